Context: an optimization exercise on an open-source flow, tuned for small area. The choices shown serve that exercise and are no tape-out recipe.
In this exercise RTL edits were held to simulation tests only and were not proved equivalent to the original.
Runs are listed by start time; runs that overlapped did not see each other's results, and the first one shown may already differ from the original design.
The series may have gaps, and a smaller design here may also do less where the tests do not look.

--- design/flow/run.sh ---
#!/bin/bash
# synth_recipe.tcl (not shown) runs the flow's synth.tcl, then flattens the netlist and writes it again
# the make line also repeats each setting of config.mk as NAME=value (left out here)
make -C /OpenROAD-flow-scripts/flow DESIGN_CONFIG=/design/flow/config.mk WORK_HOME=/design/flow/orfs CLKGATE_MAP_FILE= SYNTH_SCRIPT=/design/flow/synth_recipe.tcl finish
--- design/flow/config.mk ---
export PLATFORM = sky130hd
export DESIGN_NAME = regAluTop
export DESIGN_NICKNAME = regAluTop
export VERILOG_FILES = /design/flow/design.v
export SDC_FILE = /design/flow/constraint.sdc
export NUM_CORES = 4
export LEC_CHECK = 0
export CAP_MARGIN = 20
export CORE_MARGIN = 2
export CORE_UTILIZATION = 40
export SLEW_MARGIN = 20
--- design/flow/design.v ---
package regAluPkg;
	localparam int dataW = 16;      
	localparam int swW = 10;        
	localparam int regAddrW = 4;    
	localparam int numRegs = 1 << regAddrW;
	localparam int flagW = 5;
	localparam int flagC = 0;   
	localparam int flagL = 1;   
	localparam int flagF = 2;   
	localparam int flagZ = 3;   
	localparam int flagN = 4;   
	typedef enum logic [3:0] {
		ADD = 4'h0,
		SUB = 4'h1,    
		AND = 4'h2,
		OR  = 4'h3,
		XOR = 4'h4,
		NOT = 4'h5,    
		LSH = 4'h6,    
		RSH = 4'h7,    
		MOV = 4'h8,
		CMP = 4'h9     
	} aluOp_t;         
	typedef enum logic {
		IDLE,
		PENDING
	} captState_t;
	typedef struct packed {
		aluOp_t op;
		logic immSel;                  
		logic [regAddrW-1:0] rdest;
		logic [regAddrW-1:0] rsrc;
		logic [dataW-1:0] imm;         
	} aluCmd_t;
	typedef struct packed {
		aluOp_t op;
		logic [regAddrW-1:0] rdest;
		logic [dataW-1:0] a;           
		logic [dataW-1:0] b;           
	} exOperands_t;
	typedef struct packed {
		logic [regAddrW-1:0] rdest;
		logic [dataW-1:0] value;
		logic [flagW-1:0] flags;
		logic writeEn;                 
	} aluResult_t;
endpackage
module switchCapture (
	input logic clk,
	input logic rstN,
	input logic [regAluPkg::swW-1:0] dataIn,
	input logic ldReg,      
	input logic ldSetup,
	input logic ldImm,
	input logic ldInst,
	input logic cmdReady,
	output logic cmdValid,
	output regAluPkg::aluCmd_t cmd
);
	logic [3:0] btnMeta;
	logic [3:0] btnSync;
	logic [3:0] btnPrev;
	logic [3:0] btnFall;
	regAluPkg::aluCmd_t fields;        
	regAluPkg::captState_t state;
	always_ff @(posedge clk or negedge rstN) begin
		if (!rstN) begin
			btnMeta <= '1;      
			btnSync <= '1;
			btnPrev <= '1;
		end else begin
			btnMeta <= {ldInst, ldImm, ldSetup, ldReg};
			btnSync <= btnMeta;
			btnPrev <= btnSync;
		end
	end
	assign btnFall = btnPrev & ~btnSync;
	always_ff @(posedge clk or negedge rstN) begin
		if (!rstN) begin
			fields <= '0;
		end else begin
			if (btnFall[0]) begin              
				fields.rdest <= dataIn[9:6];
				fields.rsrc <= dataIn[3:0];
			end
			if (btnFall[1]) begin              
				fields.op <= regAluPkg::aluOp_t'(dataIn[3:0]);
				fields.immSel <= dataIn[4];
			end
			if (btnFall[2]) begin              
				fields.imm <= {dataIn, {(regAluPkg::dataW - regAluPkg::swW){1'b0}}};
			end
		end
	end
	always_ff @(posedge clk or negedge rstN) begin
		if (!rstN) begin
			state <= regAluPkg::IDLE;
			cmd <= '0;
		end else begin
			case (state)
				regAluPkg::IDLE: begin
					if (btnFall[3]) begin
						cmd <= fields;
						state <= regAluPkg::PENDING;
					end
				end
				regAluPkg::PENDING: begin
					if (cmdReady) state <= regAluPkg::IDLE;   
				end
				default: state <= regAluPkg::IDLE;
			endcase
		end
	end
	assign cmdValid = (state == regAluPkg::PENDING);
endmodule
module regFile (
	input logic clk,
	input logic rstN,
	input logic [regAluPkg::regAddrW-1:0] rdAddrA,
	input logic [regAluPkg::regAddrW-1:0] rdAddrB,
	input logic wrEn,
	input logic [regAluPkg::regAddrW-1:0] wrAddr,
	input logic [regAluPkg::dataW-1:0] wrData,
	output logic [regAluPkg::dataW-1:0] rdDataA,
	output logic [regAluPkg::dataW-1:0] rdDataB
);
	logic [regAluPkg::dataW-1:0] regs [regAluPkg::numRegs];
	always_ff @(posedge clk or negedge rstN) begin
		if (!rstN) begin
			for (int i = 0; i < regAluPkg::numRegs; i++) begin
				regs[i] <= '0;
			end
		end else if (wrEn) begin
			regs[wrAddr] <= wrData;
		end
	end
	assign rdDataA = regs[rdAddrA];
	assign rdDataB = regs[rdAddrB];
endmodule
module operandFetch (
	input logic clk,
	input logic rstN,
	input logic cmdValid,
	input regAluPkg::aluCmd_t cmd,
	input logic opReady,
	input logic [regAluPkg::dataW-1:0] rdDataA,
	input logic [regAluPkg::dataW-1:0] rdDataB,
	input logic wrEn,                                 
	input logic [regAluPkg::regAddrW-1:0] wrAddr,
	input logic [regAluPkg::dataW-1:0] wrData,
	output logic cmdReady,
	output logic [regAluPkg::regAddrW-1:0] rdAddrA,
	output logic [regAluPkg::regAddrW-1:0] rdAddrB,
	output logic opValid,
	output regAluPkg::exOperands_t ops
);
	logic [regAluPkg::dataW-1:0] destVal;
	logic [regAluPkg::dataW-1:0] srcVal;
	logic cmdTake;
	assign rdAddrA = cmd.rdest;
	assign rdAddrB = cmd.rsrc;
	always_comb begin
		destVal = rdDataA;
		srcVal = rdDataB;
		if (wrEn && (wrAddr == cmd.rdest)) destVal = wrData;
		if (wrEn && (wrAddr == cmd.rsrc)) srcVal = wrData;
	end
	assign cmdReady = !opValid || opReady;
	assign cmdTake = cmdValid && cmdReady;
	always_ff @(posedge clk or negedge rstN) begin
		if (!rstN) begin
			opValid <= 1'b0;
		end else if (cmdTake) begin
			opValid <= 1'b1;
		end else if (opReady) begin
			opValid <= 1'b0;      
		end
	end
	always_ff @(posedge clk) begin
		if (cmdTake) begin
			ops.op <= cmd.op;
			ops.rdest <= cmd.rdest;
			ops.a <= destVal;
			ops.b <= cmd.immSel ? cmd.imm : srcVal;   
		end
	end
endmodule
module aluExec (
	input logic clk,
	input logic rstN,
	input logic opValid,
	input regAluPkg::exOperands_t ops,
	input logic resultReady,
	output logic opReady,
	output logic wrEn,
	output logic [regAluPkg::regAddrW-1:0] wrAddr,
	output logic [regAluPkg::dataW-1:0] wrData,
	output logic resultValid,
	output regAluPkg::aluResult_t result
);
	logic [regAluPkg::dataW:0] sumExt;       
	logic [regAluPkg::dataW:0] diffExt;      
	logic [regAluPkg::dataW-1:0] aluValue;
	logic [regAluPkg::flagW-1:0] aluFlags;
	logic opTake;
	logic doWrite;
	assign sumExt = {1'b0, ops.a} + {1'b0, ops.b};
	assign diffExt = {1'b0, ops.a} - {1'b0, ops.b};
	always_comb begin
		case (ops.op)
			regAluPkg::ADD: aluValue = sumExt[regAluPkg::dataW-1:0];
			regAluPkg::SUB: aluValue = diffExt[regAluPkg::dataW-1:0];
			regAluPkg::CMP: aluValue = diffExt[regAluPkg::dataW-1:0];    
			regAluPkg::AND: aluValue = ops.a & ops.b;
			regAluPkg::OR: aluValue = ops.a | ops.b;
			regAluPkg::XOR: aluValue = ops.a ^ ops.b;
			regAluPkg::NOT: aluValue = ~ops.b;
			regAluPkg::LSH: aluValue = ops.a << ops.b[3:0];
			regAluPkg::RSH: aluValue = ops.a >> ops.b[3:0];
			default: aluValue = ops.b;             
		endcase
	end
	always_comb begin
		aluFlags = '0;
		case (ops.op)
			regAluPkg::ADD: begin
				aluFlags[regAluPkg::flagC] = sumExt[regAluPkg::dataW];
				aluFlags[regAluPkg::flagF] = (ops.a[regAluPkg::dataW-1] == ops.b[regAluPkg::dataW-1]) &&
					(sumExt[regAluPkg::dataW-1] != ops.a[regAluPkg::dataW-1]);
			end
			regAluPkg::SUB: begin
				aluFlags[regAluPkg::flagC] = diffExt[regAluPkg::dataW];
				aluFlags[regAluPkg::flagF] = (ops.a[regAluPkg::dataW-1] != ops.b[regAluPkg::dataW-1]) &&
					(diffExt[regAluPkg::dataW-1] != ops.a[regAluPkg::dataW-1]);
			end
			default: ;    
		endcase
		aluFlags[regAluPkg::flagL] = ops.a < ops.b;
		aluFlags[regAluPkg::flagZ] = (aluValue == '0);
		aluFlags[regAluPkg::flagN] = $signed(ops.a) < $signed(ops.b);
	end
	assign opReady = !resultValid || resultReady;
	assign opTake = opValid && opReady;
	assign doWrite = (ops.op != regAluPkg::CMP);
	assign wrEn = opTake && doWrite;
	assign wrAddr = ops.rdest;
	assign wrData = aluValue;
	always_ff @(posedge clk or negedge rstN) begin
		if (!rstN) begin
			resultValid <= 1'b0;
		end else if (opTake) begin
			resultValid <= 1'b1;
		end else if (resultReady) begin
			resultValid <= 1'b0;
		end
	end
	always_ff @(posedge clk) begin
		if (opTake) begin
			result.rdest <= ops.rdest;
			result.value <= aluValue;
			result.flags <= aluFlags;
			result.writeEn <= doWrite;
		end
	end
endmodule
module hexDisplay (
	input logic clk,
	input logic rstN,
	input logic wrEn,
	input logic [regAluPkg::dataW-1:0] wrData,
	output logic [regAluPkg::dataW-1:0] shownValue,
	output logic [6:0] seg3,     
	output logic [6:0] seg2,
	output logic [6:0] seg1,
	output logic [6:0] seg0
);
	function automatic logic [6:0] hexSeg(input logic [3:0] nib);
		case (nib)
			4'h0: hexSeg = ~7'b0111111;
			4'h1: hexSeg = ~7'b0000110;
			4'h2: hexSeg = ~7'b1011011;
			4'h3: hexSeg = ~7'b1001111;
			4'h4: hexSeg = ~7'b1100110;
			4'h5: hexSeg = ~7'b1101101;
			4'h6: hexSeg = ~7'b1111101;
			4'h7: hexSeg = ~7'b0000111;
			4'h8: hexSeg = ~7'b1111111;
			4'h9: hexSeg = ~7'b1100111;
			4'hA: hexSeg = ~7'b1110111;
			4'hB: hexSeg = ~7'b1111100;   
			4'hC: hexSeg = ~7'b1011000;   
			4'hD: hexSeg = ~7'b1011110;   
			4'hE: hexSeg = ~7'b1111001;
			default: hexSeg = ~7'b1110001;   
		endcase
	endfunction
	always_ff @(posedge clk or negedge rstN) begin
		if (!rstN) shownValue <= '0;
		else if (wrEn) shownValue <= wrData;    
	end
	assign seg3 = hexSeg(shownValue[regAluPkg::dataW-1 -: 4]);
	assign seg2 = hexSeg(shownValue[11:8]);
	assign seg1 = hexSeg(shownValue[7:4]);
	assign seg0 = hexSeg(shownValue[3:0]);
endmodule
module regAluTop (
	input logic clk,
	input logic rstN,
	input logic [regAluPkg::swW-1:0] dataIn,
	input logic ldReg,
	input logic ldSetup,
	input logic ldImm,
	input logic ldInst,
	input logic resultReady,
	output logic resultValid,
	output regAluPkg::aluResult_t result,
	output logic [6:0] seg3,
	output logic [6:0] seg2,
	output logic [6:0] seg1,
	output logic [6:0] seg0
);
	logic cmdValid;
	logic cmdReady;
	regAluPkg::aluCmd_t cmd;
	logic opValid;
	logic opReady;
	regAluPkg::exOperands_t ops;
	logic [regAluPkg::regAddrW-1:0] rdAddrA;
	logic [regAluPkg::regAddrW-1:0] rdAddrB;
	logic [regAluPkg::dataW-1:0] rdDataA;
	logic [regAluPkg::dataW-1:0] rdDataB;
	logic wrEn;
	logic [regAluPkg::regAddrW-1:0] wrAddr;
	logic [regAluPkg::dataW-1:0] wrData;
	switchCapture capture (
		.clk(clk),
		.rstN(rstN),
		.dataIn(dataIn),
		.ldReg(ldReg),
		.ldSetup(ldSetup),
		.ldImm(ldImm),
		.ldInst(ldInst),
		.cmdReady(cmdReady),
		.cmdValid(cmdValid),
		.cmd(cmd)
	);
	operandFetch fetch (
		.clk(clk),
		.rstN(rstN),
		.cmdValid(cmdValid),
		.cmd(cmd),
		.opReady(opReady),
		.rdDataA(rdDataA),
		.rdDataB(rdDataB),
		.wrEn(wrEn),          
		.wrAddr(wrAddr),
		.wrData(wrData),
		.cmdReady(cmdReady),
		.rdAddrA(rdAddrA),
		.rdAddrB(rdAddrB),
		.opValid(opValid),
		.ops(ops)
	);
	regFile rf (
		.clk(clk),
		.rstN(rstN),
		.rdAddrA(rdAddrA),
		.rdAddrB(rdAddrB),
		.wrEn(wrEn),
		.wrAddr(wrAddr),
		.wrData(wrData),
		.rdDataA(rdDataA),
		.rdDataB(rdDataB)
	);
	aluExec exec (
		.clk(clk),
		.rstN(rstN),
		.opValid(opValid),
		.ops(ops),
		.resultReady(resultReady),
		.opReady(opReady),
		.wrEn(wrEn),
		.wrAddr(wrAddr),
		.wrData(wrData),
		.resultValid(resultValid),
		.result(result)
	);
	hexDisplay display (
		.clk(clk),
		.rstN(rstN),
		.wrEn(wrEn),
		.wrData(wrData),
		.shownValue(),
		.seg3(seg3),
		.seg2(seg2),
		.seg1(seg1),
		.seg0(seg0)
	);
endmodule
--- design/flow/constraint.sdc ---
create_clock -name core_clock -period 7.0 [get_ports {clk}]
set_input_delay 1.4000 -clock core_clock [delete_from_list [all_inputs] [get_ports {clk}]]
set_output_delay 1.4000 -clock core_clock [all_outputs]
set_load 0.01 [all_outputs]
==> out/metrics.cfg, run 1 <==
[synthesis]
synthesized_instance_count=2540
yosysSeqAreaShare_pct=45.2
number_of_enable_type_register_cells_in_the_synthesized_netlist=66
post_synth.cell_area_avg_um2=9.00
number_of_library_cell_types_mapped_by_synthesis=78
synth.yosys.warnings=6
mappedNetlistArea_um2=22900
dominantRegCellSynth=dfrtp_1
synth_async_sr_flop_share_pct=83.5
synth.ff_latch_count=399

[global_route]
total_grt_usage_pct=29.7
first_global_vias=20062
met3_usage_pct=7.76
antenna_violations_before_repair=5
grt_busiest_layer=met2
grt-ovfl-total=0
grtUsageMet1_pct=39.3
grt_max_degree=170
global_route_wire_length_before_repair_um=132000
grtUsageMet2_pct=46.0

[finish]
number_of_nets_in_the_final_layout=2624
syn_to_final_growth_pct=14.3
layout-drive-gt1-share_pct=11.5
most_common_cell_after_layout_fill_and_taps_aside=nand2_1
layout_common_cells=nand2_1, dfrtp_1, o21ai_0, a22oi_1, nor2_1

[routing]
drt-wirelength-per-cell_um=27.0
drt_pre_antenna_iters=8
vias_per_cell=6.39
drt_iter0_markers=3102
totalWireLength_um=89600
post-route-drc-count=0
route.vias.total=21231
route.antenna.remaining_nets=0

[floorplan]
ios=72
row_count=87
die_w_um=243
fp.dieH_um=243
placeableCoreArea_um2=56500
initial_core_util_pct=40.5
fp.dieArea_um2=59100

[clock_network]
tritoncts_num_sinks=399
clk_path_buf_depth=3
cts_made_buffers=44
tritoncts=built
cts_hold_buffers=0
clock_insertion_delay_worst_skew_ps=610
root_buffer=clkbuf_16
htreeDepth=2
post_cts.resized_instances=0
clkTransAtPathRegs_ps=60
cts_setup_buffers=0

[critical_path]
timing.reg2reg.worst_path_depth=12
cp.arrival_ps=5120
crit_end=fetch.ops[11]
setup.reg_to_reg.worst_slack_ps=2210
critPathMaxFanout=45
critPathLaunch=fetch.ops[2]
criticalPathCategory=reg2reg
worst_ep_required_time_ps=7330
crit_path_start_kind=register
worstReg2RegEnd=fetch.ops[11]
timing.rr.start=fetch.ops[2]
timing.critical_path.to_type=register

[placement]
placer_congestion_estimate=0.969
io_buffer_count=71
dp_hpwl_um=58200

[sta]
max_slew.worst_pin.slew_ps=1260
rsz_0062_raised_after_global_routing=false
max_clock_freq_mhz=209
layout_min_cycle_time_ps=4790
setup-tns-final_ps=0
slew_headroom_pct=15.9
finalMaxSlewViolations=0
layout_skew_ps=42.8
final-setup-viol-count=0
final_min_period_over_clock_period_pct=68.5
finalHoldViolCount=0

[worst_hold_path]
hold_path.class=reg2reg

[outcome]
status=no timing/DRC/antenna violations

[flow_run]
drv.max_cap_violation_count=0

[cell usage after synthesis (11+ instances only)]
master | n | area share [%]
nand2b_1 | 24 | 0.66
clkbuf_1 | 155 | 2.5
a22o_1 | 28 | 1.1
mux2i_1 | 51 | 2.2
nand4_1 | 43 | 1.2
nor4_1 | 11 | 0.30
a211oi_1 | 17 | 0.56
dfrtp_1 | 321 | 35
a22oi_1 | 172 | 5.6
nor2_1 | 158 | 2.6
inv_1 | 78 | 1.3
nand3_1 | 46 | 1.0
xnor2_1 | 15 | 0.57
nor2b_1 | 16 | 0.44
mux2_2 | 73 | 3.6
dfstp_2 | 12 | 1.4
edfxtp_1 | 66 | 8.7
nand2_1 | 521 | 8.6
o21ai_0 | 215 | 4.7
buf_2 | 20 | 0.44
ha_1 | 73 | 4.0
a221oi_1 | 37 | 1.4
nor3_1 | 34 | 0.74
o22ai_1 | 49 | 1.3
a21oi_1 | 97 | 2.1
o211ai_1 | 16 | 0.53
[per-stage QoR]
stage | std cells | util, % | hold WS [ps] | setup WS, ps | area, um^2
floorplan | 2540 | - | 345 | 2980 | 22900
global route | 3320 | 46.2 | 358 | 1820 | 26100
global placement | 3237 | 43.3 | 346 | 2240 | 24500
finish | 3321 | 46.2 | 355 | 2210 | 26100
CTS | 3317 | 46.1 | 356 | 2290 | 26000
detailed placement | 3239 | 43.3 | 347 | 2130 | 24500
[per-layer routing]
metal / part of all wire, % / vias up
met5: 0.056 / -
met4: 4.8 / 8
met3: 11 / 330
met2: 44 / 1443
met1: 40 / 10291
li1: - / 9159
[sequential cells by signal (all words and copies together), names as in the netlist]
| name | count |
|---|---|
| capture.btnMeta | 4 |
| capture.btnPrev | 4 |
| capture.btnSync | 4 |
| capture.cmd | 23 |
| capture.fields | 23 |
| capture.state | 1 |
| display.shownValue | 16 |
| exec.result | 26 |
| exec.resultValid | 1 |
| fetch.opValid | 1 |
| fetch.ops | 40 |
| rf.regs | 256 |
[worst min path at each step]
stage | start | to | slack [ps] | depth (start not counted)
6_report | capture.btnMeta[2] | capture.btnSync[2] | 360 | 0
5_1_grt | capture.btnMeta[2] | capture.btnSync[2] | 360 | 0
4_1_cts | capture.btnMeta[0] | capture.btnSync[0] | 360 | 0
3_5_place_dp | capture.btnMeta[1] | capture.btnSync[1] | 350 | 0
3_3_place_gp | capture.btnMeta[2] | capture.btnSync[2] | 350 | 0
2_1_floorplan | capture.btnMeta[0] | capture.btnSync[0] | 350 | 0
[critical path, cell delays in order, from the launching register on]
cell	delay [ps]
edfxtp_1	320
buf_4	380
inv_1	420
ha_1	610
o21ai_0	220
o21a_1	270
o41ai_2	470
nand2_1	100
a221o_1	340
o22ai_1	230
o2111a_1	710
mux2i_1	170
mux2_2	290
[cell families after synthesis]
family | share of synthesized area (%)
AO/OA/AOI/OAI | 21.6
XOR/XNOR | 0.728
adder cells (fa/ha/maj) | 4.17
buffers and inverters | 4.72
flip-flops | 45.2
multiplexers | 6.80
AND/OR/NAND/NOR | 16.8
[area by class of cell]
type	count	area (um^2)
Clock inverter	21	315
Clock buffer	57	1250
Inverter	82	308
Fill cell	5368	30400
Multi-Input combinational cell	1868	11700
Sequential cell	399	10300
Antenna cell	1	2.50
Tap cell	756	946
Timing Repair Buffer	137	1260
Power of run 1 is not shown: the default activity estimate is doubtful for this run.
==> run 2: changes to the inputs <==
==> design/flow/design.v (replaced) <==
package regAluPkg;
	localparam int dataW = 16;      
	localparam int swW = 10;        
	localparam int regAddrW = 4;    
	localparam int numRegs = 1 << regAddrW;
	localparam int flagW = 5;
	localparam int flagC = 0;   
	localparam int flagL = 1;   
	localparam int flagF = 2;   
	localparam int flagZ = 3;   
	localparam int flagN = 4;   
	localparam logic [3:0] opADD = 4'h0;
	localparam logic [3:0] opSUB = 4'h1;
	localparam logic [3:0] opAND = 4'h2;
	localparam logic [3:0] opOR  = 4'h3;
	localparam logic [3:0] opXOR = 4'h4;
	localparam logic [3:0] opNOT = 4'h5;
	localparam logic [3:0] opLSH = 4'h6;
	localparam logic [3:0] opRSH = 4'h7;
	localparam logic [3:0] opMOV = 4'h8;
	localparam logic [3:0] opCMP = 4'h9;
	typedef struct packed {
		logic [3:0] op;
		logic immSel;
		logic [regAddrW-1:0] rdest;
		logic [swW-1:0] bSel;
	} aluCmd_t;
	typedef struct packed {
		logic [regAddrW-1:0] rdest;
		logic [dataW-1:0] value;
		logic [flagW-1:0] flags;
		logic writeEn;                 
	} aluResult_t;
endpackage
module switchCapture (
	input logic clk,
	input logic rstN,
	input logic [regAluPkg::swW-1:0] dataIn,
	input logic ldReg,      
	input logic ldSetup,
	input logic ldImm,
	input logic ldInst,
	input logic cmdReady,
	output logic cmdValid,
	output regAluPkg::aluCmd_t cmd
);
	logic [3:0] prsMeta;
	logic [3:0] prsSync;
	logic [3:0] prsPrev;
	logic [3:0] btnFall;
	logic [3:0] fOp;
	logic fImmSel;
	logic [regAluPkg::regAddrW-1:0] fRdest;
	logic [regAluPkg::regAddrW-1:0] fRsrc;
	logic [regAluPkg::swW-1:0] fImm;
	always_ff @(posedge clk or negedge rstN) begin
		if (!rstN) begin
			prsMeta <= '0;
			prsSync <= '0;
			prsPrev <= '0;
		end else begin
			prsMeta <= ~{ldInst, ldImm, ldSetup, ldReg};
			prsSync <= prsMeta;
			prsPrev <= prsSync;
		end
	end
	assign btnFall = prsSync & ~prsPrev;
	always_ff @(posedge clk or negedge rstN) begin
		if (!rstN) begin
			fRdest <= '0;
			fRsrc <= '0;
			fOp <= '0;
			fImmSel <= 1'b0;
			fImm <= '0;
		end else begin
			if (btnFall[0]) begin
				fRdest <= dataIn[9:6];
				fRsrc <= dataIn[3:0];
			end
			if (btnFall[1]) begin
				fOp <= dataIn[3:0];
				fImmSel <= dataIn[4];
			end
			if (btnFall[2]) fImm <= dataIn;
		end
	end
	always_ff @(posedge clk or negedge rstN) begin
		if (!rstN) cmdValid <= 1'b0;
		else if (!cmdValid) cmdValid <= btnFall[3];
		else if (cmdReady) cmdValid <= 1'b0;      
	end
	always_ff @(posedge clk) begin
		if (!cmdValid && btnFall[3]) begin
			cmd.op <= fOp;
			cmd.immSel <= fImmSel;
			cmd.rdest <= fRdest;
			cmd.bSel <= fImmSel ? fImm : {6'b0, fRsrc};
		end
	end
endmodule
module regFile (
	input logic clk,
	input logic rstN,
	input logic [regAluPkg::regAddrW-1:0] rdAddrA,
	input logic [regAluPkg::regAddrW-1:0] rdAddrB,
	input logic immSel,
	input logic [regAluPkg::swW-1:0] imm,
	input logic wrEn,
	input logic [regAluPkg::regAddrW-1:0] wrAddr,
	input logic [regAluPkg::dataW-1:0] wrData,
	output logic [regAluPkg::dataW-1:0] rdDataA,
	output logic [regAluPkg::dataW-1:0] rdDataB
);
	localparam int immLo = regAluPkg::dataW - regAluPkg::swW;
	logic [regAluPkg::dataW-1:0] regs [regAluPkg::numRegs];
	logic [regAluPkg::numRegs-1:0] written;
	logic [regAluPkg::numRegs-1:0] selA;
	logic [regAluPkg::numRegs-1:0] selB;
	always_ff @(posedge clk or negedge rstN) begin
		if (!rstN) written <= '0;
		else if (wrEn) written[wrAddr] <= 1'b1;
	end
	always_ff @(posedge clk) begin
		if (wrEn) regs[wrAddr] <= wrData;
	end
	rfReadSel decA (.addr(rdAddrA), .en(1'b1), .written(written), .sel(selA));
	rfReadSel decB (.addr(rdAddrB), .en(!immSel), .written(written), .sel(selB));
	for (genvar b = 0; b < regAluPkg::dataW; b++) begin : gBit
		logic [regAluPkg::numRegs-1:0] column;
		for (genvar r = 0; r < regAluPkg::numRegs; r++) begin : gReg
			assign column[r] = regs[r][b];
		end
		rfReadBit bitA (.sel(selA), .column(column), .q(rdDataA[b]));
		if (b < immLo) begin : gLow
			rfReadBit bitB (.sel(selB), .column(column), .q(rdDataB[b]));
		end else begin : gImm
			rfReadBitImm bitB (.sel(selB), .column(column), .immSel(immSel), .imm(imm[b-immLo]), .q(rdDataB[b]));
		end
	end
endmodule
module rfReadSel (
	input logic [regAluPkg::regAddrW-1:0] addr,
	input logic en,
	input logic [regAluPkg::numRegs-1:0] written,
	output logic [regAluPkg::numRegs-1:0] sel
);
	always_comb begin
		for (int i = 0; i < regAluPkg::numRegs; i++) sel[i] = en && written[i] && (addr == i);
	end
endmodule
module rfReadBit (
	input logic [regAluPkg::numRegs-1:0] sel,
	input logic [regAluPkg::numRegs-1:0] column,
	output logic q
);
	assign q = |(sel & column);
endmodule
module rfReadBitImm (
	input logic [regAluPkg::numRegs-1:0] sel,
	input logic [regAluPkg::numRegs-1:0] column,
	input logic immSel,
	input logic imm,
	output logic q
);
	assign q = |(sel & column) | (immSel & imm);
endmodule
module operandFetch (
	input logic clk,
	input logic rstN,
	input logic cmdValid,
	input regAluPkg::aluCmd_t cmd,
	input logic opReady,
	output logic cmdReady,
	output logic opValid,
	output regAluPkg::aluCmd_t ops
);
	logic cmdTake;
	assign cmdReady = !opValid || opReady;
	assign cmdTake = cmdValid && cmdReady;
	always_ff @(posedge clk or negedge rstN) begin
		if (!rstN) opValid <= 1'b0;
		else if (cmdReady) opValid <= cmdValid;
	end
	always_ff @(posedge clk) begin
		if (cmdTake) ops <= cmd;
	end
endmodule
module aluExec (
	input logic clk,
	input logic rstN,
	input logic opValid,
	input logic [3:0] op,
	input logic [regAluPkg::regAddrW-1:0] rdest,
	input logic [regAluPkg::dataW-1:0] a,
	input logic [regAluPkg::dataW-1:0] b,
	input logic resultReady,
	output logic opReady,
	output logic wrEn,
	output logic [regAluPkg::dataW-1:0] wrData,
	output logic resultValid,
	output regAluPkg::aluResult_t result
);
	logic [regAluPkg::dataW-1:0] aluValue;
	logic [regAluPkg::flagW-1:0] aluFlags;
	logic isCmp;
	logic opTake;
	aluCore core (.op(op), .a(a), .b(b), .value(aluValue), .flags(aluFlags), .isCmp(isCmp));
	assign opReady = !resultValid || resultReady;
	assign opTake = opValid && opReady;
	assign wrEn = opTake && !isCmp;
	assign wrData = aluValue;
	always_ff @(posedge clk or negedge rstN) begin
		if (!rstN) resultValid <= 1'b0;
		else if (opReady) resultValid <= opValid;
	end
	always_ff @(posedge clk) begin
		if (opTake) begin
			result.rdest <= rdest;
			result.value <= aluValue;
			result.flags <= aluFlags;
			result.writeEn <= !isCmp;
		end
	end
endmodule
module aluCore (
	input logic [3:0] op,
	input logic [regAluPkg::dataW-1:0] a,
	input logic [regAluPkg::dataW-1:0] b,
	output logic [regAluPkg::dataW-1:0] value,
	output logic [regAluPkg::flagW-1:0] flags,
	output logic isCmp
);
	localparam int W = regAluPkg::dataW;
	logic isAdd, isSub, sub, arith, isLsh, isRsh;
	logic [3:0] truth;
	logic [W:0] carry;
	logic [W:0] lt;
	logic [W-1:0] shr;
	aluDecode dec (.op(op), .isAdd(isAdd), .isSub(isSub), .isCmp(isCmp), .sub(sub), .arith(arith),
		.isLsh(isLsh), .isRsh(isRsh), .truth(truth));
	aluShift shifter (.a(a), .left(isLsh), .amount(b[3:0]), .y(shr));
	assign carry[0] = sub;
	assign lt[0] = 1'b0;
	for (genvar i = 0; i < W; i++) begin : gBit
		aluBit slice (.a(a[i]), .b(b[i]), .sub(sub), .cin(carry[i]), .ltIn(lt[i]),
			.arith(arith), .isRsh(isRsh), .isLsh(isLsh), .shrR(shr[i]), .shrL(shr[W-1-i]),
			.truth(truth), .value(value[i]), .cout(carry[i+1]), .ltOut(lt[i+1]));
	end
	aluFlags fl (.value(value), .c15(carry[W-1]), .c16(carry[W]), .lt(lt[W]), .a15(a[W-1]), .b15(b[W-1]),
		.isAdd(isAdd), .isSub(isSub), .flags(flags));
endmodule
module aluDecode (
	input logic [3:0] op,
	output logic isAdd,
	output logic isSub,
	output logic isCmp,
	output logic sub,
	output logic arith,
	output logic isLsh,
	output logic isRsh,
	output logic [3:0] truth     
);
	always_comb begin
		isAdd = (op == regAluPkg::opADD);
		isSub = (op == regAluPkg::opSUB);
		isCmp = (op == regAluPkg::opCMP);
		sub = isSub || isCmp;
		arith = isAdd || sub;
		isLsh = (op == regAluPkg::opLSH);
		isRsh = (op == regAluPkg::opRSH);
		case (op)
			regAluPkg::opADD, regAluPkg::opSUB, regAluPkg::opCMP,
			regAluPkg::opLSH, regAluPkg::opRSH: truth = 4'b0000;
			regAluPkg::opAND: truth = 4'b1000;
			regAluPkg::opOR: truth = 4'b1110;
			regAluPkg::opXOR: truth = 4'b0110;
			regAluPkg::opNOT: truth = 4'b0101;
			default: truth = 4'b1010;     
		endcase
	end
endmodule
module aluShift (
	input logic [regAluPkg::dataW-1:0] a,
	input logic left,
	input logic [3:0] amount,
	output logic [regAluPkg::dataW-1:0] y
);
	logic [regAluPkg::dataW-1:0] x;
	always_comb begin
		for (int i = 0; i < regAluPkg::dataW; i++) x[i] = left ? a[regAluPkg::dataW-1-i] : a[i];
	end
	assign y = x >> amount;
endmodule
module aluBit (
	input logic a,
	input logic b,
	input logic sub,
	input logic cin,
	input logic ltIn,
	input logic arith,
	input logic isRsh,
	input logic isLsh,
	input logic shrR,
	input logic shrL,
	input logic [3:0] truth,
	output logic value,
	output logic cout,
	output logic ltOut
);
	logic s;
	assign {cout, s} = a + (b ^ sub) + cin;
	assign ltOut = (!a && b) || (!(a ^ b) && ltIn);
	assign value = truth[{a, b}] || (arith && s) || (isRsh && shrR) || (isLsh && shrL);
endmodule
module aluFlags (
	input logic [regAluPkg::dataW-1:0] value,
	input logic c15,
	input logic c16,
	input logic lt,
	input logic a15,
	input logic b15,
	input logic isAdd,
	input logic isSub,
	output logic [regAluPkg::flagW-1:0] flags
);
	always_comb begin
		flags[regAluPkg::flagC] = (isAdd && c16) || (isSub && lt);
		flags[regAluPkg::flagL] = lt;
		flags[regAluPkg::flagF] = (isAdd || isSub) && (c15 ^ c16);
		flags[regAluPkg::flagZ] = (value == '0);
		flags[regAluPkg::flagN] = (a15 ^ b15) ? a15 : lt;
	end
endmodule
module hexDisplay (
	input logic clk,
	input logic rstN,
	input logic wrEn,
	input logic [regAluPkg::dataW-1:0] wrData,
	output logic [6:0] seg3,     
	output logic [6:0] seg2,
	output logic [6:0] seg1,
	output logic [6:0] seg0
);
	logic [regAluPkg::dataW-1:0] shownValue;
	function automatic logic [6:0] hexSeg(input logic [3:0] nib);
		case (nib)
			4'h0: hexSeg = ~7'b0111111;
			4'h1: hexSeg = ~7'b0000110;
			4'h2: hexSeg = ~7'b1011011;
			4'h3: hexSeg = ~7'b1001111;
			4'h4: hexSeg = ~7'b1100110;
			4'h5: hexSeg = ~7'b1101101;
			4'h6: hexSeg = ~7'b1111101;
			4'h7: hexSeg = ~7'b0000111;
			4'h8: hexSeg = ~7'b1111111;
			4'h9: hexSeg = ~7'b1100111;
			4'hA: hexSeg = ~7'b1110111;
			4'hB: hexSeg = ~7'b1111100;   
			4'hC: hexSeg = ~7'b1011000;   
			4'hD: hexSeg = ~7'b1011110;   
			4'hE: hexSeg = ~7'b1111001;
			default: hexSeg = ~7'b1110001;   
		endcase
	endfunction
	always_ff @(posedge clk or negedge rstN) begin
		if (!rstN) shownValue <= '0;
		else if (wrEn) shownValue <= wrData;    
	end
	assign seg3 = hexSeg(shownValue[15:12]);
	assign seg2 = hexSeg(shownValue[11:8]);
	assign seg1 = hexSeg(shownValue[7:4]);
	assign seg0 = hexSeg(shownValue[3:0]);
endmodule
module regAluTop (
	input logic clk,
	input logic rstN,
	input logic [regAluPkg::swW-1:0] dataIn,
	input logic ldReg,
	input logic ldSetup,
	input logic ldImm,
	input logic ldInst,
	input logic resultReady,
	output logic resultValid,
	output regAluPkg::aluResult_t result,
	output logic [6:0] seg3,
	output logic [6:0] seg2,
	output logic [6:0] seg1,
	output logic [6:0] seg0
);
	logic cmdValid;
	logic cmdReady;
	regAluPkg::aluCmd_t cmd;
	logic opValid;
	logic opReady;
	regAluPkg::aluCmd_t ops;
	logic [regAluPkg::dataW-1:0] rdDataA;
	logic [regAluPkg::dataW-1:0] opB;
	logic wrEn;
	logic [regAluPkg::dataW-1:0] wrData;
	switchCapture capture (
		.clk(clk),
		.rstN(rstN),
		.dataIn(dataIn),
		.ldReg(ldReg),
		.ldSetup(ldSetup),
		.ldImm(ldImm),
		.ldInst(ldInst),
		.cmdReady(cmdReady),
		.cmdValid(cmdValid),
		.cmd(cmd)
	);
	operandFetch fetch (
		.clk(clk),
		.rstN(rstN),
		.cmdValid(cmdValid),
		.cmd(cmd),
		.opReady(opReady),
		.cmdReady(cmdReady),
		.opValid(opValid),
		.ops(ops)
	);
	regFile rf (
		.clk(clk),
		.rstN(rstN),
		.rdAddrA(ops.rdest),
		.rdAddrB(ops.bSel[3:0]),
		.immSel(ops.immSel),
		.imm(ops.bSel),
		.wrEn(wrEn),
		.wrAddr(ops.rdest),
		.wrData(wrData),
		.rdDataA(rdDataA),
		.rdDataB(opB)
	);
	aluExec exec (
		.clk(clk),
		.rstN(rstN),
		.opValid(opValid),
		.op(ops.op),
		.rdest(ops.rdest),
		.a(rdDataA),
		.b(opB),
		.resultReady(resultReady),
		.opReady(opReady),
		.wrEn(wrEn),
		.wrData(wrData),
		.resultValid(resultValid),
		.result(result)
	);
	hexDisplay display (
		.clk(clk),
		.rstN(rstN),
		.wrEn(wrEn),
		.wrData(wrData),
		.seg3(seg3),
		.seg2(seg2),
		.seg1(seg1),
		.seg0(seg0)
	);
endmodule
--- a/design/flow/config.mk
+++ b/design/flow/config.mk
@@ -8,4 +8,6 @@
 export CAP_MARGIN = 20
 export CORE_MARGIN = 2
-export CORE_UTILIZATION = 40
+export CORE_UTILIZATION = 60
+export PLACE_DENSITY = 0.7
 export SLEW_MARGIN = 20
+export SYNTH_HIERARCHICAL = 1
==> run 2 against run 1 <==
  * The layout now fails its checks (setup timing)
  * First-iteration DRC count down 9.8%
  * Via count shrank 30%
  * Non-clock buffer count grew 146
  * Global-route usage rose by 10 points
  * Synthesized area down 14%
  * Clock skew fell by 18 ps
  * Sequential share of layout area increased by 7.6 points
  * Routed wire length shrank 24%
  * Largest cell class is now sequential cells
  * Highest routed layer is now met4
==> out/metrics.cfg, run 2 <==
[finish]
layout-drive-gt1-share_pct=31.8
largest_register_ffs=256
register_area_um2=11400
largestRegisters=rf.regs: 256 flops, exec.result: 26 flops
final_cells=2091
layout_common_cells=edfxtp_1, buf_4, a22o_1, a221oi_2
largest_register=rf.regs
multiInputGateArea_um2=8100
syn_to_final_growth_pct=23.2
number_of_nets_in_the_final_layout=1688
most_common_cell_after_layout_fill_and_taps_aside=edfxtp_1
layout.filler_cells=2069

[synthesis]
synth.yosys.warnings=15
synthesized_instance_count=1317
yosysMostFrequentCell=edfxtp_1
dominantRegCellSynth=edfxtp_1
yosysSeqAreaShare_pct=58.1
synth.ff_latch_count=390
synth.largest_area_cell=edfxtp_1
post_synth.cell_area_avg_um2=14.9
number_of_enable_type_register_cells_in_the_synthesized_netlist=320
synth_async_sr_flop_share_pct=17.9
synth_commonest_cells=edfxtp_1, a22o_1, a221oi_2
area_share_of_the_largest_cell_type_after_synthesis_pct=49.1
synth.top_cells.by_area=edfxtp_1, dfrtp_1, a221oi_2
number_of_library_cell_types_mapped_by_synthesis=82
mappedNetlistArea_um2=19600

[global_route]
global_route_wire_length_before_repair_um=96500
grt_max_degree=71
grt-ovfl-total=0
antenna_violations_before_repair=2
first_global_vias=14542
total_grt_usage_pct=40.2

[critical_path]
criticalPathCategory=reg2reg
crit_path_slowest_cell=edfxtp_1
timing.reg2reg.worst_path_depth=26
crit_end=exec.result[4]
path_buf_inv=1
critPathLaunch=fetch.ops[1]
setup.reg_to_reg.worst_slack_ps=-1440
gate_family_responsible_for_the_most_delay_along_the_worst_path=adder cells
worstReg2RegEnd=exec.result[4]
timing.critical_path.to_type=register
critPathMaxFanout=15
cp.arrival_ps=8860
timing.critical_path.mode_cell=fa_2
timing.critical_path.depth=26
timing.critical_path.slowest_cell_delay_ps=430
worst_ep_required_time_ps=7420
timing.rr.start=fetch.ops[1]
crit_path_start_kind=register

[clock_network]
root_buffer=clkbuf_16
clock_insertion_delay_worst_skew_ps=560
htreeDepth=2
clkTransAtPathRegs_ps=60
cts_hold_buffers=0
tritoncts=built
tritoncts_num_sinks=390
cts_made_buffers=41
clk_path_buf_depth=3

[floorplan]
placeableCoreArea_um2=32300
fp.dieArea_um2=34100
ios=72
initial_core_util_pct=60.6
fp.dieH_um=185
row_count=66
die_w_um=185

[routing]
drt_pre_antenna_iters=6
route.vias.total=14943
vias_per_cell=7.15
drt_iter0_markers=2799
totalWireLength_um=67900
post-route-drc-count=0
route.antenna.remaining_nets=0
drt-wirelength-per-cell_um=32.5

[outcome]
status=complete, but fails checks
so_faults=setup timing

[sta]
timing.final.ws_setup_ps=-1440
layout_skew_ps=24.6
rsz_0062_raised_after_global_routing=true
max_clock_freq_mhz=118
max_slew.worst_pin.slew_ps=1050
slew_headroom_pct=29.6
finalHoldViolCount=0
finalMaxSlewViolations=0
final_min_period_over_clock_period_pct=121
final-setup-viol-count=93
layout_min_cycle_time_ps=8440

[worst_hold_path]
hold_path.class=reg2reg

[flow_run]
drv.max_cap_violation_count=0

[placement]
dp_slack_ps=-1450
placedCellCount=1980
io_buffer_count=71
placer_congestion_estimate=0.981
dp_hpwl_um=43700

## run 2: how the worst min path moves through the flow
stage | startpoint | endpoint | slack [ps] | cells past startpoint
finish | capture.prsMeta[0] | capture.prsSync[0] | 350 | 0
global route | capture.prsMeta[0] | capture.prsSync[0] | 360 | 0
global placement | capture.prsMeta[3] | capture.prsSync[3] | 330 | 0
CTS | capture.prsMeta[3] | capture.prsSync[3] | 360 | 0
floorplan | capture.prsMeta[0] | capture.prsSync[0] | 330 | 0
detailed placement | capture.prsMeta[2] | capture.prsSync[2] | 340 | 0
## run 2: area by class of cell
| type | count | area share, % |
|---|---|---|
| Antenna cell | 1 | 0.0104 |
| Clock buffer | 47 | 4.35 |
| Clock inverter | 29 | 1.53 |
| Inverter | 42 | 0.665 |
| Multi-Input combinational cell | 857 | 33.6 |
| Sequential cell | 390 | 47.1 |
| Tap cell | 442 | 2.29 |
| Timing Repair Buffer | 283 | 10.4 |
## run 2: worst register-to-register path, cell delays in order (launching register included)
cell,delay [ps]
edfxtp_1,430
and2b_1,210
and3_4,180
buf_4,230
a22o_1,290
a221oi_2,220
nand4_1,260
xor2_1,230
fa_2,400
fa_2,360
fa_2,360
fa_2,350
fa_2,350
fa_2,350
fa_2,340
fa_2,350
fa_2,350
fa_2,360
fa_2,350
fa_2,350
fa_2,360
fa_2,390
fa_2,420
a222oi_1,310
nand2b_1,140
nor4_2,140
and4_1,230
## run 2: logic make-up after synthesis
group	count (synthesis)	share of synthesized area, %
xor+xnor	18	0.806
compound gates	391	19.5
other cells	2	0.0384
buf+inv	74	1.78
mux	88	7.07
fa+ha+maj	57	4.25
simple gates	297	8.44
flops	390	58.1
## run 2: metrics by stage
step	hold WS [ps]	area, um^2	util (%)	setup TNS, ps
2_1_floorplan	331	19700	-	-77370
3_3_place_gp	333	22200	68.6	-63710
3_5_place_dp	342	22200	68.6	-73460
4_1_cts	355	23900	74.1	-69010
5_1_grt	364	24100	74.6	-96960
6_report	354	24100	74.6	-82240
## run 2: timing repair
item                                    CTS  global route
hold endpoints to repair                  0             0
resized for setup                        20            32
pin swaps                                17             9
gates cloned                              2             7
setup buffers                            33            16
endpoints found under the setup margin   93           258
## run 2: metal layers
layer  routed length [um]  part of all wire (%)  track usage, %  vias up
met5                    0                     0               0        -
met4                 4470                   6.6            23.6        0
met3                 9640                    14            11.4      266
met2                29500                    43            59.2     1278
met1                24200                    36            53.4     7306
li1                     -                     -               -     6093
## run 2: Yosys stat by module, one instance, submodules excluded, excerpt
| module | flip-flops and latches | times used | cells |
|---|---|---|---|
| aluBit | 0 | 16 | 8 |
| aluCore | 0 | 1 | 1 |
| aluDecode | 0 | 1 | 21 |
| aluExec | 27 | 1 | 32 |
| aluFlags | 0 | 1 | 12 |
| aluShift | 0 | 1 | 111 |
| hexDisplay | 16 | 1 | 178 |
| operandFetch | 20 | 1 | 23 |
| regFile | 272 | 1 | 352 |
| rfReadBit | 0 | 22 | 9 |
| rfReadBitImm | 0 | 10 | 11 |
| rfReadSel | 0 | 2 | 25 |
| switchCapture | 55 | 1 | 101 |
Power of run 2 is not shown: the default activity estimate is doubtful for this run.
==> run 3: changes to the inputs <==
--- a/design/flow/design.v
+++ b/design/flow/design.v
@@ -214,12 +214,26 @@
 		else if (opReady) resultValid <= opValid;
 	end
+	logic [regAluPkg::regAddrW-1:0] resRdest;
+	logic [regAluPkg::dataW-1:0] resValue;
+	logic [regAluPkg::flagW-1:0] resFlags;
+	logic resWriteEn;
 	always_ff @(posedge clk) begin
 		if (opTake) begin
-			result.rdest <= rdest;
-			result.value <= aluValue;
-			result.flags <= aluFlags;
-			result.writeEn <= !isCmp;
+			resRdest <= rdest;
+			resValue <= aluValue;
+			resFlags[regAluPkg::flagN] <= aluFlags[regAluPkg::flagN];
+			resFlags[regAluPkg::flagF] <= aluFlags[regAluPkg::flagF];
+			resFlags[regAluPkg::flagL] <= aluFlags[regAluPkg::flagL];
+			resFlags[regAluPkg::flagC] <= aluFlags[regAluPkg::flagC];
+			resWriteEn <= !isCmp;
 		end
 	end
+	always_comb begin
+		result.rdest = resRdest;
+		result.value = resValue;
+		result.flags = resFlags;
+		result.flags[regAluPkg::flagZ] = (resValue == '0);
+		result.writeEn = resWriteEn;
+	end
 endmodule
 module aluCore (
@@ -235,17 +249,23 @@
 	logic [3:0] truth;
 	logic [W:0] carry;
-	logic [W:0] lt;
+	logic ltAll;
 	logic [W-1:0] shr;
 	aluDecode dec (.op(op), .isAdd(isAdd), .isSub(isSub), .isCmp(isCmp), .sub(sub), .arith(arith),
 		.isLsh(isLsh), .isRsh(isRsh), .truth(truth));
 	aluShift shifter (.a(a), .left(isLsh), .amount(b[3:0]), .y(shr));
-	assign carry[0] = sub;
-	assign lt[0] = 1'b0;
+	logic [W-1:0] bx, p, g, pl, gl;
+	assign bx = b ^ {W{sub}};
+	assign p = a ^ bx;
+	assign g = a & bx;
+	assign pl = ~(a ^ b);
+	assign gl = ~a & b;
+	aluCarry adder (.p(p), .g(g), .cin(sub), .carry(carry));
+	aluLess less (.p(pl), .g(gl), .lt(ltAll));
 	for (genvar i = 0; i < W; i++) begin : gBit
-		aluBit slice (.a(a[i]), .b(b[i]), .sub(sub), .cin(carry[i]), .ltIn(lt[i]),
+		aluBit slice (.a(a[i]), .b(b[i]), .s(p[i] ^ carry[i]),
 			.arith(arith), .isRsh(isRsh), .isLsh(isLsh), .shrR(shr[i]), .shrL(shr[W-1-i]),
-			.truth(truth), .value(value[i]), .cout(carry[i+1]), .ltOut(lt[i+1]));
+			.truth(truth), .value(value[i]));
 	end
-	aluFlags fl (.value(value), .c15(carry[W-1]), .c16(carry[W]), .lt(lt[W]), .a15(a[W-1]), .b15(b[W-1]),
+	aluFlags fl (.value(value), .c15(carry[W-1]), .c16(carry[W]), .lt(ltAll), .a15(a[W-1]), .b15(b[W-1]),
 		.isAdd(isAdd), .isSub(isSub), .flags(flags));
 endmodule
@@ -295,7 +315,5 @@
 	input logic a,
 	input logic b,
-	input logic sub,
-	input logic cin,
-	input logic ltIn,
+	input logic s,
 	input logic arith,
 	input logic isRsh,
@@ -304,13 +322,49 @@
 	input logic shrL,
 	input logic [3:0] truth,
-	output logic value,
-	output logic cout,
-	output logic ltOut
-);
-	logic s;
-	assign {cout, s} = a + (b ^ sub) + cin;
-	assign ltOut = (!a && b) || (!(a ^ b) && ltIn);
+	output logic value
+);
 	assign value = truth[{a, b}] || (arith && s) || (isRsh && shrR) || (isLsh && shrL);
 endmodule
+module aluCarry (
+	input logic [15:0] p,
+	input logic [15:0] g,
+	input logic cin,
+	output logic [16:0] carry
+);
+	logic [3:0] gg, gp;
+	logic [4:0] gc;
+	always_comb begin
+		for (int k = 0; k < 4; k++) begin
+			gg[k] = g[4*k+3] | (p[4*k+3] & g[4*k+2]) | (p[4*k+3] & p[4*k+2] & g[4*k+1]) |
+				(p[4*k+3] & p[4*k+2] & p[4*k+1] & g[4*k]);
+			gp[k] = &p[4*k +: 4];
+		end
+		gc[0] = cin;
+		gc[1] = gg[0] | (gp[0] & cin);
+		gc[2] = gg[1] | (gp[1] & gg[0]) | (gp[1] & gp[0] & cin);
+		gc[3] = gg[2] | (gp[2] & gg[1]) | (gp[2] & gp[1] & gg[0]) | (gp[2] & gp[1] & gp[0] & cin);
+		gc[4] = gg[3] | (gp[3] & gc[3]);
+		for (int k = 0; k < 4; k++) begin
+			carry[4*k] = gc[k];
+			for (int j = 1; j < 4; j++) carry[4*k+j] = g[4*k+j-1] | (p[4*k+j-1] & carry[4*k+j-1]);
+		end
+		carry[16] = gc[4];
+	end
+endmodule
+module aluLess (
+	input logic [15:0] p,
+	input logic [15:0] g,
+	output logic lt
+);
+	logic [3:0] gg, gp;
+	always_comb begin
+		for (int k = 0; k < 4; k++) begin
+			gg[k] = g[4*k+3] | (p[4*k+3] & g[4*k+2]) | (p[4*k+3] & p[4*k+2] & g[4*k+1]) |
+				(p[4*k+3] & p[4*k+2] & p[4*k+1] & g[4*k]);
+			gp[k] = &p[4*k +: 4];
+		end
+		lt = gg[3] | (gp[3] & gg[2]) | (gp[3] & gp[2] & gg[1]) | (gp[3] & gp[2] & gp[1] & gg[0]);
+	end
+endmodule
 module aluFlags (
 	input logic [regAluPkg::dataW-1:0] value,
@@ -328,5 +382,5 @@
 		flags[regAluPkg::flagL] = lt;
 		flags[regAluPkg::flagF] = (isAdd || isSub) && (c15 ^ c16);
-		flags[regAluPkg::flagZ] = (value == '0);
+		flags[regAluPkg::flagZ] = 1'b0;     
 		flags[regAluPkg::flagN] = (a15 ^ b15) ? a15 : lt;
 	end
==> design/flow/flow/run.sh (new file) <==
#!/bin/bash
# Own layout flow: the standard synthesis, its combinational gates mapped
# again by ABC for area (every register keeps its cell and instance name),
# then the standard layout steps on that netlist. Each tool's output
# goes to a log file of its own in this folder.
set -euo pipefail
R=orfs/results/${FLOW_PLATFORM}/regAluTop/base
LIB=$FLOW_HOME/platforms/${FLOW_PLATFORM}/lib/sky130_fd_sc_hd__tt_025C_1v80.lib

# 1. Standard synthesis (the check's own)
bash standard.sh synth > flow_1_synth.log 2>&1
cp "$R/1_2_yosys.v" std_synth.v

# 2. Area re-mapping of the gates between the registers
LIB="$LIB" IN=std_synth.v OUT=remapped.v ABC_SCRIPT=flow/remap.abc \
	yosys -c flow/remap.tcl > flow_2_remap.log 2>&1
cp remapped.v "$R/1_2_yosys.v"

# 3. Standard layout from that netlist: small port buffers, clock tree
#    without dummy loads
export BUFFER_PORTS_ARGS="-buffer_cell sky130_fd_sc_hd__buf_1"
export CTS_ARGS="-sink_clustering_enable -repair_clock_nets -dont_use_dummy_load -buf_list {sky130_fd_sc_hd__clkbuf_4 sky130_fd_sc_hd__clkbuf_8}"
bash standard.sh finish > flow_3_layout.log 2>&1
==> design/flow/flow/remap.abc (new file) <==
strash
&get -n
&dch
&nf -R 1000
&put
==> design/flow/flow/remap.tcl (new file) <==
# Re-map the combinational logic of the standard synthesis netlist for area.
# Registers (and every sequential or special cell) stay as they are, with
# their instance names; only the gates between them are mapped again by ABC.
# Environment: LIB (liberty), IN (netlist), OUT (netlist), ABC_SCRIPT.
yosys -import
read_liberty -ignore_miss_func $::env(LIB)
foreach m {sky130_fd_sc_hd__clkdlybuf4s15_1 sky130_fd_sc_hd__clkdlybuf4s15_2 sky130_fd_sc_hd__clkdlybuf4s18_1 sky130_fd_sc_hd__clkdlybuf4s18_2 sky130_fd_sc_hd__clkdlybuf4s25_1 sky130_fd_sc_hd__clkdlybuf4s25_2 sky130_fd_sc_hd__clkdlybuf4s50_1 sky130_fd_sc_hd__clkdlybuf4s50_2 sky130_fd_sc_hd__conb_1 sky130_fd_sc_hd__decap_12 sky130_fd_sc_hd__decap_3 sky130_fd_sc_hd__decap_4 sky130_fd_sc_hd__decap_6 sky130_fd_sc_hd__decap_8 sky130_fd_sc_hd__dfbbn_1 sky130_fd_sc_hd__dfbbn_2 sky130_fd_sc_hd__dfbbp_1 sky130_fd_sc_hd__dfrbp_1 sky130_fd_sc_hd__dfrbp_2 sky130_fd_sc_hd__dfrtn_1 sky130_fd_sc_hd__dfrtp_1 sky130_fd_sc_hd__dfrtp_2 sky130_fd_sc_hd__dfrtp_4 sky130_fd_sc_hd__dfsbp_1 sky130_fd_sc_hd__dfsbp_2 sky130_fd_sc_hd__dfstp_1 sky130_fd_sc_hd__dfstp_2 sky130_fd_sc_hd__dfstp_4 sky130_fd_sc_hd__dfxbp_1 sky130_fd_sc_hd__dfxbp_2 sky130_fd_sc_hd__dfxtp_1 sky130_fd_sc_hd__dfxtp_2 sky130_fd_sc_hd__dfxtp_4 sky130_fd_sc_hd__diode_2 sky130_fd_sc_hd__dlclkp_1 sky130_fd_sc_hd__dlclkp_2 sky130_fd_sc_hd__dlclkp_4 sky130_fd_sc_hd__dlrbn_1 sky130_fd_sc_hd__dlrbn_2 sky130_fd_sc_hd__dlrbp_1 sky130_fd_sc_hd__dlrbp_2 sky130_fd_sc_hd__dlrtn_1 sky130_fd_sc_hd__dlrtn_2 sky130_fd_sc_hd__dlrtn_4 sky130_fd_sc_hd__dlrtp_1 sky130_fd_sc_hd__dlrtp_2 sky130_fd_sc_hd__dlrtp_4 sky130_fd_sc_hd__dlxbn_1 sky130_fd_sc_hd__dlxbn_2 sky130_fd_sc_hd__dlxbp_1 sky130_fd_sc_hd__dlxtn_1 sky130_fd_sc_hd__dlxtn_2 sky130_fd_sc_hd__dlxtn_4 sky130_fd_sc_hd__dlxtp_1 sky130_fd_sc_hd__dlygate4sd1_1 sky130_fd_sc_hd__dlygate4sd2_1 sky130_fd_sc_hd__dlygate4sd3_1 sky130_fd_sc_hd__dlymetal6s2s_1 sky130_fd_sc_hd__dlymetal6s4s_1 sky130_fd_sc_hd__dlymetal6s6s_1 sky130_fd_sc_hd__ebufn_1 sky130_fd_sc_hd__ebufn_2 sky130_fd_sc_hd__ebufn_4 sky130_fd_sc_hd__ebufn_8 sky130_fd_sc_hd__edfxbp_1 sky130_fd_sc_hd__edfxtp_1 sky130_fd_sc_hd__einvn_0 sky130_fd_sc_hd__einvn_1 sky130_fd_sc_hd__einvn_2 sky130_fd_sc_hd__einvn_4 sky130_fd_sc_hd__einvn_8 sky130_fd_sc_hd__einvp_1 sky130_fd_sc_hd__einvp_2 sky130_fd_sc_hd__einvp_4 sky130_fd_sc_hd__einvp_8 sky130_fd_sc_hd__lpflow_bleeder_1 sky130_fd_sc_hd__lpflow_clkbufkapwr_1 sky130_fd_sc_hd__lpflow_clkbufkapwr_16 sky130_fd_sc_hd__lpflow_clkbufkapwr_2 sky130_fd_sc_hd__lpflow_clkbufkapwr_4 sky130_fd_sc_hd__lpflow_clkbufkapwr_8 sky130_fd_sc_hd__lpflow_clkinvkapwr_1 sky130_fd_sc_hd__lpflow_clkinvkapwr_16 sky130_fd_sc_hd__lpflow_clkinvkapwr_2 sky130_fd_sc_hd__lpflow_clkinvkapwr_4 sky130_fd_sc_hd__lpflow_clkinvkapwr_8 sky130_fd_sc_hd__lpflow_decapkapwr_12 sky130_fd_sc_hd__lpflow_decapkapwr_3 sky130_fd_sc_hd__lpflow_decapkapwr_4 sky130_fd_sc_hd__lpflow_decapkapwr_6 sky130_fd_sc_hd__lpflow_decapkapwr_8 sky130_fd_sc_hd__lpflow_inputiso0n_1 sky130_fd_sc_hd__lpflow_inputiso0p_1 sky130_fd_sc_hd__lpflow_inputiso1n_1 sky130_fd_sc_hd__lpflow_inputiso1p_1 sky130_fd_sc_hd__lpflow_inputisolatch_1 sky130_fd_sc_hd__lpflow_isobufsrc_1 sky130_fd_sc_hd__lpflow_isobufsrc_16 sky130_fd_sc_hd__lpflow_isobufsrc_2 sky130_fd_sc_hd__lpflow_isobufsrc_4 sky130_fd_sc_hd__lpflow_isobufsrc_8 sky130_fd_sc_hd__lpflow_isobufsrckapwr_16 sky130_fd_sc_hd__lpflow_lsbuf_lh_hl_isowell_tap_1 sky130_fd_sc_hd__lpflow_lsbuf_lh_hl_isowell_tap_2 sky130_fd_sc_hd__lpflow_lsbuf_lh_hl_isowell_tap_4 sky130_fd_sc_hd__lpflow_lsbuf_lh_isowell_4 sky130_fd_sc_hd__lpflow_lsbuf_lh_isowell_tap_1 sky130_fd_sc_hd__lpflow_lsbuf_lh_isowell_tap_2 sky130_fd_sc_hd__lpflow_lsbuf_lh_isowell_tap_4 sky130_fd_sc_hd__probe_p_8 sky130_fd_sc_hd__probec_p_8 sky130_fd_sc_hd__sdfbbn_1 sky130_fd_sc_hd__sdfbbn_2 sky130_fd_sc_hd__sdfbbp_1 sky130_fd_sc_hd__sdfrbp_1 sky130_fd_sc_hd__sdfrbp_2 sky130_fd_sc_hd__sdfrtn_1 sky130_fd_sc_hd__sdfrtp_1 sky130_fd_sc_hd__sdfrtp_2 sky130_fd_sc_hd__sdfrtp_4 sky130_fd_sc_hd__sdfsbp_1 sky130_fd_sc_hd__sdfsbp_2 sky130_fd_sc_hd__sdfstp_1 sky130_fd_sc_hd__sdfstp_2 sky130_fd_sc_hd__sdfstp_4 sky130_fd_sc_hd__sdfxbp_1 sky130_fd_sc_hd__sdfxbp_2 sky130_fd_sc_hd__sdfxtp_1 sky130_fd_sc_hd__sdfxtp_2 sky130_fd_sc_hd__sdfxtp_4 sky130_fd_sc_hd__sedfxbp_1 sky130_fd_sc_hd__sedfxbp_2 sky130_fd_sc_hd__sedfxtp_1 sky130_fd_sc_hd__sedfxtp_2 sky130_fd_sc_hd__sedfxtp_4} { catch {setattr -mod -set keep_hierarchy 1 $m} }
read_verilog $::env(IN)
hierarchy -top regAluTop
flatten regAluTop
opt_clean regAluTop
abc -script $::env(ABC_SCRIPT) -liberty $::env(LIB) -dont_use sky130_fd_sc_hd__lpflow_* -dont_use sky130_fd_sc_hd__probe* regAluTop
yosys rename -hide w:*.*
opt_clean -purge regAluTop
splitnets regAluTop
opt_clean -purge regAluTop
hilomap -singleton -hicell sky130_fd_sc_hd__conb_1 HI -locell sky130_fd_sc_hd__conb_1 LO regAluTop
insbuf -buf sky130_fd_sc_hd__buf_1 A X regAluTop
setattr -mod -set blackbox 1 sky130_fd_sc_hd__*
check regAluTop
tee -o $::env(OUT).stat stat -liberty $::env(LIB) regAluTop
write_verilog -noattr $::env(OUT)
==> design/flow/standard.sh (new file) <==
#!/bin/bash
# synth_recipe.tcl (not shown) runs the flow's synth.tcl, then flattens the netlist and writes it again
# the make line also repeats each setting of config.mk as NAME=value (left out here)
make -C /OpenROAD-flow-scripts/flow DESIGN_CONFIG=/design/flow/config.mk WORK_HOME=/design/flow/orfs CLKGATE_MAP_FILE= SYNTH_SCRIPT=/design/flow/synth_recipe.tcl "${@:-finish}"
--- a/design/flow/config.mk
+++ b/design/flow/config.mk
@@ -9,4 +9,5 @@
 export CORE_MARGIN = 2
 export CORE_UTILIZATION = 60
+export CTS_BUF_LIST = sky130_fd_sc_hd__clkbuf_4 sky130_fd_sc_hd__clkbuf_8
 export PLACE_DENSITY = 0.7
 export SLEW_MARGIN = 20
removed: design/flow/run.sh
==> run 3 against run 2 <==
  * The run now finishes clean
  * Final area shrank 16%
  * Synthesized area fell by 8.4%
  * Clock skew rose by 75 ps
  * Worst setup slack better by 2300 ps
  * Count of clock-buffer cells in the layout is 13 higher
  * Fmax grew 38%
  * Non-clock buffer count is 119 lower
  * Die area shrank 8.2%
  * Sequential cell count shrank 1
  * Global-route usage is 1.1 points higher
  * Critical path type unchanged
  * Largest cell class unchanged
==> out/metrics.cfg, run 3 <==
[outcome]
status=no timing/DRC/antenna violations

[clock_network]
clock_insertion_delay_worst_skew_ps=640
root_buffer=clkbuf_8
cts_setup_buffers=0
clkTransAtPathRegs_ps=60
cts_hold_buffers=0
tritoncts_num_sinks=389
tritoncts=built
clk_path_buf_depth=3
cts_made_buffers=60
htreeDepth=2
post_cts.resized_instances=0

[synthesis]
mappedNetlistArea_um2=17900
synthesized_instance_count=1412
synth.yosys.warnings=17
post_synth.cell_area_avg_um2=12.7

[critical_path]
timing.rr.start=fetch.ops[14]
critPathMaxFanout=18
worst_ep_required_time_ps=7560
timing.critical_path.to_type=register
crit_path_start_kind=register
criticalPathCategory=reg2reg
cp.arrival_ps=6680
worstReg2RegEnd=display.shownValue[15]
setup.reg_to_reg.worst_slack_ps=880
timing.reg2reg.worst_path_depth=21

[routing]
route.antenna.remaining_nets=0
route.vias.total=15141
post-route-drc-count=0
totalWireLength_um=63600
drt_iter0_markers=3587
vias_per_cell=7.46
drt-wirelength-per-cell_um=31.3
drt_pre_antenna_iters=9

[sta]
max_clock_freq_mhz=163
timing.hold.ws_ps=351
layout_min_cycle_time_ps=6120
max_slew.worst_pin.slew_ps=987
rsz_0062_raised_after_global_routing=false
finalMaxSlewViolations=0
final_min_period_over_clock_period_pct=87.4
setup-tns-final_ps=0
layout_skew_ps=99.6
timing.final.ws_setup_ps=879
finalHoldViolCount=0
slew_headroom_pct=34.2
final-setup-viol-count=0

[global_route]
total_grt_usage_pct=41.3
antenna_violations_before_repair=0
global_route_wire_length_before_repair_um=92700
grt-ovfl-total=0
first_global_vias=14412
grt_max_degree=71

[placement]
dp_slack_ps=794
dp_hpwl_um=43300
io_buffer_count=71
placer_congestion_estimate=1.10

[flow_run]
drv.max_cap_violation_count=0

[finish]
number_of_nets_in_the_final_layout=1658
largest_register=rf.regs
largest_register_ffs=256
largestRegisters=rf.regs: 256 flops, capture.cmd: 19 flops, fetch.ops: 19 flops
most_common_cell_after_layout_fill_and_taps_aside=edfxtp_1
syn_to_final_growth_pct=13.3
insertedDiodeCount=0
layout_common_cells=edfxtp_1, nand2_1, nor2_1, buf_4, a222oi_1
layout-drive-gt1-share_pct=10.7

[floorplan]
initial_core_util_pct=60.6
die_w_um=177
fp.dieH_um=177
ios=72
fp.dieArea_um2=31300
row_count=63
placeableCoreArea_um2=29600

[worst_hold_path]
hold_path.class=reg2reg
holdCritStartpoint=capture.prsMeta[3]
hold_path_end=capture.prsSync[3]
holdPathStages=0

run 3: cell types whose count changed in the layout (fill, tap and decap cells not counted), moves of 34 or more:
| cell | previous run | this run |
|---|---|---|
| clkdlybuf4s50_1 | 70 | 0 |
| buf_1 | 0 | 70 |
| a21oi_1 | 10 | 56 |
| a22o_1 | 99 | 23 |
| nor2_1 | 52 | 107 |
| a221oi_2 | 98 | 0 |
| nand2_1 | 57 | 143 |
| clkbuf_8 | 0 | 60 |
| buf_4 | 190 | 94 |
| clkbuf_16 | 45 | 0 |
| mux2_1 | 0 | 34 |
| ha_1 | 39 | 0 |
| inv_1 | 38 | 0 |
| a222oi_1 | 26 | 93 |
run 3: area by class of cell:
cell class | count | area (um^2)
clock buffer | 60 | 826
fill | 2177 | 9270
inverter | 25 | 93.8
multi-input combinational | 1001 | 6590
sequential | 389 | 11300
tap | 390 | 488
timing repair buffer | 164 | 968
run 3: how the worst max path moves through the flow:
stage / from / end / slack (ps) / cells past startpoint
finish: fetch.ops[14] / display.shownValue[15] / 880 / 21
global route: fetch.ops[12] / display.shownValue[15] / 650 / 23
CTS: fetch.ops[14] / exec.resValue[15] / 750 / 19
detailed placement: fetch.ops[14] / rf.regs[4][15] / 790 / 19
global placement: fetch.ops[14] / rf.regs[4][15] / 1020 / 19
floorplan: fetch.ops[14] / exec.resValue[15] / 1480 / 20
run 3: through the flow:
stage / area (um^2) / std cells / utilization (%)
3_3_place_gp: 19500 / 1969 / 65.8
6_report: 20300 / 2029 / 68.7
4_1_cts: 20300 / 2029 / 68.6
5_1_grt: 20300 / 2029 / 68.7
3_5_place_dp: 19500 / 1969 / 65.8
2_1_floorplan: 17900 / 1415 / -
run 3: critical path: stages (launching register included):
cell,delay [ps]
edfxtp_1,640
nor3b_1,420
and3_1,640
a222oi_1,120
and4_1,260
nand3_1,140
buf_4,230
o21ai_0,150
o21ai_0,340
maj3_1,260
and2_0,230
a21oi_1,90
or2_0,290
or3_1,360
o22ai_1,280
and3_1,260
clkinv_1,80
a21oi_1,270
xnor2_1,130
o21ai_2,580
nor2_1,110
nor2_1,140
run 3: layer usage:
metal | share of wire (%) | up-vias | track usage (%)
met5 | 0 | - | 0
met2 | 42 | 1426 | 59.3
met1 | 35 | 7192 | 57.3
li1 | - | 6197 | -
met3 | 16 | 326 | 12.4
met4 | 6.5 | 0 | 21.2
Power of run 3 is not shown: the default activity estimate is doubtful for this run.
==> run 4: changes to the inputs <==
==> design/flow/run.sh (new file) <==
#!/bin/bash
# synth_recipe.tcl (not shown) runs the flow's synth.tcl, then flattens the netlist and writes it again
# the make line also repeats each setting of config.mk as NAME=value (left out here)
make -C /OpenROAD-flow-scripts/flow DESIGN_CONFIG=/design/flow/config.mk WORK_HOME=/design/flow/orfs CLKGATE_MAP_FILE= SYNTH_SCRIPT=/design/flow/synth_recipe.tcl finish
removed: design/flow/flow/run.sh
removed: design/flow/flow/remap.abc
removed: design/flow/flow/remap.tcl
removed: design/flow/standard.sh
==> run 4 against run 3 <==
  * Critical path type unchanged
  * Highest routed layer is now met5
  * Clock skew down 76 ps
  * Critical path depth fell by 8
  * Sequential cell count unchanged
==> out/metrics.cfg, run 4 <==
[routing]
drt-wirelength-per-cell_um=30.9
drt_iter0_markers=2018
route.antenna.remaining_nets=0
route.vias.total=14538
post-route-drc-count=0
vias_per_cell=7.13
drt_pre_antenna_iters=6
totalWireLength_um=63000

[sta]
max_slew.worst_pin.slew_ps=1110
finalHoldViolCount=0
slew_headroom_pct=26.2
layout_skew_ps=24.0
setup-tns-final_ps=0
finalMaxSlewViolations=0
max_clock_freq_mhz=165
layout_min_cycle_time_ps=6080
final-setup-viol-count=0
rsz_0062_raised_after_global_routing=false
final_min_period_over_clock_period_pct=86.8

[floorplan]
ios=72
fp.dieArea_um2=34600
fp.dieH_um=186
placeableCoreArea_um2=32600
row_count=66
die_w_um=186
initial_core_util_pct=61.0

[critical_path]
timing.critical_path.mode_cell=and3_1
crit_path_slowest_cell=a222oi_1
cp.arrival_ps=6220
timing.critical_path.to_type=register
criticalPathCategory=reg2reg
worst_ep_required_time_ps=7150
critPathMaxFanout=18
timing.critical_path.slowest_cell_delay_ps=650
crit_path_start_kind=register
chain_of_cells_forming_the_critical_path=and3_1, and3_1, a22o_1, a221oi_2, nand4_1, ha_1, nand3_1, or3_1, o21ai_2, a21o_1, xor2_1, a222oi_1, nand2b_1

[finish]
insertedDiodeCount=0
layout-drive-gt1-share_pct=23.7
layout.filler_cells=2296
syn_to_final_growth_pct=14.2
largest_register_ffs=256
layout_common_cells=edfxtp_1, a221oi_2, a22o_1, dfrtp_1, clkdlybuf4s50_1
final_cells=2040
largestRegisters=rf.regs: 256 flops, capture.cmd: 19 flops, fetch.ops: 19 flops
number_of_nets_in_the_final_layout=1621
largest_register=rf.regs
most_common_cell_after_layout_fill_and_taps_aside=edfxtp_1

[placement]
io_buffer_count=71
dp_hpwl_um=40900
placedCellCount=1922
placer_congestion_estimate=0.991

[global_route]
total_grt_usage_pct=37.1
grt_max_degree=71
grt-ovfl-total=0
antenna_violations_before_repair=1
global_route_wire_length_before_repair_um=91200
first_global_vias=14123

[clock_network]
htreeDepth=3
clkTransAtPathRegs_ps=70
cts_made_buffers=66
cts_hold_buffers=0
tritoncts_num_sinks=389
post_cts.resized_instances=0
clk_path_buf_depth=3
clock_insertion_delay_worst_skew_ps=610
cts_setup_buffers=0
root_buffer=clkbuf_8
tritoncts=built

[worst_hold_path]
hold_path.class=reg2reg

[outcome]
status=no timing/DRC/antenna violations

[flow_run]
drv.max_cap_violation_count=0

[synthesis]
mappedNetlistArea_um2=19900
synth.yosys.warnings=17
post_synth.cell_area_avg_um2=14.4
synthesized_instance_count=1381

==> run 4: cell types whose count changed in the layout (fill, tap and decap cells not counted), moves of 67 or more <==
| cell | before | now |
|---|---|---|
| a221oi_2 | 0 | 100 |
| nand2_1 | 143 | 63 |
| a22o_1 | 23 | 99 |
| buf_1 | 70 | 0 |
| clkdlybuf4s50_1 | 0 | 70 |
| a222oi_1 | 93 | 26 |
==> run 4: path summary, 6_finish.rpt <==
kind | depth (start not counted) | endpoint | start | slack, ps
hold / removal | 0 | capture.prsSync[0] | capture.prsMeta[0] | 350
setup / recovery | 13 | rf.regs[15][13] | fetch.ops[10] | 920
setup reg to reg | 13 | rf.regs[15][13] | fetch.ops[10] | 920
hold reg to reg | 0 | capture.prsSync[0] | capture.prsMeta[0] | 350
max in group asynchronous | 1 | rf.written[1] | rstN | 5420
min in group asynchronous | 1 | capture.prsMeta[3] | rstN | 930
==> run 4: worst max-delay path: cells and delay by family (launching register included) <==
| family | cells | cell delay [ps] |
|---|---|---|
| xor gates and xnor gates | 1 | 150 |
| DFF | 1 | 590 |
| and+or+nand+nor | 6 | 2530 |
| AOI/OAI and AO/OA | 5 | 1700 |
| adders and majority gates | 1 | 640 |
==> run 4: metrics by stage <==
stage          hold WS [ps]  cell area [um^2]  utilization [%]  setup WS [ps]
5_1_grt                 358             22700             69.6            727
6_report                347             22700             69.6            921
3_3_place_gp            335             21400             65.7           1220
4_1_cts                 348             22700             69.6           1120
2_1_floorplan           331             19900                -           2350
3_5_place_dp            335             21400             65.7           1120
==> run 4: layout make-up <==
| class | count | area [um^2] | area share, % |
|---|---|---|---|
| clock buffers | 91 | 1110 | 4.91 |
| clock inverters | 27 | 155 | 0.683 |
| inverters | 47 | 176 | 0.777 |
| multi-input cells | 914 | 8230 | 36.2 |
| flip-flops and latches | 389 | 11300 | 49.9 |
| well taps | 442 | 553 | 2.43 |
| repair buffers | 130 | 1150 | 5.07 |
==> run 4: routing by layer <==
metal	share of wire, %	global-route usage (%)	routed length (um)
met1	39	50.4	24300
met2	44	55.3	27900
met3	11	9.39	7180
met4	5.6	19.9	3550
met5	0.021	0	13
Power of run 4 is not shown: the default activity estimate is doubtful for this run.
==> run 5: changes to the inputs <==
--- a/design/flow/design.v
+++ b/design/flow/design.v
@@ -26,4 +26,5 @@
 		logic [swW-1:0] bSel;
 	} aluCmd_t;
+	localparam int cmdW = 4 + 1 + regAddrW + swW;
 	typedef struct packed {
 		logic [regAddrW-1:0] rdest;
@@ -90,11 +91,15 @@
 		else if (cmdReady) cmdValid <= 1'b0;      
 	end
+	regAluPkg::aluCmd_t snap;
+	regAluPkg::aluCmd_t cmdNext;
+	always_comb begin
+		snap.op = fOp;
+		snap.immSel = fImmSel;
+		snap.rdest = fRdest;
+		snap.bSel = fImmSel ? fImm : {6'b0, fRsrc};
+	end
+	regHold #(.W(regAluPkg::cmdW)) hold (.en(!cmdValid && btnFall[3]), .d(snap), .q(cmd), .n(cmdNext));
 	always_ff @(posedge clk) begin
-		if (!cmdValid && btnFall[3]) begin
-			cmd.op <= fOp;
-			cmd.immSel <= fImmSel;
-			cmd.rdest <= fRdest;
-			cmd.bSel <= fImmSel ? fImm : {6'b0, fRsrc};
-		end
+		cmd <= cmdNext;
 	end
 endmodule
@@ -121,6 +126,10 @@
 		else if (wrEn) written[wrAddr] <= 1'b1;
 	end
+	logic [regAluPkg::dataW-1:0] regsNext [regAluPkg::numRegs];
+	for (genvar r = 0; r < regAluPkg::numRegs; r++) begin : gWr
+		rfNext nxt (.we(wrEn && wrAddr == r), .wd(wrData), .q(regs[r]), .d(regsNext[r]));
+	end
 	always_ff @(posedge clk) begin
-		if (wrEn) regs[wrAddr] <= wrData;
+		for (int r = 0; r < regAluPkg::numRegs; r++) regs[r] <= regsNext[r];
 	end
 	rfReadSel decA (.addr(rdAddrA), .en(1'b1), .written(written), .sel(selA));
@@ -165,4 +174,12 @@
 	assign q = |(sel & column) | (immSel & imm);
 endmodule
+module rfNext (
+	input logic we,
+	input logic [regAluPkg::dataW-1:0] wd,
+	input logic [regAluPkg::dataW-1:0] q,
+	output logic [regAluPkg::dataW-1:0] d
+);
+	assign d = we ? wd : q;
+endmodule
 module operandFetch (
 	input logic clk,
@@ -182,8 +199,20 @@
 		else if (cmdReady) opValid <= cmdValid;
 	end
+	regAluPkg::aluCmd_t opsNext;
+	regHold #(.W(regAluPkg::cmdW)) hold (.en(cmdTake), .d(cmd), .q(ops), .n(opsNext));
 	always_ff @(posedge clk) begin
-		if (cmdTake) ops <= cmd;
+		ops <= opsNext;
 	end
 endmodule
+module regHold #(
+	parameter int W = 1
+) (
+	input logic en,
+	input logic [W-1:0] d,
+	input logic [W-1:0] q,
+	output logic [W-1:0] n
+);
+	assign n = en ? d : q;
+endmodule
 module aluExec (
 	input logic clk,
@@ -216,22 +245,25 @@
 	logic [regAluPkg::regAddrW-1:0] resRdest;
 	logic [regAluPkg::dataW-1:0] resValue;
-	logic [regAluPkg::flagW-1:0] resFlags;
+	logic resN, resF, resL, resC;
 	logic resWriteEn;
+	localparam int resW = regAluPkg::regAddrW + regAluPkg::dataW + 5;
+	logic [resW-1:0] resNew;
+	logic [resW-1:0] resNext;
+	assign resNew = {rdest, aluValue, aluFlags[regAluPkg::flagN], aluFlags[regAluPkg::flagF],
+		aluFlags[regAluPkg::flagL], aluFlags[regAluPkg::flagC], !isCmp};
+	regHold #(.W(resW)) hold (.en(opTake), .d(resNew),
+		.q({resRdest, resValue, resN, resF, resL, resC, resWriteEn}),
+		.n(resNext));
 	always_ff @(posedge clk) begin
-		if (opTake) begin
-			resRdest <= rdest;
-			resValue <= aluValue;
-			resFlags[regAluPkg::flagN] <= aluFlags[regAluPkg::flagN];
-			resFlags[regAluPkg::flagF] <= aluFlags[regAluPkg::flagF];
-			resFlags[regAluPkg::flagL] <= aluFlags[regAluPkg::flagL];
-			resFlags[regAluPkg::flagC] <= aluFlags[regAluPkg::flagC];
-			resWriteEn <= !isCmp;
-		end
+		{resRdest, resValue, resN, resF, resL, resC, resWriteEn} <= resNext;
 	end
 	always_comb begin
 		result.rdest = resRdest;
 		result.value = resValue;
-		result.flags = resFlags;
+		result.flags[regAluPkg::flagN] = resN;
 		result.flags[regAluPkg::flagZ] = (resValue == '0);
+		result.flags[regAluPkg::flagF] = resF;
+		result.flags[regAluPkg::flagL] = resL;
+		result.flags[regAluPkg::flagC] = resC;
 		result.writeEn = resWriteEn;
 	end
@@ -254,15 +286,15 @@
 		.isLsh(isLsh), .isRsh(isRsh), .truth(truth));
 	aluShift shifter (.a(a), .left(isLsh), .amount(b[3:0]), .y(shr));
-	logic [W-1:0] bx, p, g, pl, gl;
-	assign bx = b ^ {W{sub}};
-	assign p = a ^ bx;
-	assign g = a & bx;
-	assign pl = ~(a ^ b);
+	logic [W-1:0] x, p, g, pl, gl;
+	assign x = a ^ b;
+	assign p = x ^ {W{sub}};
+	assign g = a & (b ^ {W{sub}}) & {W{arith}};     
+	assign pl = ~x;
 	assign gl = ~a & b;
 	aluCarry adder (.p(p), .g(g), .cin(sub), .carry(carry));
 	aluLess less (.p(pl), .g(gl), .lt(ltAll));
 	for (genvar i = 0; i < W; i++) begin : gBit
-		aluBit slice (.a(a[i]), .b(b[i]), .s(p[i] ^ carry[i]),
-			.arith(arith), .isRsh(isRsh), .isLsh(isLsh), .shrR(shr[i]), .shrL(shr[W-1-i]),
+		aluBit slice (.ab(a[i] & b[i]), .b(b[i]), .s(p[i] ^ carry[i]),
+			.isRsh(isRsh), .isLsh(isLsh), .shrR(shr[i]), .shrL(shr[W-1-i]),
 			.truth(truth), .value(value[i]));
 	end
@@ -290,11 +322,11 @@
 		isRsh = (op == regAluPkg::opRSH);
 		case (op)
-			regAluPkg::opADD, regAluPkg::opSUB, regAluPkg::opCMP,
+			regAluPkg::opADD, regAluPkg::opSUB, regAluPkg::opCMP: truth = 4'b0001;
 			regAluPkg::opLSH, regAluPkg::opRSH: truth = 4'b0000;
-			regAluPkg::opAND: truth = 4'b1000;
-			regAluPkg::opOR: truth = 4'b1110;
-			regAluPkg::opXOR: truth = 4'b0110;
-			regAluPkg::opNOT: truth = 4'b0101;
-			default: truth = 4'b1010;     
+			regAluPkg::opAND: truth = 4'b0010;
+			regAluPkg::opOR: truth = 4'b0011;       
+			regAluPkg::opXOR: truth = 4'b0001;
+			regAluPkg::opNOT: truth = 4'b0100;
+			default: truth = 4'b1000;     
 		endcase
 	end
@@ -313,8 +345,7 @@
 endmodule
 module aluBit (
-	input logic a,
+	input logic ab,
 	input logic b,
 	input logic s,
-	input logic arith,
 	input logic isRsh,
 	input logic isLsh,
@@ -324,5 +355,6 @@
 	output logic value
 );
-	assign value = truth[{a, b}] || (arith && s) || (isRsh && shrR) || (isLsh && shrL);
+	assign value = (truth[0] && s) || (truth[1] && ab) || (truth[2] && !b) || (truth[3] && b) ||
+		(isRsh && shrR) || (isLsh && shrL);
 endmodule
 module aluCarry (
==> design/flow/flow/run.sh (new file) <==
#!/bin/bash
# Own layout flow: the standard synthesis, its combinational gates mapped
# again by ABC for area (every register keeps its cell and instance name),
# then the standard layout steps on that netlist. Each tool's output
# goes to a log file of its own in this folder.
set -euo pipefail
R=orfs/results/${FLOW_PLATFORM}/regAluTop/base
LIB=$FLOW_HOME/platforms/${FLOW_PLATFORM}/lib/sky130_fd_sc_hd__tt_025C_1v80.lib

# 1. Standard synthesis (the check's own)
bash standard.sh synth > flow_1_synth.log 2>&1
cp "$R/1_2_yosys.v" std_synth.v

# 2. Area re-mapping of the gates between the registers
LIB="$LIB" IN=std_synth.v OUT=remapped.v ABC_SCRIPT=flow/remap.abc \
	yosys -c flow/remap.tcl > flow_2_remap.log 2>&1
cp remapped.v "$R/1_2_yosys.v"

# 3. Standard layout from that netlist: small port buffers, clock tree
#    without dummy loads
export BUFFER_PORTS_ARGS="-buffer_cell sky130_fd_sc_hd__buf_1"
export CTS_ARGS="-sink_clustering_enable -repair_clock_nets -dont_use_dummy_load -buf_list {sky130_fd_sc_hd__clkbuf_4} -sink_clustering_size 8 -sink_clustering_max_diameter 50"
bash standard.sh finish > flow_3_layout.log 2>&1
==> design/flow/flow/remap.abc (new file) <==
strash
&get -n
&dch
&nf -R 1000
&put
==> design/flow/flow/remap.tcl (new file) <==
# Re-map the combinational logic of the standard synthesis netlist for area.
# Registers (and every sequential or special cell) stay as they are, with
# their instance names; only the gates between them are mapped again by ABC.
# Environment: LIB (liberty), IN (netlist), OUT (netlist), ABC_SCRIPT.
yosys -import
read_liberty -ignore_miss_func $::env(LIB)
foreach m {sky130_fd_sc_hd__clkdlybuf4s15_1 sky130_fd_sc_hd__clkdlybuf4s15_2 sky130_fd_sc_hd__clkdlybuf4s18_1 sky130_fd_sc_hd__clkdlybuf4s18_2 sky130_fd_sc_hd__clkdlybuf4s25_1 sky130_fd_sc_hd__clkdlybuf4s25_2 sky130_fd_sc_hd__clkdlybuf4s50_1 sky130_fd_sc_hd__clkdlybuf4s50_2 sky130_fd_sc_hd__conb_1 sky130_fd_sc_hd__decap_12 sky130_fd_sc_hd__decap_3 sky130_fd_sc_hd__decap_4 sky130_fd_sc_hd__decap_6 sky130_fd_sc_hd__decap_8 sky130_fd_sc_hd__dfbbn_1 sky130_fd_sc_hd__dfbbn_2 sky130_fd_sc_hd__dfbbp_1 sky130_fd_sc_hd__dfrbp_1 sky130_fd_sc_hd__dfrbp_2 sky130_fd_sc_hd__dfrtn_1 sky130_fd_sc_hd__dfrtp_1 sky130_fd_sc_hd__dfrtp_2 sky130_fd_sc_hd__dfrtp_4 sky130_fd_sc_hd__dfsbp_1 sky130_fd_sc_hd__dfsbp_2 sky130_fd_sc_hd__dfstp_1 sky130_fd_sc_hd__dfstp_2 sky130_fd_sc_hd__dfstp_4 sky130_fd_sc_hd__dfxbp_1 sky130_fd_sc_hd__dfxbp_2 sky130_fd_sc_hd__dfxtp_1 sky130_fd_sc_hd__dfxtp_2 sky130_fd_sc_hd__dfxtp_4 sky130_fd_sc_hd__diode_2 sky130_fd_sc_hd__dlclkp_1 sky130_fd_sc_hd__dlclkp_2 sky130_fd_sc_hd__dlclkp_4 sky130_fd_sc_hd__dlrbn_1 sky130_fd_sc_hd__dlrbn_2 sky130_fd_sc_hd__dlrbp_1 sky130_fd_sc_hd__dlrbp_2 sky130_fd_sc_hd__dlrtn_1 sky130_fd_sc_hd__dlrtn_2 sky130_fd_sc_hd__dlrtn_4 sky130_fd_sc_hd__dlrtp_1 sky130_fd_sc_hd__dlrtp_2 sky130_fd_sc_hd__dlrtp_4 sky130_fd_sc_hd__dlxbn_1 sky130_fd_sc_hd__dlxbn_2 sky130_fd_sc_hd__dlxbp_1 sky130_fd_sc_hd__dlxtn_1 sky130_fd_sc_hd__dlxtn_2 sky130_fd_sc_hd__dlxtn_4 sky130_fd_sc_hd__dlxtp_1 sky130_fd_sc_hd__dlygate4sd1_1 sky130_fd_sc_hd__dlygate4sd2_1 sky130_fd_sc_hd__dlygate4sd3_1 sky130_fd_sc_hd__dlymetal6s2s_1 sky130_fd_sc_hd__dlymetal6s4s_1 sky130_fd_sc_hd__dlymetal6s6s_1 sky130_fd_sc_hd__ebufn_1 sky130_fd_sc_hd__ebufn_2 sky130_fd_sc_hd__ebufn_4 sky130_fd_sc_hd__ebufn_8 sky130_fd_sc_hd__edfxbp_1 sky130_fd_sc_hd__edfxtp_1 sky130_fd_sc_hd__einvn_0 sky130_fd_sc_hd__einvn_1 sky130_fd_sc_hd__einvn_2 sky130_fd_sc_hd__einvn_4 sky130_fd_sc_hd__einvn_8 sky130_fd_sc_hd__einvp_1 sky130_fd_sc_hd__einvp_2 sky130_fd_sc_hd__einvp_4 sky130_fd_sc_hd__einvp_8 sky130_fd_sc_hd__lpflow_bleeder_1 sky130_fd_sc_hd__lpflow_clkbufkapwr_1 sky130_fd_sc_hd__lpflow_clkbufkapwr_16 sky130_fd_sc_hd__lpflow_clkbufkapwr_2 sky130_fd_sc_hd__lpflow_clkbufkapwr_4 sky130_fd_sc_hd__lpflow_clkbufkapwr_8 sky130_fd_sc_hd__lpflow_clkinvkapwr_1 sky130_fd_sc_hd__lpflow_clkinvkapwr_16 sky130_fd_sc_hd__lpflow_clkinvkapwr_2 sky130_fd_sc_hd__lpflow_clkinvkapwr_4 sky130_fd_sc_hd__lpflow_clkinvkapwr_8 sky130_fd_sc_hd__lpflow_decapkapwr_12 sky130_fd_sc_hd__lpflow_decapkapwr_3 sky130_fd_sc_hd__lpflow_decapkapwr_4 sky130_fd_sc_hd__lpflow_decapkapwr_6 sky130_fd_sc_hd__lpflow_decapkapwr_8 sky130_fd_sc_hd__lpflow_inputiso0n_1 sky130_fd_sc_hd__lpflow_inputiso0p_1 sky130_fd_sc_hd__lpflow_inputiso1n_1 sky130_fd_sc_hd__lpflow_inputiso1p_1 sky130_fd_sc_hd__lpflow_inputisolatch_1 sky130_fd_sc_hd__lpflow_isobufsrc_1 sky130_fd_sc_hd__lpflow_isobufsrc_16 sky130_fd_sc_hd__lpflow_isobufsrc_2 sky130_fd_sc_hd__lpflow_isobufsrc_4 sky130_fd_sc_hd__lpflow_isobufsrc_8 sky130_fd_sc_hd__lpflow_isobufsrckapwr_16 sky130_fd_sc_hd__lpflow_lsbuf_lh_hl_isowell_tap_1 sky130_fd_sc_hd__lpflow_lsbuf_lh_hl_isowell_tap_2 sky130_fd_sc_hd__lpflow_lsbuf_lh_hl_isowell_tap_4 sky130_fd_sc_hd__lpflow_lsbuf_lh_isowell_4 sky130_fd_sc_hd__lpflow_lsbuf_lh_isowell_tap_1 sky130_fd_sc_hd__lpflow_lsbuf_lh_isowell_tap_2 sky130_fd_sc_hd__lpflow_lsbuf_lh_isowell_tap_4 sky130_fd_sc_hd__probe_p_8 sky130_fd_sc_hd__probec_p_8 sky130_fd_sc_hd__sdfbbn_1 sky130_fd_sc_hd__sdfbbn_2 sky130_fd_sc_hd__sdfbbp_1 sky130_fd_sc_hd__sdfrbp_1 sky130_fd_sc_hd__sdfrbp_2 sky130_fd_sc_hd__sdfrtn_1 sky130_fd_sc_hd__sdfrtp_1 sky130_fd_sc_hd__sdfrtp_2 sky130_fd_sc_hd__sdfrtp_4 sky130_fd_sc_hd__sdfsbp_1 sky130_fd_sc_hd__sdfsbp_2 sky130_fd_sc_hd__sdfstp_1 sky130_fd_sc_hd__sdfstp_2 sky130_fd_sc_hd__sdfstp_4 sky130_fd_sc_hd__sdfxbp_1 sky130_fd_sc_hd__sdfxbp_2 sky130_fd_sc_hd__sdfxtp_1 sky130_fd_sc_hd__sdfxtp_2 sky130_fd_sc_hd__sdfxtp_4 sky130_fd_sc_hd__sedfxbp_1 sky130_fd_sc_hd__sedfxbp_2 sky130_fd_sc_hd__sedfxtp_1 sky130_fd_sc_hd__sedfxtp_2 sky130_fd_sc_hd__sedfxtp_4} { catch {setattr -mod -set keep_hierarchy 1 $m} }
read_verilog $::env(IN)
hierarchy -top regAluTop
flatten regAluTop
opt_clean regAluTop
abc -script $::env(ABC_SCRIPT) -liberty $::env(LIB) -dont_use sky130_fd_sc_hd__lpflow_* -dont_use sky130_fd_sc_hd__probe* -dont_use sky130_fd_sc_hd__*_0 regAluTop
yosys rename -hide w:*.*
opt_clean -purge regAluTop
splitnets regAluTop
opt_clean -purge regAluTop
hilomap -singleton -hicell sky130_fd_sc_hd__conb_1 HI -locell sky130_fd_sc_hd__conb_1 LO regAluTop
insbuf -buf sky130_fd_sc_hd__buf_1 A X regAluTop
setattr -mod -set blackbox 1 sky130_fd_sc_hd__*
check regAluTop
tee -o $::env(OUT).stat stat -liberty $::env(LIB) regAluTop
write_verilog -noattr $::env(OUT)
==> design/flow/standard.sh (new file) <==
#!/bin/bash
# synth_recipe.tcl (not shown) runs the flow's synth.tcl, then flattens the netlist and writes it again
# the make line also repeats each setting of config.mk as NAME=value (left out here)
make -C /OpenROAD-flow-scripts/flow DESIGN_CONFIG=/design/flow/config.mk WORK_HOME=/design/flow/orfs CLKGATE_MAP_FILE= SYNTH_SCRIPT=/design/flow/synth_recipe.tcl "${@:-finish}"
--- a/design/flow/config.mk
+++ b/design/flow/config.mk
@@ -8,7 +8,5 @@
 export CAP_MARGIN = 20
 export CORE_MARGIN = 2
-export CORE_UTILIZATION = 60
-export CTS_BUF_LIST = sky130_fd_sc_hd__clkbuf_4 sky130_fd_sc_hd__clkbuf_8
-export PLACE_DENSITY = 0.7
+export CORE_UTILIZATION = 45
 export SLEW_MARGIN = 20
 export SYNTH_HIERARCHICAL = 1
removed: design/flow/run.sh
==> run 5 against run 4 <==
  * Fmax shrank 8.6%
  * Routed wire length grew 7.4%
  * Hold slack gained 4.9 ps
  * Sequential cell count is the same
  * Count of clock-buffer cells in the layout shrank 34
==> out/metrics.cfg, run 5 <==
[sta]
finalMaxSlewViolations=0
layout_skew_ps=127
max_clock_freq_mhz=150
finalHoldViolCount=0
final-setup-viol-count=0
final_min_period_over_clock_period_pct=95.0
slew_headroom_pct=13.7
setup-tns-final_ps=0
rsz_0062_raised_after_global_routing=false
max_slew.worst_pin.slew_ps=1290
layout_min_cycle_time_ps=6650

[routing]
drt_pre_antenna_iters=11
totalWireLength_um=67700
route.vias.total=17320
drt_iter0_markers=2656
drt-wirelength-per-cell_um=25.5
post-route-drc-count=0
vias_per_cell=6.52
route.antenna.remaining_nets=0

[critical_path]
worst_ep_required_time_ps=7670
cp.arrival_ps=7320
worstReg2RegEnd=display.shownValue[15]
crit_path_start_kind=register
criticalPathCategory=reg2reg
setup.reg_to_reg.worst_slack_ps=350
timing.reg2reg.worst_path_depth=27
timing.critical_path.to_type=register
critPathMaxFanout=18
timing.rr.start=fetch.ops[14]

[finish]
syn_to_final_growth_pct=11.4
number_of_nets_in_the_final_layout=2162
layout_common_cells=dfxtp_1, nor2_1, a21oi_1, nand2_1, o21ai_1
layout.filler_cells=3647
largest_register_ffs=256
layout-drive-gt1-share_pct=7.05
largestRegisters=rf.regs: 256 flops, capture.cmd: 19 flops, fetch.ops: 19 flops
largest_register=rf.regs
most_common_cell_after_layout_fill_and_taps_aside=dfxtp_1

[synthesis]
post_synth.cell_area_avg_um2=8.87
mappedNetlistArea_um2=17300
synthesized_instance_count=1948
synth.yosys.warnings=20

[global_route]
first_global_vias=15816
grt-ovfl-total=0
total_grt_usage_pct=33.8
global_route_wire_length_before_repair_um=100000
grt_busiest_layer=met2
grtUsageMet2_pct=51.9
grtUsageMet1_pct=44.5
met3_usage_pct=7.53
grt_max_degree=48
antenna_violations_before_repair=2

[floorplan]
placeableCoreArea_um2=37800
row_count=71
fp.dieH_um=200
initial_core_util_pct=45.7
ios=72
fp.dieArea_um2=40000
die_w_um=200

[clock_network]
clk_path_buf_depth=3
htreeDepth=2
cts_made_buffers=57
post_cts.resized_instances=0
clock_insertion_delay_worst_skew_ps=840
tritoncts=built
tritoncts_num_sinks=389
cts_setup_buffers=0
cts_hold_buffers=0
clkTransAtPathRegs_ps=100
root_buffer=clkbuf_4

[worst_hold_path]
holdPathStages=0
holdCritStartpoint=capture.prsMeta[0]
hold_path_end=capture.prsSync[0]
hold_path.class=reg2reg

[flow_run]
drv.max_cap_violation_count=0

[outcome]
status=no timing/DRC/antenna violations

[placement]
io_buffer_count=71
dp_hpwl_um=45900
placer_congestion_estimate=0.997

## run 5: final cells by class
type	instances	area [um^2]	area share, %
multi-input combinational	1536	9180	47.7
sequential	389	8140	42.3
timing repair buffer	135	751	3.90
tap	511	639	3.32
clock buffer	57	428	2.22
inverter	26	97.6	0.507
antenna	1	2.50	0.0130
## run 5: metal layers
metal | wire length [um] | share of wire [%]
met5 | 13 | 0.019
met2 | 29800 | 44
met4 | 3590 | 5.3
met1 | 27200 | 40
met3 | 7120 | 11
## run 5: critical path, stage by stage (launching register included)
cell and delay, ps:
dfxtp_1 810, and3b_1 280, and3_1 530, a222oi_1 490, and3_1 220, and4_1 570, xnor2_1 200, xnor2_1 360
nand2b_1 170, a21oi_1 70, a311oi_1 340, nor2_1 100, clkinv_1 110, o221ai_1 130, and2_1 220, o21ai_1 190
nand2_1 120, nand2_1 70, nand2_1 70, a32oi_1 200, nor2_1 80, clkinv_1 100, nor3_1 60, or2_1 270
nand2b_1 170, a31oi_2 210, buf_4 260, a21oi_1 100
## run 5: worst max path at each step
stage	start	end	slack [ps]	cells after the start
after floorplan	fetch.ops[15]	display.shownValue[15]	590	22
after global placement	fetch.ops[14]	display.shownValue[15]	720	27
after detailed placement	fetch.ops[14]	display.shownValue[15]	530	27
after CTS	fetch.ops[14]	display.shownValue[15]	580	27
after global routing	fetch.ops[14]	display.shownValue[15]	1	27
final	fetch.ops[14]	display.shownValue[15]	350	27
## run 5: per-stage QoR
step | hold slack (ps) | instance area (um^2) | util, % | setup slack [ps] | instances
6_report | 352 | 19200 | 50.9 | 352 | 2655
5_1_grt | 368 | 19200 | 50.9 | 1.47 | 2655
4_1_cts | 356 | 19200 | 50.9 | 575 | 2654
3_5_place_dp | 335 | 18800 | 49.8 | 526 | 2597
3_3_place_gp | 334 | 18800 | 49.8 | 723 | 2597
2_1_floorplan | 331 | 17300 | - | 593 | 1951
Power of run 5 is not shown: the default activity estimate is doubtful for this run.
==> run 6: changes to the inputs <==
--- a/design/flow/flow/run.sh
+++ b/design/flow/flow/run.sh
@@ -20,4 +20,4 @@
 #    without dummy loads
 export BUFFER_PORTS_ARGS="-buffer_cell sky130_fd_sc_hd__buf_1"
-export CTS_ARGS="-sink_clustering_enable -repair_clock_nets -dont_use_dummy_load -buf_list {sky130_fd_sc_hd__clkbuf_4} -sink_clustering_size 8 -sink_clustering_max_diameter 50"
+export CTS_ARGS="-sink_clustering_enable -repair_clock_nets -dont_use_dummy_load -buf_list {sky130_fd_sc_hd__clkbuf_8} -sink_clustering_size 16 -sink_clustering_max_diameter 60"
 bash standard.sh finish > flow_3_layout.log 2>&1
--- a/design/flow/config.mk
+++ b/design/flow/config.mk
@@ -8,5 +8,6 @@
 export CAP_MARGIN = 20
 export CORE_MARGIN = 2
-export CORE_UTILIZATION = 45
+export CORE_UTILIZATION = 55
+export PLACE_DENSITY = 0.65
 export SLEW_MARGIN = 20
 export SYNTH_HIERARCHICAL = 1
==> run 6 against run 5 <==
  * Still clean on timing, DRC and antenna
  * Critical path depth grew 1
  * Synthesized cell count is the same
  * Via count rose by 0.93%
  * Hold slack better by 11 ps
  * Final area decreased by 0.34%
  * Sequential share of layout area grew 0.14 points
  * Global-route usage rose by 5.5 points
  * Count of clock-buffer cells in the layout decreased by 23
  * Cell count shrank 5.0%
  * Routed wire length down 2.9%
  * Largest cell class unchanged
==> out/metrics.cfg, run 6 <==
[clock_network]
cts_hold_buffers=0
clk_path_buf_depth=3
tritoncts=built
cts_setup_buffers=0
root_buffer=clkbuf_8
htreeDepth=2
post_cts.resized_instances=0
cts_made_buffers=34
tritoncts_num_sinks=389
clock_insertion_delay_worst_skew_ps=580
clkTransAtPathRegs_ps=90

[global_route]
total_grt_usage_pct=39.3
first_global_vias=16182
antenna_violations_before_repair=0
grt-ovfl-total=0
global_route_wire_length_before_repair_um=98300
grt_max_degree=71

[finish]
syn_to_final_growth_pct=11.0
most_common_cell_after_layout_fill_and_taps_aside=dfxtp_1
insertedDiodeCount=0
register_area_um2=8140
number_of_nets_in_the_final_layout=2145
layout-drive-gt1-share_pct=6.26
multiInputGateArea_um2=9180
largest_register=rf.regs
largest_register_ffs=256
layout.filler_cells=2720
layout_common_cells=dfxtp_1, nor2_1, a21oi_1, nand2_1, o21ai_1
largestRegisters=rf.regs: 256 flops, capture.cmd: 19 flops, fetch.ops: 19 flops

[synthesis]
synthesized_instance_count=1948
post_synth.cell_area_avg_um2=8.87
synth.yosys.warnings=20
mappedNetlistArea_um2=17300

[flow_run]
drv.max_cap_violation_count=0

[placement]
io_buffer_count=71
dp_hpwl_um=43700
placer_congestion_estimate=1.02

[worst_hold_path]
hold_path.class=reg2reg
holdPathStages=0

[sta]
setup-tns-final_ps=0
layout_skew_ps=118
rsz_0062_raised_after_global_routing=false
finalHoldViolCount=0
slew_headroom_pct=27.2
max_slew.worst_pin.slew_ps=1090
final_min_period_over_clock_period_pct=92.1
layout_min_cycle_time_ps=6450
finalMaxSlewViolations=0
max_clock_freq_mhz=155
final-setup-viol-count=0

[critical_path]
criticalPathCategory=reg2reg
path_buf_inv=4
crit_path_slowest_cell=dfxtp_1
critPathMaxFanout=18
timing.critical_path.to_type=register
timing.critical_path.depth=28
gate_family_responsible_for_the_most_delay_along_the_worst_path=simple AND/OR/NAND/NOR gates
crit_path_start_kind=register
timing.critical_path.slowest_cell_delay_ps=750
cp.arrival_ps=6840
timing.reg2reg.worst_path_depth=28
worst_ep_required_time_ps=7390

[routing]
drt_pre_antenna_iters=8
route.vias.total=17481
drt_iter0_markers=2856
drt-wirelength-per-cell_um=26.0
totalWireLength_um=65700
route.antenna.remaining_nets=0
post-route-drc-count=0
vias_per_cell=6.93

[floorplan]
ios=72
fp.dieH_um=181
fp.dieArea_um2=32800
placeableCoreArea_um2=30700
die_w_um=181
row_count=64
initial_core_util_pct=56.2

[outcome]
status=no timing/DRC/antenna violations

run 6: worst paths after layout:
path | from | to | slack [ps]
worst max-delay path | fetch.ops[14] | rf.regs[6][15] | 550
worst min-delay path | capture.prsMeta[2] | capture.prsSync[2] | 360
worst max register to register | fetch.ops[14] | rf.regs[6][15] | 550
worst min register to register | capture.prsMeta[2] | capture.prsSync[2] | 360
max in group asynchronous | rstN | display.shownValue[1] | 5350
min in group asynchronous | rstN | capture.prsMeta[1] | 970
run 6: metal layers:
metal  wire length [um]  vias up  global-route usage, %  part of all wire (%)
li1                   -     7767                      -                     -
met1              25600     8160                   52.2                    39
met2              27500     1220                   58.8                    42
met3               8130      334                   9.92                    12
met4               4500        0                   21.6                   6.8
met5                  0        -                  0.296                     0
run 6: layout make-up:
type	count	area share, %
clock buffer	34	2.44
inverter	26	0.509
multi-input combinational	1536	47.9
sequential	389	42.5
tap	396	2.58
timing repair buffer	141	4.15
run 6: worst register-to-register path, delay by kind of cell (launching register included):
kind                      cells  cell delay [ps]
and+or+nand+nor              13             2430
xor gates and xnor gates      2              500
buffers and inverters         4              580
AOI/OAI and AO/OA             9             2000
DFF                           1              750
run 6: per-stage QoR:
step | setup WS (ps) | util, % | cell area [um^2] | std cells | hold WS (ps)
after floorplan | 593 | - | 17300 | 1951 | 331
after global placement | 1020 | 60.8 | 18700 | 2488 | 336
after detailed placement | 851 | 60.8 | 18700 | 2488 | 338
after CTS | 756 | 62.3 | 19200 | 2522 | 362
after global routing | 106 | 62.3 | 19200 | 2522 | 365
final | 550 | 62.3 | 19200 | 2522 | 363
Power of run 6 is not shown: the default activity estimate is doubtful for this run.
==> run 7: changes to the inputs <==
--- a/design/flow/flow/run.sh
+++ b/design/flow/flow/run.sh
@@ -20,4 +20,4 @@
 #    without dummy loads
 export BUFFER_PORTS_ARGS="-buffer_cell sky130_fd_sc_hd__buf_1"
-export CTS_ARGS="-sink_clustering_enable -repair_clock_nets -dont_use_dummy_load -buf_list {sky130_fd_sc_hd__clkbuf_8} -sink_clustering_size 16 -sink_clustering_max_diameter 60"
+export CTS_ARGS="-sink_clustering_enable -repair_clock_nets -dont_use_dummy_load -buf_list {sky130_fd_sc_hd__clkbuf_4} -sink_clustering_size 8 -sink_clustering_max_diameter 50"
 bash standard.sh finish > flow_3_layout.log 2>&1
==> design/flow/flow/remap.abc (replaced) <==
strash
&get -n
&dch
&nf -R 2000 -C 32
&dch
&nf -R 2000 -C 32
&put
--- a/design/flow/config.mk
+++ b/design/flow/config.mk
@@ -8,6 +8,6 @@
 export CAP_MARGIN = 20
 export CORE_MARGIN = 2
-export CORE_UTILIZATION = 55
-export PLACE_DENSITY = 0.65
+export CORE_UTILIZATION = 50
+export SETUP_SLACK_MARGIN = 0.2
 export SLEW_MARGIN = 20
 export SYNTH_HIERARCHICAL = 1
==> run 7 against run 6 <==
  * Die area up 8.9%
  * Critical path depth is 9 lower
  * Non-clock buffer count rose by 1
  * Via count fell by 1.7%
  * Synthesized area is 0.78% lower
  * Still clean
  * Sequential share of layout area up 0.39 points
  * Routed wire length grew 2.3%
  * Fmax up 12%
  * Hold slack got worse by 12 ps
  * Final area down 0.92%
  * Register-to-register slack improved by 700 ps
==> out/metrics.cfg, run 7 <==
[floorplan]
row_count=67
fp.dieArea_um2=35800
fp.dieH_um=189
ios=72
initial_core_util_pct=51.0
placeableCoreArea_um2=33600
die_w_um=189

[routing]
drt-wirelength-per-cell_um=26.1
drt_pre_antenna_iters=15
drt_iter0_markers=2991
totalWireLength_um=67200
route.vias.total=17191
post-route-drc-count=0
route.antenna.remaining_nets=0
vias_per_cell=6.67

[critical_path]
worst_ep_required_time_ps=7610
cp.arrival_ps=6360
crit_path_start_kind=register
timing.critical_path.to_type=register
criticalPathCategory=reg2reg
critPathMaxFanout=18

[clock_network]
clock_insertion_delay_worst_skew_ps=800
htreeDepth=2
clkTransAtPathRegs_ps=100
tritoncts_num_sinks=389
post_cts.resized_instances=0
cts_setup_buffers=0
tritoncts=built
root_buffer=clkbuf_4
cts_made_buffers=55
clk_path_buf_depth=3
cts_hold_buffers=0

[sta]
max_clock_freq_mhz=174
timing.final.ws_setup_ps=1250
layout_skew_ps=72.0
layout_min_cycle_time_ps=5750
max_slew.worst_pin.slew_ps=1100
final-setup-viol-count=0
rsz_0062_raised_after_global_routing=false
finalMaxSlewViolations=0
finalHoldViolCount=0
setup-tns-final_ps=0
slew_headroom_pct=26.4
final_min_period_over_clock_period_pct=82.1

[global_route]
global_route_wire_length_before_repair_um=100000
antenna_violations_before_repair=1
grt_max_degree=71
first_global_vias=16145
grt-ovfl-total=0
total_grt_usage_pct=37.2

[finish]
largest_register=rf.regs
number_of_nets_in_the_final_layout=2147
largest_register_ffs=256
syn_to_final_growth_pct=10.8
largestRegisters=rf.regs: 256 flops, capture.cmd: 19 flops, fetch.ops: 19 flops
final_cell_area_um2=19000
most_common_cell_after_layout_fill_and_taps_aside=nand2_1
layout_common_cells=nand2_1, o21ai_1, dfxtp_1, a222oi_1, a22oi_1
final_cells=2577
layout-drive-gt1-share_pct=6.63

[placement]
placedCellCount=2521
io_buffer_count=71
placer_congestion_estimate=0.973
dp_hpwl_um=43200
placed_cell_area_um2=18600
dp_slack_ps=1550

[worst_hold_path]
hold_path.class=reg2reg

[synthesis]
synth.yosys.warnings=20
post_synth.cell_area_avg_um2=8.89
synthesized_instance_count=1928
mappedNetlistArea_um2=17100

[outcome]
status=no timing/DRC/antenna violations

[flow_run]
drv.max_cap_violation_count=0

==> run 7: cell type report <==
class                   instances  area [um^2]
multi-input cells            1519         8990
inverters                      23         86.3
well taps                     448          561
fillers                      3186        14600
repair buffers                142          803
clock buffers                  55          413
diodes                          1         2.50
flip-flops and latches        389         8140
==> run 7: metrics by stage <==
step,hold WS [ps],util [%]
floorplan,331,-
global placement,333,55.3
detailed placement,336,55.3
CTS,356,56.5
global route,360,56.5
finish,351,56.5
==> run 7: path summary, 6_finish.rpt <==
check                      cells past startpoint  slack (ps)               start                  to
setup / recovery                              19        1250       fetch.ops[14]      rf.regs[2][14]
hold / removal                                 0         350  capture.prsMeta[2]  capture.prsSync[2]
setup reg to reg                              19        1250       fetch.ops[14]      rf.regs[2][14]
hold reg to reg                                0         350  capture.prsMeta[2]  capture.prsSync[2]
max in group asynchronous                      2        5460                rstN       rf.written[8]
min in group asynchronous                      2         900                rstN       rf.written[0]
==> run 7: critical path, cell delays in order (launching register included) <==
cell	delay (ps)
dfxtp_1	550
nor3b_1	460
and3_1	970
a22oi_1	220
nand4_1	170
nor2_1	70
buf_4	200
xnor2_1	240
xor2_1	220
nand3_1	160
nor3_1	170
a31oi_1	90
a21oi_1	310
and3b_1	250
nand2_1	60
o2111ai_1	160
nor2b_1	260
and3_1	210
o311a_1	630
o21ai_1	150
==> run 7: routing by layer <==
| metal | track usage, % | wire [um] |
|---|---|---|
| met5 | 0 | 0 |
| met2 | 55.5 | 27900 |
| met4 | 18.4 | 4010 |
| met3 | 8.45 | 8230 |
| met1 | 50.9 | 27000 |
Power of run 7 is not shown: the default activity estimate is doubtful for this run.
==> run 8: changes to the inputs <==
--- a/design/flow/flow/run.sh
+++ b/design/flow/flow/run.sh
@@ -20,4 +20,4 @@
 #    without dummy loads
 export BUFFER_PORTS_ARGS="-buffer_cell sky130_fd_sc_hd__buf_1"
-export CTS_ARGS="-sink_clustering_enable -repair_clock_nets -dont_use_dummy_load -buf_list {sky130_fd_sc_hd__clkbuf_4} -sink_clustering_size 8 -sink_clustering_max_diameter 50"
+export CTS_ARGS="-sink_clustering_enable -repair_clock_nets -dont_use_dummy_load -buf_list {sky130_fd_sc_hd__clkbuf_8} -sink_clustering_size 16 -sink_clustering_max_diameter 60"
 bash standard.sh finish > flow_3_layout.log 2>&1
==> design/flow/config.mk (replaced) <==
export PLATFORM = sky130hd
export DESIGN_NAME = regAluTop
export DESIGN_NICKNAME = regAluTop
export VERILOG_FILES = /design/flow/design.v
export SDC_FILE = /design/flow/constraint.sdc
export NUM_CORES = 4
export LEC_CHECK = 0
export CAP_MARGIN = 10
export CORE_MARGIN = 2
export CORE_UTILIZATION = 62
export PLACE_DENSITY = 0.72
export SLEW_MARGIN = 10
export SYNTH_HIERARCHICAL = 1
==> run 8 against run 7 <==
  * Register-to-register slack better by 150 ps
  * Largest cell class unchanged
  * Critical path type unchanged
  * Global-route usage increased by 6.2 points
  * Highest routed layer unchanged
  * Synthesized area stayed put
  * Worst setup slack improved by 150 ps
  * Still clean on timing, DRC and antenna
  * First-iteration DRC count up 25%
==> out/metrics.cfg, run 8 <==
[outcome]
status=no timing/DRC/antenna violations

[synthesis]
synthesized_instance_count=1928
synth.yosys.warnings=20
post_synth.cell_area_avg_um2=8.89
mappedNetlistArea_um2=17100

[clock_network]
cts_hold_buffers=0
tritoncts_num_sinks=389
root_buffer=clkbuf_8
clkTransAtPathRegs_ps=100
htreeDepth=1
clk_path_buf_depth=3
clock_insertion_delay_worst_skew_ps=640
cts_setup_buffers=0
post_cts.resized_instances=0
tritoncts=built
cts_made_buffers=31

[sta]
slew_headroom_pct=8.79
finalMaxSlewViolations=0
setup-tns-final_ps=0
max_slew.worst_pin.slew_ps=1370
layout_skew_ps=96.6
final_min_period_over_clock_period_pct=79.9
rsz_0062_raised_after_global_routing=false
finalHoldViolCount=0
max_clock_freq_mhz=179
final-setup-viol-count=0
layout_min_cycle_time_ps=5600
timing.hold.ws_ps=356

[finish]
largest_register_ffs=256
layout-drive-gt1-share_pct=5.02
layout.core_utilization_pct=69.5
register_area_um2=8140
most_common_cell_after_layout_fill_and_taps_aside=nand2_1
number_of_nets_in_the_final_layout=2110
layout.filler_cells=2216
final_cells=2432
insertedDiodeCount=0
largest_register=rf.regs
largestRegisters=rf.regs: 256 flops, capture.cmd: 19 flops, fetch.ops: 19 flops
layout_common_cells=nand2_1, o21ai_1, dfxtp_1, a222oi_1, a22oi_1
syn_to_final_growth_pct=9.56
multiInputGateArea_um2=8990

[global_route]
grt-ovfl-total=0
total_grt_usage_pct=43.4
antenna_violations_before_repair=0
grt_max_degree=71
global_route_wire_length_before_repair_um=94900
first_global_vias=16322

[routing]
highest_routed_metal_layer=met4
drt-wirelength-per-cell_um=26.3
totalWireLength_um=63900
met3RoutedLength_um=10100
vias_per_cell=7.18
route.antenna.remaining_nets=0
drt_pre_antenna_iters=13
met2WireLength_um=26200
drt_iter0_markers=3750
route.vias.total=17462
drt-met1-wl_um=23100
post-route-drc-count=0

[flow_run]
drv.max_cap_violation_count=0

[placement]
dp_hpwl_um=41500
placedCellCount=2401
io_buffer_count=71
placer_congestion_estimate=1.01

[critical_path]
crit_path_start_kind=register
cp.arrival_ps=6090
critPathLaunch=fetch.ops[10]
timing.critical_path.to_type=register
critPathMaxFanout=18
criticalPathCategory=reg2reg
timing.rr.start=fetch.ops[10]
setup.reg_to_reg.worst_slack_ps=1400
worst_ep_required_time_ps=7490
timing.reg2reg.worst_path_depth=14
worstReg2RegEnd=rf.regs[9][8]

[floorplan]
fp.dieArea_um2=29000
ios=72
placeableCoreArea_um2=27000
row_count=60
die_w_um=170
initial_core_util_pct=63.4
fp.dieH_um=170

[worst_hold_path]
hold_path_end=capture.prsSync[0]
holdCritStartpoint=capture.prsMeta[0]
hold_path.class=reg2reg
holdPathStages=0

[run 8: final cells by class]
class / count / share of cell area [%]
Clock buffer: 31 / 2.27
Inverter: 23 / 0.460
Sequential cell: 389 / 43.3
Multi-Input combinational cell: 1519 / 47.9
Tap cell: 341 / 2.27
Timing Repair Buffer: 129 / 3.76
[run 8: worst max-delay path by stage]
| stage | to | depth (start not counted) |
|---|---|---|
| finish | rf.regs[9][8] | 14 |
| global route | display.shownValue[14] | 19 |
| CTS | rf.regs[3][14] | 19 |
| detailed placement | display.shownValue[14] | 19 |
| global placement | display.shownValue[14] | 19 |
| floorplan | rf.regs[0][4] | 12 |
[run 8: critical path, stage by stage (launching register included)]
cell	delay, ps
dfxtp_1	510
and3b_1	260
and3_1	650
a222oi_1	530
nand4_1	150
nor2_1	900
a21oi_1	80
a31oi_1	260
o22ai_1	120
a31oi_1	270
nor2_1	80
a21oi_1	310
o221ai_1	180
a31oi_2	940
o21ai_1	180
[run 8: metal layers]
| layer | track usage [%] | up-vias |
|---|---|---|
| li1 | - | 7724 |
| met1 | 56.9 | 8010 |
| met2 | 64.6 | 1349 |
| met3 | 13.6 | 379 |
| met4 | 22.2 | 0 |
| met5 | 0 | - |
[run 8: stage by stage]
stage,worst slack [ps],instance area [um^2]
after floorplan,1560,17100
after global placement,1850,18300
after detailed placement,1710,18300
after CTS,1700,18800
after global routing,1220,18800
final,1400,18800
Power of run 8 is not shown: the default activity estimate is doubtful for this run.
==> run 9: changes to the inputs <==
--- a/design/flow/flow/run.sh
+++ b/design/flow/flow/run.sh
@@ -20,4 +20,4 @@
 #    without dummy loads
 export BUFFER_PORTS_ARGS="-buffer_cell sky130_fd_sc_hd__buf_1"
-export CTS_ARGS="-sink_clustering_enable -repair_clock_nets -dont_use_dummy_load -buf_list {sky130_fd_sc_hd__clkbuf_8} -sink_clustering_size 16 -sink_clustering_max_diameter 60"
+export CTS_ARGS="-sink_clustering_enable -repair_clock_nets -dont_use_dummy_load -buf_list {sky130_fd_sc_hd__clkbuf_4} -sink_clustering_size 8 -sink_clustering_max_diameter 50"
 bash standard.sh finish > flow_3_layout.log 2>&1
--- a/design/flow/config.mk
+++ b/design/flow/config.mk
@@ -8,6 +8,6 @@
 export CAP_MARGIN = 10
 export CORE_MARGIN = 2
-export CORE_UTILIZATION = 62
-export PLACE_DENSITY = 0.72
+export CORE_UTILIZATION = 50
+export SETUP_SLACK_MARGIN = 0.2
 export SLEW_MARGIN = 10
 export SYNTH_HIERARCHICAL = 1
==> run 9 against run 8 <==
  * Still clean on timing, DRC and antenna
  * Non-clock buffer count rose by 13
  * Via count is 1.4% lower
  * Count of clock-buffer cells in the layout grew 24
  * Sequential cell count is the same
  * Critical path depth increased by 5
  * Global-route usage is 6.2 points lower
  * Routed wire length up 5.4%
  * Final area is 1.1% higher
  * Critical path type unchanged
  * Highest routed layer unchanged
==> out/metrics.cfg, run 9 <==
[outcome]
status=no timing/DRC/antenna violations

[routing]
route.vias.total=17212
route.antenna.remaining_nets=0
drt_pre_antenna_iters=17
vias_per_cell=6.68
drt_iter0_markers=3011
totalWireLength_um=67300
post-route-drc-count=0
drt-wirelength-per-cell_um=26.1

[clock_network]
cts_setup_buffers=0
clk_path_buf_depth=3
clkTransAtPathRegs_ps=100
tritoncts=built
cts_made_buffers=55
root_buffer=clkbuf_4
tritoncts_num_sinks=389
htreeDepth=2
post_cts.resized_instances=0
cts_hold_buffers=0
clock_insertion_delay_worst_skew_ps=810

[finish]
number_of_nets_in_the_final_layout=2147
most_common_cell_after_layout_fill_and_taps_aside=nand2_1
layout.core_utilization_pct=56.5
multiInputGateArea_um2=8990
layout.filler_cells=3186
register_area_um2=8140
largest_register_ffs=256
largest_register=rf.regs
largestRegisters=rf.regs: 256 flops, capture.cmd: 19 flops, fetch.ops: 19 flops
layout_common_cells=nand2_1, o21ai_1, dfxtp_1, a222oi_1, a22oi_1
layout-drive-gt1-share_pct=6.58
syn_to_final_growth_pct=10.8

[critical_path]
setup.reg_to_reg.worst_slack_ps=1210
worstReg2RegEnd=rf.regs[2][14]
worst_ep_required_time_ps=7620
timing.reg2reg.worst_path_depth=19
cp.arrival_ps=6410
crit_path_start_kind=register
criticalPathCategory=reg2reg
critPathMaxFanout=18
timing.rr.start=fetch.ops[14]
timing.critical_path.to_type=register

[floorplan]
placeableCoreArea_um2=33600
die_w_um=189
fp.dieH_um=189
row_count=67
fp.dieArea_um2=35800
initial_core_util_pct=51.0
ios=72

[flow_run]
drv.max_cap_violation_count=0

[sta]
max_clock_freq_mhz=173
finalHoldViolCount=0
max_slew.worst_pin.slew_ps=1260
final-setup-viol-count=0
setup-tns-final_ps=0
layout_skew_ps=80.1
timing.hold.ws_ps=351
layout_min_cycle_time_ps=5790
final_min_period_over_clock_period_pct=82.7
rsz_0062_raised_after_global_routing=false
slew_headroom_pct=16.0
finalMaxSlewViolations=0

[global_route]
global_route_wire_length_before_repair_um=100000
total_grt_usage_pct=37.2
grt-ovfl-total=0
first_global_vias=16145
grt_max_degree=71
antenna_violations_before_repair=1

[placement]
io_buffer_count=71
dp_hpwl_um=43200
placer_congestion_estimate=0.973

[worst_hold_path]
hold_path_end=capture.prsSync[2]
hold_path.class=reg2reg
holdCritStartpoint=capture.prsMeta[2]
holdPathStages=0

[synthesis]
post_synth.cell_area_avg_um2=8.89
synth.yosys.warnings=20
mappedNetlistArea_um2=17100
synthesized_instance_count=1928

## run 9: worst max-delay path by stage
| stage | end | start | slack, ps | depth (start not counted) |
|---|---|---|---|---|
| 5_1_grt | display.shownValue[14] | fetch.ops[14] | 920 | 19 |
| 2_1_floorplan | rf.regs[0][4] | fetch.ops[14] | 1560 | 12 |
| 6_report | rf.regs[2][14] | fetch.ops[14] | 1210 | 19 |
| 3_3_place_gp | rf.regs[9][15] | fetch.ops[14] | 1740 | 22 |
| 3_5_place_dp | rf.regs[4][14] | fetch.ops[14] | 1550 | 19 |
| 4_1_cts | rf.regs[9][15] | fetch.ops[14] | 1470 | 22 |
## run 9: routing by layer
layer | wire length [um] | up-vias | GRT usage [%]
met1 | 26800 | 7939 | 50.9
met3 | 8470 | 305 | 8.45
met2 | 27900 | 1173 | 55.5
met4 | 4110 | 0 | 18.4
li1 | - | 7795 | -
met5 | 0 | - | 0
## run 9: final cells by class
class	instances	share of cell area, %
flip-flops and latches	389	42.9
multi-input cells	1519	47.3
repair buffers	142	4.23
clock buffers	55	2.17
diodes	1	0.0132
inverters	23	0.455
well taps	448	2.95
## run 9: through the flow
| stage | instance area, um^2 | worst slack [ps] | cells |
|---|---|---|---|
| global placement | 18600 | 1740 | 2521 |
| CTS | 19000 | 1470 | 2576 |
| global route | 19000 | 917 | 2577 |
| finish | 19000 | 1210 | 2577 |
| detailed placement | 18600 | 1550 | 2521 |
| floorplan | 17100 | 1560 | 1931 |
## run 9: critical path, cell delays in order, from the launching register on
cell and delay (ps):
dfxtp_1 550, nor3b_1 460, and3_1 1000, a22oi_1 230, nand4_1 170, nor2_1 70
buf_4 210, xnor2_1 240, xor2_1 220, nand3_1 160, nor3_1 170, a31oi_1 90
a21oi_1 310, and3b_1 250, nand2_1 60, o2111ai_1 150, nor2b_1 260, and3_1 210
o311a_1 630, o21ai_1 150
Power of run 9 is not shown: the default activity estimate is doubtful for this run.

==> port drivers added, routing unchanged <==
Ports are ideal in the flow. The routed layouts listed here were re-timed in OpenROAD. Step 1 sets driving cells, clkbuf_16 on the clock port and buf_2 on the other inputs (assumed; they add their load-dependent delay and slew). Step 2 moves the port delays by t, midway between the first and last clock arrival at a register: inputs arrive t later, outputs are due t later. That takes back most of the time a late clock gives input paths. Three values: ideal ports, drivers, drivers and shift; two values: the first two.
run	t, ns	setup WS [ns]	hold slack, ns	clock arrival spread, ns
run 1	0.657	2.207 / 2.207 / 2.072	0.355 / 0.355 / 0.355	0.047 / 0.047
run 2	0.607	-1.444 / -1.444 / -1.444	0.354 / 0.354 / 0.354	0.030 / 0.030
run 3	0.641	0.879 / 0.879 / 0.879	0.351 / 0.351 / 0.351	0.099 / 0.100
run 4	0.647	0.921 / 0.921 / 0.921	0.347 / 0.347 / 0.347	0.024 / 0.024
run 5	0.822	0.352 / 0.352 / 0.352	0.352 / 0.352 / 0.352	0.127 / 0.127
run 6	0.569	0.550 / 0.550 / 0.550	0.363 / 0.363 / 0.363	0.117 / 0.117
run 7	0.809	1.252 / 1.252 / 1.252	0.351 / 0.351 / 0.351	0.072 / 0.072
run 8	0.645	1.404 / 1.404 / 1.404	0.356 / 0.356 / 0.356	0.097 / 0.096
run 9	0.817	1.213 / 1.213 / 1.213	0.351 / 0.351 / 0.351	0.080 / 0.080
The setup slack of run 1, which loses most, moves by 0.000 ns with the drivers and by -0.135 ns with both steps.
